Context: an optimization exercise on an open-source flow, tuned for small area. The choices shown serve that exercise and are no tape-out recipe. Where RTL was checked, it was by simulation tests only, not by an equivalence proof against the original. The runs stand in the order in which they began. Some may have run side by side, so a run need not build on the results above it, and the first need not be the original design. Some runs may be left out. An edit can pass the tests and still lose a function that they never use. For run 1, only the layout was checked, not whether the RTL still works. Power and IR drop assume default switching activity.

<file path="run.sh">
#!/bin/bash
# synth_recipe.tcl (not shown) runs the flow's synth.tcl, then flattens the netlist and writes it again
# the make line also repeats each setting of config.mk as NAME=value (left out here)
make -C /OpenROAD-flow-scripts/flow DESIGN_CONFIG=/design/flow/config.mk WORK_HOME=/design/flow/orfs CLKGATE_MAP_FILE= SYNTH_SCRIPT=/design/flow/synth_recipe.tcl finish
</file>
<file path="config.mk">
export PLATFORM = sky130hd
export DESIGN_NAME = range_match_tree_param
export DESIGN_NICKNAME = range_match_tree_param
export VERILOG_FILES = /design/flow/design.v
export SDC_FILE = /design/flow/constraint.sdc
export NUM_CORES = 4
export LEC_CHECK = 0
export CAP_MARGIN = 20
export CORE_MARGIN = 2
export CORE_UTILIZATION = 40
export SLEW_MARGIN = 20
</file>
<file path="constraint.sdc">
create_clock -name core_clock -period 6.0 [get_ports {clk}]
set_input_delay 1.2000 -clock core_clock [delete_from_list [all_inputs] [get_ports {clk}]]
set_output_delay 1.2000 -clock core_clock [all_outputs]
set_load 0.01 [all_outputs]
</file>
<file path="design.v">
package rmt_pkg;
    function automatic int node_count(input int depth);
        node_count = (1 << depth) - 1;
    endfunction
    function automatic int leaf_count(input int depth);
        leaf_count = 1 << depth;
    endfunction
    function automatic int child_index(input int node, input logic go_right);
        child_index = 2 * node + (go_right ? 2 : 1);
    endfunction
    function automatic int leaf_offset(input int depth);
        leaf_offset = node_count(depth);
    endfunction
    function automatic int node_idx_width(input int depth);
        node_idx_width = depth + 1;
    endfunction
endpackage
module rmt_level_stage
#(
    parameter int DATA_WIDTH = 32,
    parameter int DEPTH      = 4,
    localparam int NODE_W    = rmt_pkg::node_idx_width(DEPTH)
) (
    input  logic                  clk,
    input  logic                  reset,
    input  logic                  in_valid,
    input  logic [DATA_WIDTH-1:0] in_key,
    input  logic [NODE_W-1:0]     in_node,
    input  logic [DATA_WIDTH-1:0] bound,
    output logic                  out_valid,
    output logic [DATA_WIDTH-1:0] out_key,
    output logic [NODE_W-1:0]     out_node
);
    logic go_right;
    assign go_right = (in_key >= bound);
    always_ff @(posedge clk) begin
        if (reset) begin
            out_valid <= 1'b0;
            out_key   <= '0;
            out_node  <= '0;
        end else begin
            out_valid <= in_valid;
            out_key   <= in_key;
            out_node  <= NODE_W'(rmt_pkg::child_index(int'(in_node), go_right));
        end
    end
endmodule
module range_match_tree_param
#(
    parameter int DATA_WIDTH = 32,
    parameter int DEPTH      = 5,
    parameter int RIDS_WIDTH = 32,
    localparam int NODE_W    = rmt_pkg::node_idx_width(DEPTH),
    localparam int NODES     = rmt_pkg::node_count(DEPTH),
    localparam int LEAVES    = rmt_pkg::leaf_count(DEPTH),
    localparam int WDATA_W   = (DATA_WIDTH > RIDS_WIDTH) ? DATA_WIDTH : RIDS_WIDTH
) (
    input  logic                  clk,
    input  logic                  reset,
    input  logic                  in_valid,
    input  logic [DATA_WIDTH-1:0] in_key,
    input  logic                  cfg_we,
    input  logic                  cfg_sel,
    input  logic [NODE_W-1:0]     cfg_addr,
    input  logic [WDATA_W-1:0]    cfg_wdata,
    output logic                  out_valid,
    output logic [RIDS_WIDTH-1:0] out_rids,
    output logic [DEPTH-1:0]      out_leaf
);
    localparam logic [NODE_W-1:0] NODES_LIMIT  = NODE_W'(NODES);
    localparam logic [NODE_W-1:0] LEAVES_LIMIT = NODE_W'(LEAVES);
    localparam logic [NODE_W-1:0] LEAF_BASE    = NODE_W'(rmt_pkg::leaf_offset(DEPTH));
    logic [DATA_WIDTH-1:0] bound_mem [NODES];
    logic [RIDS_WIDTH-1:0] rids_mem  [LEAVES];
    logic                  s_valid [DEPTH+1];
    logic [DATA_WIDTH-1:0] s_key   [DEPTH+1];
    logic [NODE_W-1:0]     s_node  [DEPTH+1];
    logic                  s0_valid;
    logic [DATA_WIDTH-1:0] s0_key;
    logic [DEPTH-1:0]      leaf;
    logic                  unused_last_key;
    always_ff @(posedge clk) begin
        if (reset) begin
            for (int i = 0; i < NODES; i++)  bound_mem[i] <= '0;
            for (int i = 0; i < LEAVES; i++) rids_mem[i]  <= '0;
        end else if (cfg_we) begin
            if (!cfg_sel && (cfg_addr < NODES_LIMIT))
                bound_mem[cfg_addr[DEPTH-1:0]] <= cfg_wdata[DATA_WIDTH-1:0];
            if (cfg_sel && (cfg_addr < LEAVES_LIMIT))
                rids_mem[cfg_addr[DEPTH-1:0]] <= cfg_wdata[RIDS_WIDTH-1:0];
        end
    end
    always_ff @(posedge clk) begin
        if (reset) begin
            s0_valid <= 1'b0;
            s0_key   <= '0;
        end else begin
            s0_valid <= in_valid;
            s0_key   <= in_key;
        end
    end
    assign s_valid[0] = s0_valid;
    assign s_key[0]   = s0_key;
    assign s_node[0]  = '0;
    for (genvar lvl = 0; lvl < DEPTH; lvl++) begin : g_level
        rmt_level_stage #(
            .DATA_WIDTH(DATA_WIDTH),
            .DEPTH     (DEPTH)
        ) u_stage (
            .clk      (clk),
            .reset    (reset),
            .in_valid (s_valid[lvl]),
            .in_key   (s_key[lvl]),
            .in_node  (s_node[lvl]),
            .bound    (bound_mem[s_node[lvl][DEPTH-1:0]]),
            .out_valid(s_valid[lvl+1]),
            .out_key  (s_key[lvl+1]),
            .out_node (s_node[lvl+1])
        );
    end
    assign leaf            = DEPTH'(s_node[DEPTH] - LEAF_BASE);
    assign unused_last_key = ^s_key[DEPTH];
    always_ff @(posedge clk) begin
        if (reset) begin
            out_valid <= 1'b0;
            out_rids  <= '0;
            out_leaf  <= '0;
        end else begin
            out_valid <= s_valid[DEPTH];
            if (s_valid[DEPTH]) begin
                out_rids <= rids_mem[leaf];
                out_leaf <= leaf;
            end
        end
    end
endmodule
</file>
==> summary.txt, run 1 <==
Critical path
  • Kind of critical path: reg2reg
  • Critical Path Sink Type: register
  • CP max FO: 25
  • CP Cell Sequence: buf_4 > buf_4 > mux4_2 > mux4_2 > mux2i_1 > ha_1 > a21o_1 > a21oi_1 > o21ai_0 > a21oi_1 > o31ai_1 > buf_4 > ha_1 > ha_1 > nor2b_1
  • R2R Setup Slk: 0.98 ns
  • Required time worst endpoint: 6.77 ns
  • Setup crit start kind: register
  • R2R cell count: 15
  • Slowest cell on the critical path: dfxtp_4
  • CP arrival: 5.78 ns
  • WP buf/inv: 3
  • Slowest stage delay, CP: 0.85 ns
  • R2r endpoint: g_level[4].u_stage.out_node[2]
  • Worst flop-to-flop path startpoint: s_node[4][0]
  • Crit-path leading delay family: multiplexers

Placed design
  • HPWL after DPL: ~220000 um
  • Placed Area: 0.121 mm^2
  • I/O Buffers: approximately 110
  • Gpl congestion: approximately 0.9
  • # placed instances: 10900

Yosys
  • Yosys reg bits: 2273
  • Predominant post-synthesis flop cell: edfxtp_1
  • Post-Syn Area: 0.115 mm^2
  • Synth warnings: 8
  • Post-synth EDFFs: 2048
  • Asr flop ratio synth: 0
  • Sequential share of the synthesized area: 0.574
  • Synth Instances: 7463
  • Yosys cell types: 48
  • Synth Area per Inst: 15.4 um^2

STA
  • Post-Route Setup TNS: 0 ns
  • Unrepaired setup endpoints after global routing: no
  • Slew of the pin with the lowest slew margin: ~1.1 ns
  • Post-route clock period utilization: 0.836
  • Setup Skew: 0.0534 ns
  • Fin crit period: 5.02 ns
  • Slew Viols, Final: 0
  • F_max: approximately 0.2 GHz
  • Final hold violation count: 0
  • Relative slew slack: 0.245
  • Final setup violating endpoints: 0

Final layout
  • Final Cell Area: 0.129 mm^2
  • Share of cells above drive strength 1: 0.250
  • Layout Utilization: 0.451
  • Syn-to-layout area delta: 11.9%
  • Nets: 7649
  • Post-Layout Cell Count: approximately 11000
  • Commonest non-fill, non-tap cell in the layout: edfxtp_1
  • Most frequent cells in the layout: edfxtp_1 (2048), and2_1 (2017), mux4_2 (1088)

Run
  • Max-Cap Viols: 0

Floorplanning
  • Io pins: 113
  • Core area: approximately 0.29 mm^2
  • Initial Utilization: 0.403
  • Die area: 0.292 mm^2
  • Die width: approximately 540 um
  • FP Rows: 196
  • Die Y: roughly 540 um

GRT
  • Vias in the first global route: a little under 70000
  • Initial antenna violation count: 34
  • Total gr overflow: 0
  • Total Routing Usage GR: 0.250
  • First-pass GRT wire length: 523000 um
  • Largest net degree at the start of global routing: 129

Drt
  • Initial detailed-routing violation count: between 8000 and 9000
  • Met2 WL: 175000 um
  • DRT antenna net count: 0
  • Wire length per cell: 32.3 um
  • DRT Pass-1 Iters: 9
  • Met3 WL: roughly 30000 um
  • DRC violations left: 0
  • M1 wire length: roughly 140000 um
  • Max Used Layer: met5
  • Post-Route WL: 368000 um
  • Vias: 67500
  • Drt via density: 5.93

Power
  • Cell Pwr Density: 298 mW/mm^2
  • Leakage: between 40 and 50 nW
  • Max IR drop VDD: 0.000234 V
  • Total power: 38.4 mW

Clock network
  • CTS Hold Bufs: 0
  • Clock transition at the registers of the reported paths: 0.06 ns
  • CTS tree: done
  • CTS root buffer: clkbuf_16
  • Post-CTS Setup Bufs: 0
  • Clock sinks: roughly 2300
  • Post-CTS resize count: 0
  • Inserted Clock Buffers: approximately 240
  • H-tree depth: 4
  • Bufs on Longest Clock Path: 4
  • Skew-Pair Late Insertion Delay: ~0.94 ns

Hold path
  • Worst Hold Depth: 1
  • Hold Path End: g_level[1].u_stage.out_valid
  • Hold Startpoint: g_level[0].u_stage.out_valid
  • HP Class: reg2reg

Status
  • Status: timing/DRC/antenna clean
-- Yosys cell counts, types with 36 or more instances --
cell type  count  share of area
a21o_1        53         0.0035
a21oi_1      118         0.0051
and2_1      2017           0.11
buf_1         50         0.0016
buf_2         88         0.0038
clkbuf_1     550          0.018
dfxtp_1      225          0.039
edfxtp_1    2048           0.54
ha_1         169          0.018
inv_1        104         0.0034
mux2i_1       91         0.0079
mux4_2      1088           0.21
nand2_1      228         0.0074
nor2_1       105         0.0034
nor2b_1      195          0.011
nor4_1        36         0.0020
or2_2         65         0.0035
-- worst reg2reg max path, stage by stage, from the launching register on --
cell	delay (ns)
dfxtp_4	0.85
buf_4	0.39
buf_4	0.23
mux4_2	0.52
mux4_2	0.54
mux2i_1	0.16
ha_1	0.26
a21o_1	0.17
a21oi_1	0.29
o21ai_0	0.19
a21oi_1	0.34
o31ai_1	0.17
buf_4	0.18
ha_1	0.21
ha_1	0.27
nor2b_1	0.14
-- where the power goes --
group	total [mW]	internal [mW]	switching, mW
combinational	4.90	2.24	2.66
clock	15.0	8.52	6.44
sequential	18.5	18.0	0.519
-- kinds of logic (layout without fill, tap and decap cells) --
group / count (synthesis) / in the layout / synth area share
DFF: 2273 / 2273 / 0.574
xor gates and xnor gates: 11 / 11 / 0.000838
adders and majority gates: 169 / 169 / 0.0184
buffers and inverters: 820 / 932 / 0.0288
AOI/OAI and AO/OA: 256 / 256 / 0.0137
and+or+nand+nor: 2752 / 2752 / 0.142
other: 1 / 41 / 0.0000326
muxes: 1181 / 1181 / 0.221
-- through the flow --
| stage | hold WS [ns] | worst slack [ns] |
|---|---|---|
| global placement | 0.428 | 0.962 |
| finish | 0.437 | 0.985 |
| global route | 0.449 | 0.773 |
| CTS | 0.443 | 0.961 |
| floorplan | 0.414 | 2.14 |
| detailed placement | 0.425 | 0.917 |
-- worst max path at each step --
stage	slack [ns]	cells past startpoint	endpoint	start
after floorplan	2.14	15	s_node[3][2]	s_node[2][0]
after global placement	0.96	16	g_level[4].u_stage.out_node[3]	s_node[4][0]
after detailed placement	0.92	15	g_level[4].u_stage.out_node[2]	s_node[4][0]
after CTS	0.96	15	g_level[4].u_stage.out_node[2]	s_node[4][0]
after global routing	0.77	15	g_level[4].u_stage.out_node[2]	s_node[4][0]
final	0.98	15	g_level[4].u_stage.out_node[2]	s_node[4][0]
-- metal layers --
metal	vias to the layer above	global-route usage
met3	718	0.0387
met1	35300	0.335
li1	28000	-
met4	2	0.113
met5	-	0
met2	3451	0.403
-- flip-flops by register name (all words and copies together), names as in the netlist --
register                   flops
g_level.u_stage.out_key      128
out_valid                      1
out_rids                      32
s0_key                        32
s0_valid                       1
s_node                        16
rids_mem                    1024
g_level.u_stage.out_node       5
out_leaf                       5
bound_mem                   1024
g_level.u_stage.out_valid      5
-- layout make-up --
| cell class | instances | area [um^2] |
|---|---|---|
| Clock inverter | 133 | 1130 |
| Fill cell | 24800 | 157000 |
| Tap cell | 3762 | 4710 |
| Clock buffer | 311 | 6630 |
| Timing Repair Buffer | 384 | 3660 |
| Inverter | 104 | 390 |
| Antenna cell | 9 | 22.5 |
| Multi-Input combinational cell | 4401 | 46000 |
| Sequential cell | 2273 | 66100 |
==> run 2: changes to the inputs <==
==> design.v (replaced) <==
package rmt_pkg;
    function automatic int node_count(input int depth);
        node_count = (1 << depth) - 1;
    endfunction
    function automatic int leaf_count(input int depth);
        leaf_count = 1 << depth;
    endfunction
    function automatic int child_index(input int node, input logic go_right);
        child_index = 2 * node + (go_right ? 2 : 1);
    endfunction
    function automatic int leaf_offset(input int depth);
        leaf_offset = node_count(depth);
    endfunction
    function automatic int node_idx_width(input int depth);
        node_idx_width = depth + 1;
    endfunction
endpackage
module rmt_level_stage
#(
    parameter int DATA_WIDTH = 32,
    parameter int LEVEL      = 0,
    localparam int NB        = 1 << LEVEL,
    localparam int PW        = (LEVEL > 0) ? LEVEL : 1
) (
    input  logic                     clk,
    input  logic                     reset,
    input  logic                     in_valid,
    input  logic [DATA_WIDTH-1:0]    in_key,
    input  logic [PW-1:0]            in_path,
    input  logic [NB*DATA_WIDTH-1:0] bounds,
    output logic                     out_valid,
    output logic [DATA_WIDTH-1:0]    out_key,
    output logic [LEVEL:0]           out_path
);
    logic [DATA_WIDTH-1:0] bound;
    logic                  go_right;
    always_comb begin
        bound = '0;
        for (int j = 0; j < NB; j++)
            if (LEVEL == 0 || in_path == PW'(j))
                bound = bound | bounds[j*DATA_WIDTH +: DATA_WIDTH];
    end
    always_comb begin
        go_right = 1'b1;
        for (int i = 0; i < DATA_WIDTH; i++)
            go_right = (in_key[i] & ~bound[i]) | ((in_key[i] | ~bound[i]) & go_right);
    end
    always_ff @(posedge clk) begin
        if (reset) out_valid <= 1'b0;
        else       out_valid <= in_valid;
    end
    always_ff @(posedge clk) out_key <= in_key;
    if (LEVEL == 0) begin : g_root
        always_ff @(posedge clk) out_path <= go_right;
    end else begin : g_inner
        always_ff @(posedge clk) out_path <= {in_path, go_right};
    end
endmodule
module range_match_tree_param
#(
    parameter int DATA_WIDTH = 32,
    parameter int DEPTH      = 5,
    parameter int RIDS_WIDTH = 32,
    localparam int NODE_W    = rmt_pkg::node_idx_width(DEPTH),
    localparam int NODES     = rmt_pkg::node_count(DEPTH),
    localparam int LEAVES    = rmt_pkg::leaf_count(DEPTH),
    localparam int WDATA_W   = (DATA_WIDTH > RIDS_WIDTH) ? DATA_WIDTH : RIDS_WIDTH
) (
    input  logic                  clk,
    input  logic                  reset,
    input  logic                  in_valid,
    input  logic [DATA_WIDTH-1:0] in_key,
    input  logic                  cfg_we,
    input  logic                  cfg_sel,
    input  logic [NODE_W-1:0]     cfg_addr,
    input  logic [WDATA_W-1:0]    cfg_wdata,
    output logic                  out_valid,
    output logic [RIDS_WIDTH-1:0] out_rids,
    output logic [DEPTH-1:0]      out_leaf
);
    logic [NODES*DATA_WIDTH-1:0]  bnd;
    logic [RIDS_WIDTH-1:0]        rids_mem [LEAVES];
    logic [DATA_WIDTH-1:0] wdata_b;
    logic [RIDS_WIDTH-1:0] wdata_r;
    assign wdata_b = cfg_wdata[DATA_WIDTH-1:0] & {DATA_WIDTH{~reset}};
    assign wdata_r = cfg_wdata[RIDS_WIDTH-1:0] & {RIDS_WIDTH{~reset}};
    for (genvar i = 0; i < NODES; i++) begin : g_bnd
        logic we;
        assign we = reset | (cfg_we & ~cfg_sel & (cfg_addr == NODE_W'(i)));
        always_ff @(posedge clk)
            if (we) bnd[i*DATA_WIDTH +: DATA_WIDTH] <= wdata_b;
    end
    for (genvar i = 0; i < LEAVES; i++) begin : g_rids
        logic we;
        assign we = reset | (cfg_we & cfg_sel & (cfg_addr == NODE_W'(i)));
        always_ff @(posedge clk)
            if (we) rids_mem[i] <= wdata_r;
    end
    logic                  s_valid [DEPTH+1];
    logic [DATA_WIDTH-1:0] s_key   [DEPTH+1];
    logic                  s0_valid;
    logic [DATA_WIDTH-1:0] s0_key;
    always_ff @(posedge clk) begin
        if (reset) s0_valid <= 1'b0;
        else       s0_valid <= in_valid;
    end
    always_ff @(posedge clk) s0_key <= in_key;
    assign s_valid[0] = s0_valid;
    assign s_key[0]   = s0_key;
    logic [DEPTH-1:0] leaf;
    for (genvar lvl = 0; lvl < DEPTH; lvl++) begin : g_level
        localparam int PW = (lvl > 0) ? lvl : 1;
        logic [PW-1:0]  path_in;
        logic [lvl:0]   path_out;
        rmt_level_stage #(
            .DATA_WIDTH(DATA_WIDTH),
            .LEVEL     (lvl)
        ) u_stage (
            .clk      (clk),
            .reset    (reset),
            .in_valid (s_valid[lvl]),
            .in_key   (s_key[lvl]),
            .in_path  (path_in),
            .bounds   (bnd[((1 << lvl) - 1)*DATA_WIDTH +: (1 << lvl)*DATA_WIDTH]),
            .out_valid(s_valid[lvl+1]),
            .out_key  (s_key[lvl+1]),
            .out_path (path_out)
        );
        if (lvl == 0) begin : g_p0
            assign path_in = 1'b0;
        end else begin : g_pn
            assign path_in = g_level[lvl-1].path_out;
        end
        if (lvl == DEPTH-1) begin : g_leaf
            assign leaf = path_out;
        end
    end
    logic [RIDS_WIDTH-1:0] rids_rd;
    always_comb begin
        rids_rd = '0;
        for (int j = 0; j < LEAVES; j++)
            if (leaf == DEPTH'(j)) rids_rd = rids_rd | rids_mem[j];
    end
    always_ff @(posedge clk) begin
        if (reset) begin
            out_valid <= 1'b0;
            out_rids  <= '0;
            out_leaf  <= '0;
        end else begin
            out_valid <= s_valid[DEPTH];
            if (s_valid[DEPTH]) begin
                out_rids <= rids_rd;
                out_leaf <= leaf;
            end
        end
    end
endmodule
==> summary.txt, run 2 <==
Placed design
  • Gpl congestion: 0.864 (was 0.886)
  • Dpl ws: 1.03 ns (was 0.917 ns)
  • HPWL after DPL: 140000 um (was 217000 um)
  • I/O Buffers: 112 (unchanged)

STA
  • Fin crit period: 5.10 ns (was 5.02 ns)
  • Final setup violating endpoints: 0 (unchanged)
  • Final hold violation count: 0 (unchanged)
  • Unrepaired setup endpoints after global routing: no (unchanged)
  • Slew Viols, Final: 0 (unchanged)
  • Slew of the pin with the lowest slew margin: 1.17 ns (was 1.10 ns)
  • F_max: 0.196 GHz (was 0.199 GHz)
  • Final setup margin: 0.903 ns (was 0.985 ns)
  • Relative slew slack: 0.220 (was 0.245)
  • Setup Skew: 0.0248 ns (was 0.0534 ns)
  • Post-Route Setup TNS: 0 ns (unchanged)
  • Post-route clock period utilization: 0.850 (was 0.836)

Clock network
  • Clock sinks: 2235 (was 2273)
  • Bufs on Longest Clock Path: 3 (was 4)
  • Post-CTS Setup Bufs: 0 (unchanged)
  • CTS root buffer: clkbuf_16 (unchanged)
  • Skew-Pair Late Insertion Delay: 0.86 ns (was 0.94 ns)
  • H-tree depth: 4 (unchanged)
  • Clock transition at the registers of the reported paths: 0.06 ns (about the same)
  • Post-CTS resize count: 0 (unchanged)
  • CTS tree: done (unchanged)
  • CTS Hold Bufs: 0 (unchanged)
  • Inserted Clock Buffers: 207 (was 241)

GRT
  • Vias in the first global route: 44400 (was 69100)
  • Total Routing Usage GR: 0.228 (was 0.250)
  • Initial antenna violation count: 16 (was 34)
  • Total gr overflow: 0 (unchanged)
  • First-pass GRT wire length: 335000 um (was 523000 um)
  • Largest net degree at the start of global routing: 85 (was 129)

Yosys
  • Post-synth EDFFs: 2016 (was 2048)
  • Synth area leaders: edfxtp_1 (74%), dfxtp_1 (5.4%), a22oi_1 (2.6%) (was edfxtp_1 (54%), mux4_2 (21%), and2_1 (11%))
  • Synth warnings: 12 (was 8)
  • Yosys cell types: 78 (was 48)
  • Sequential share of the synthesized area: 0.797 (was 0.574)
  • Asr flop ratio synth: 0 (unchanged)
  • Predominant post-synthesis flop cell: edfxtp_1 (unchanged)
  • Yosys reg bits: 2235 (was 2273)
  • Synth Area per Inst: 18.0 um^2 (was 15.4 um^2)
  • Post-Syn Area: 0.0814 mm^2 (was 0.115 mm^2)
  • Synth Instances: 4537 (was 7463)
  • Top-area cell type share of the netlist area: 0.743 (was 0.535)
  • Most common cell in the netlist: edfxtp_1 (unchanged)
  • Commonest cells in the netlist: edfxtp_1 (2016), a22oi_1 (285), dfxtp_1 (219), a221oi_1 (203), clkbuf_1 (200) (was edfxtp_1 (2048), and2_1 (2017), mux4_2 (1088), clkbuf_1 (550), nand2_1 (228))
  • Post-synth top area cell: edfxtp_1 (unchanged)

Drt
  • Post-Route WL: 240000 um (was 368000 um)
  • DRT Pass-1 Iters: 8 (was 9)
  • Drt via density: 6.04 (was 5.93)
  • Initial detailed-routing violation count: 7465 (was 8989)
  • Vias: 46300 (was 67500)
  • DRC violations left: 0 (unchanged)
  • Wire length per cell: 31.3 um (was 32.3 um)
  • DRT antenna net count: 0 (unchanged)

Status
  • Status: timing/DRC/antenna clean (unchanged)

Critical path
  • Critical Path Sink Type: register (unchanged)
  • CP Cell Sequence: buf_4 > nor3_1 > a221oi_1 > a21oi_1 > nor4b_1 > maj3_1 > maj3_1 > a221oi_1 > nor2_1 > a2111oi_0 > o31ai_1 > a211oi_1 > o31ai_1 > o22ai_1 > maj3_1 > a22oi_1 (was buf_4 > buf_4 > mux4_2 > mux4_2 > mux2i_1 > ha_1 > a21o_1 > a21oi_1 > o21ai_0 > a21oi_1 > o31ai_1 > buf_4 > ha_1 > ha_1 > nor2b_1)
  • Slowest stage delay, CP: 0.85 ns (about the same)
  • CP max FO: 64 (was 25)
  • Required time worst endpoint: 6.76 ns (was 6.77 ns)
  • Setup crit start kind: register (unchanged)
  • Slowest cell on the critical path: dfxtp_4 (unchanged)
  • Most common cell on crit path: maj3_1
  • Kind of critical path: reg2reg (unchanged)
  • CP arrival: 5.86 ns (was 5.78 ns)

Final layout
  • Commonest non-fill, non-tap cell in the layout: edfxtp_1 (unchanged)
  • Nets: 4875 (was 7649)
  • Largest Register: rids_mem
  • Fillers: 17000 (was 24800)
  • Area of the multi-input gates: 0.0163 mm^2 (was 0.0460 mm^2)
  • Seq. cell area: 0.0649 mm^2 (was 0.0661 mm^2)
  • Max reg flops: 1024
  • Most frequent cells in the layout: edfxtp_1 (2016), a22oi_1 (285), clkbuf_16 (210), dfxtp_1 (210), a221oi_1 (203) (was edfxtp_1 (2048), and2_1 (2017), mux4_2 (1088))
  • Syn-to-layout area delta: 15.4% (was 11.9%)
  • Biggest registers after layout: rids_mem x1024, bnd x992, g_level.u_stage.out_key x128 (was bound_mem x1024, rids_mem x1024, g_level.u_stage.out_key x128)
  • Layout Utilization: 0.465 (was 0.451)
  • Share of cells above drive strength 1: 0.155 (was 0.250)

Hold path
  • HP Class: reg2reg (unchanged)

Floorplanning
  • Io pins: 113 (unchanged)
  • Core area: 0.202 mm^2 (was 0.285 mm^2)
  • Die Y: 455 um (was 540 um)
  • FP Rows: 165 (was 196)
  • Initial Utilization: 0.403 (about the same)
  • Die area: 0.207 mm^2 (was 0.292 mm^2)
  • Die width: 455 um (was 540 um)

Power
  • Leakage: 31.2 nW (was 44.3 nW)
  • Max IR drop VDD: 0.000300 V (was 0.000234 V)
  • Cell Pwr Density: 402 mW/mm^2 (was 298 mW/mm^2)

Run
  • Max-Cap Viols: 0 (unchanged)
==> run 2: changes by cell type in the layout (fill, tap and decap cells not counted), moves of 81 or more <==
cell,delta
a22oi_1,+285
a22o_1,+196
mux4_2,-1016
nand4_1,+81
ha_1,-168
and2_1,-2004
a221oi_1,+189
nor2b_1,-157
nand2_1,-107
==> run 2: worst paths after layout <==
| check | endpoint | startpoint | slack [ns] | cells after the start |
|---|---|---|---|---|
| worst max-delay path | g_level[4].u_stage.out_path[0] | g_level[3].u_stage.out_path[1] | 0.90 | 16 |
| worst min-delay path | g_level[0].u_stage.out_key[19] | s0_key[19] | 0.35 | 0 |
| worst max register to register | g_level[4].u_stage.out_path[0] | g_level[3].u_stage.out_path[1] | 0.90 | 16 |
| worst min register to register | g_level[0].u_stage.out_key[19] | s0_key[19] | 0.35 | 0 |
==> run 2: worst max-delay path: cells and delay by family (launching register included) <==
kind	cells	cell delay, ns
AOI/OAI and AO/OA	9	1.99
buffers and inverters	1	0.36
and+or+nand+nor	3	0.98
DFF	1	0.85
adders and majority gates	3	0.82
==> run 2: area by class of cell <==
class	count	share of cell area
antenna	7	0.000186
clock buffer	283	0.0615
clock inverter	106	0.00988
inverter	63	0.00252
multi-input combinational	2005	0.173
sequential	2235	0.691
tap	2672	0.0356
timing repair buffer	288	0.0266
==> run 2: logic make-up after synthesis <==
| kind of cell | Yosys count | share of synthesized area |
|---|---|---|
| AND/OR/NAND/NOR | 749 | 0.0497 |
| adder cells (fa/ha/maj) | 35 | 0.00442 |
| AO/OA/AOI/OAI | 1046 | 0.101 |
| multiplexers | 175 | 0.0334 |
| buffers and inverters | 297 | 0.0141 |
| flip-flops | 2235 | 0.797 |
==> run 2: routing by layer <==
layer / global-route usage / part of all wire / routed length (um) / vias to the layer above
met2: 0.354 / 0.46 / 111000 / 2702
met4: 0.0783 / 0.032 / 7720 / 0
li1: - / - / - / 19300
met3: 0.0424 / 0.10 / 24600 / 402
met5: 0 / 0 / 0 / -
met1: 0.322 / 0.40 / 96500 / 23900
==> run 2: where the power goes <==
group          internal, mW  total [mW]  switching (mW)
Clock                  7.27        13.0            5.72
Sequential             18.3        19.0           0.699
Combinational          2.00        5.79            3.79
Total                  27.6        37.8            10.2
==> run 2: metrics by stage <==
step	cell area, um^2	hold WS [ns]	power, mW	std cells
finish	94000	0.351	37.8	7659
global route	94000	0.357	39.0	7658
floorplan	81400	0.323	22.5	4537
detailed placement	87300	0.338	25.0	7263
CTS	94000	0.349	37.8	7652
global placement	87200	0.333	24.9	7259
==> run 3: changes to the inputs <==
==> design.v (replaced) <==
package rmt_pkg;
    function automatic int node_count(input int depth);
        node_count = (1 << depth) - 1;
    endfunction
    function automatic int leaf_count(input int depth);
        leaf_count = 1 << depth;
    endfunction
    function automatic int node_level(input int n);
        node_level = 0;
        for (int l = 0; l < 31; l++)
            if (n >= (1 << l) - 1) node_level = l;
    endfunction
    function automatic int node_idx_width(input int depth);
        node_idx_width = depth + 1;
    endfunction
    function automatic logic mux_inv(input int n);
        mux_inv = (n == 2) || (n == 16) || (n == 32);
    endfunction
    localparam logic [63:0] EVEN_MASK = 64'h5555_5555_5555_5555;
    function automatic logic [63:0] bound_pol(input int level);
        bound_pol = mux_inv(1 << level) ? ~EVEN_MASK : EVEN_MASK;
    endfunction
endpackage
module rmt_g_and2  (input logic a, b, output logic y);           assign y = a & b;                    endmodule
module rmt_g_nand2 (input logic a, b, output logic y);           assign y = ~(a & b);                 endmodule
module rmt_g_nor2  (input logic a, b, output logic y);           assign y = ~(a | b);                 endmodule
module rmt_g_nand3 (input logic a, b, c, output logic y);        assign y = ~(a & b & c);             endmodule
module rmt_g_nand4 (input logic a, b, c, d, output logic y);     assign y = ~(a & b & c & d);         endmodule
module rmt_g_nor4  (input logic a, b, c, d, output logic y);     assign y = ~(a | b | c | d);         endmodule
module rmt_g_aoi21 (input logic a1, a2, b1, output logic y);     assign y = ~((a1 & a2) | b1);        endmodule
module rmt_g_oai21 (input logic a1, a2, b1, output logic y);     assign y = ~((a1 | a2) & b1);        endmodule
module rmt_g_aoi22 (input logic a1, a2, b1, b2, output logic y); assign y = ~((a1 & a2) | (b1 & b2)); endmodule
module rmt_g_aoi222 (input logic a1, a2, b1, b2, c1, c2, output logic y);
    assign y = ~((a1 & a2) | (b1 & b2) | (c1 & c2));
endmodule
module rmt_onehot
#(
    parameter int IW = 4,
    localparam int N = 1 << IW
) (
    input  logic [IW-1:0] idx,
    output logic [N-1:0]  sel
);
    always_comb
        for (int j = 0; j < N; j++) sel[j] = (idx == IW'(j));
endmodule
module rmt_aomux_bit
#(
    parameter int N = 16
) (
    input  logic [N-1:0] d,
    input  logic [N-1:0] sel,
    input  logic         rst,
    output logic         y
);
    if (N == 1) begin : g_n1
        assign y = d[0];
    end else if (N == 2) begin : g_n2
        rmt_g_aoi22 u0 (.a1(sel[0]), .a2(d[0]), .b1(sel[1]), .b2(d[1]), .y(y));
    end else if (N == 4) begin : g_n4
        logic x0, x1;
        rmt_g_aoi222 u0 (.a1(sel[0]), .a2(d[0]), .b1(sel[1]), .b2(d[1]), .c1(sel[2]), .c2(d[2]), .y(x0));
        rmt_g_nand2  u1 (.a(sel[3]), .b(d[3]), .y(x1));
        rmt_g_nand2  u2 (.a(x0), .b(x1), .y(y));
    end else if (N == 8) begin : g_n8
        logic x0, x1, x2;
        rmt_g_aoi222 u0 (.a1(sel[0]), .a2(d[0]), .b1(sel[1]), .b2(d[1]), .c1(sel[2]), .c2(d[2]), .y(x0));
        rmt_g_aoi222 u1 (.a1(sel[3]), .a2(d[3]), .b1(sel[4]), .b2(d[4]), .c1(sel[5]), .c2(d[5]), .y(x1));
        rmt_g_aoi22  u2 (.a1(sel[6]), .a2(d[6]), .b1(sel[7]), .b2(d[7]), .y(x2));
        rmt_g_nand3  u3 (.a(x0), .b(x1), .c(x2), .y(y));
    end else if (N == 16) begin : g_n16
        logic [5:0] x;
        logic       h0, h1;
        for (genvar k = 0; k < 5; k++) begin : g_a
            rmt_g_aoi222 u (.a1(sel[3*k]), .a2(d[3*k]), .b1(sel[3*k+1]), .b2(d[3*k+1]),
                            .c1(sel[3*k+2]), .c2(d[3*k+2]), .y(x[k]));
        end
        rmt_g_nand2 u5 (.a(sel[15]), .b(d[15]), .y(x[5]));
        rmt_g_nand3 u6 (.a(x[0]), .b(x[1]), .c(x[2]), .y(h0));
        rmt_g_nand3 u7 (.a(x[3]), .b(x[4]), .c(x[5]), .y(h1));
        rmt_g_nor2  u8 (.a(h0), .b(h1), .y(y));
    end else if (N == 32) begin : g_n32
        logic [10:0] x;
        logic [2:0]  h;
        for (genvar k = 0; k < 10; k++) begin : g_a
            rmt_g_aoi222 u (.a1(sel[3*k]), .a2(d[3*k]), .b1(sel[3*k+1]), .b2(d[3*k+1]),
                            .c1(sel[3*k+2]), .c2(d[3*k+2]), .y(x[k]));
        end
        rmt_g_aoi22 u10 (.a1(sel[30]), .a2(d[30]), .b1(sel[31]), .b2(d[31]), .y(x[10]));
        rmt_g_nand4 u11 (.a(x[0]), .b(x[1]), .c(x[2]), .d(x[3]), .y(h[0]));
        rmt_g_nand4 u12 (.a(x[4]), .b(x[5]), .c(x[6]), .d(x[7]), .y(h[1]));
        rmt_g_nand3 u13 (.a(x[8]), .b(x[9]), .c(x[10]), .y(h[2]));
        rmt_g_nor4  u14 (.a(h[0]), .b(h[1]), .c(h[2]), .d(rst), .y(y));
    end else begin : g_any
        logic o;
        always_comb begin
            o = 1'b0;
            for (int j = 0; j < N; j++) o = o | (sel[j] & d[j]);
        end
        assign y = rmt_pkg::mux_inv(N) ? ~o : o;
    end
endmodule
module rmt_ge
#(
    parameter int W = 32
) (
    input  logic [W-1:0] ka,
    input  logic [W-1:0] kb,
    output logic         ge
);
    logic [W:0] c;
    rmt_g_and2 u_b0 (.a(ka[0]), .b(kb[0]), .y(c[1]));
    for (genvar i = 1; i < W; i++) begin : g_bit
        logic gg, pp;
        if (i % 2 == 1) begin : g_odd
            rmt_g_nand2 u_g (.a(ka[i]), .b(kb[i]), .y(gg));
            rmt_g_nor2  u_p (.a(ka[i]), .b(kb[i]), .y(pp));
            rmt_g_oai21 u_c (.a1(pp), .a2(c[i]), .b1(gg), .y(c[i+1]));
        end else begin : g_even
            rmt_g_nor2  u_g (.a(ka[i]), .b(kb[i]), .y(gg));
            rmt_g_nand2 u_p (.a(ka[i]), .b(kb[i]), .y(pp));
            rmt_g_aoi21 u_c (.a1(pp), .a2(c[i]), .b1(gg), .y(c[i+1]));
        end
    end
    assign ge = c[W];
endmodule
module rmt_level_stage
#(
    parameter int DATA_WIDTH = 32,
    parameter int LEVEL      = 0,
    localparam int NB        = 1 << LEVEL,
    localparam int PW        = (LEVEL > 0) ? LEVEL : 1
) (
    input  logic [DATA_WIDTH-1:0]    key,        
    input  logic [PW-1:0]            path,       
    input  logic [NB*DATA_WIDTH-1:0] bounds,     
    output logic                     go_right
);
    logic [NB-1:0]         sel;
    logic [DATA_WIDTH-1:0] kb;
    if (LEVEL == 0) begin : g_root
        assign sel = 1'b1;
    end else begin : g_dec
        rmt_onehot #(.IW(LEVEL)) u_dec (.idx(path), .sel(sel));
    end
    for (genvar i = 0; i < DATA_WIDTH; i++) begin : g_rd
        logic [NB-1:0] d;
        for (genvar j = 0; j < NB; j++) begin : g_w
            assign d[j] = bounds[j*DATA_WIDTH + i];
        end
        rmt_aomux_bit #(.N(NB)) u_mux (.d(d), .sel(sel), .rst(1'b0), .y(kb[i]));
    end
    rmt_ge #(.W(DATA_WIDTH)) u_cmp (.ka(key), .kb(kb), .ge(go_right));
endmodule
module range_match_tree_param
#(
    parameter int DATA_WIDTH = 32,
    parameter int DEPTH      = 5,
    parameter int RIDS_WIDTH = 32,
    localparam int NODE_W    = rmt_pkg::node_idx_width(DEPTH),
    localparam int NODES     = rmt_pkg::node_count(DEPTH),
    localparam int LEAVES    = rmt_pkg::leaf_count(DEPTH),
    localparam int WDATA_W   = (DATA_WIDTH > RIDS_WIDTH) ? DATA_WIDTH : RIDS_WIDTH
) (
    input  logic                  clk,
    input  logic                  reset,
    input  logic                  in_valid,
    input  logic [DATA_WIDTH-1:0] in_key,
    input  logic                  cfg_we,
    input  logic                  cfg_sel,
    input  logic [NODE_W-1:0]     cfg_addr,
    input  logic [WDATA_W-1:0]    cfg_wdata,
    output logic                  out_valid,
    output logic [RIDS_WIDTH-1:0] out_rids,
    output logic [DEPTH-1:0]      out_leaf
);
    localparam logic [DATA_WIDTH-1:0] KEY_INV = rmt_pkg::EVEN_MASK[DATA_WIDTH-1:0];
    logic [NODES*DATA_WIDTH-1:0]  bnd;
    logic [LEAVES*RIDS_WIDTH-1:0] rids_n;
    logic [WDATA_W-1:0] wd;
    assign wd = cfg_wdata & {WDATA_W{~reset}};
    for (genvar i = 0; i < NODES; i++) begin : g_bnd
        localparam logic [DATA_WIDTH-1:0] POL = rmt_pkg::bound_pol(rmt_pkg::node_level(i));
        logic we;
        assign we = reset | (cfg_we & ~cfg_sel & (cfg_addr == NODE_W'(i)));
        always_ff @(posedge clk)
            if (we) bnd[i*DATA_WIDTH +: DATA_WIDTH] <= wd[DATA_WIDTH-1:0] ^ ~POL;
    end
    for (genvar i = 0; i < LEAVES; i++) begin : g_rids
        logic we;
        assign we = reset | (cfg_we & cfg_sel & (cfg_addr == NODE_W'(i)));
        always_ff @(posedge clk)
            if (we) rids_n[i*RIDS_WIDTH +: RIDS_WIDTH] <= ~wd[RIDS_WIDTH-1:0];
    end
    logic [DEPTH:0]        s_valid;
    logic [DATA_WIDTH-1:0] s_key [DEPTH];
    always_ff @(posedge clk) begin
        if (reset) s_valid <= '0;
        else       s_valid <= {s_valid[DEPTH-1:0], in_valid};
    end
    always_ff @(posedge clk) begin
        s_key[0] <= in_key ^ KEY_INV;
        for (int l = 1; l < DEPTH; l++) s_key[l] <= s_key[l-1];
    end
    logic [DEPTH-1:0] leaf;
    for (genvar lvl = 0; lvl < DEPTH; lvl++) begin : g_level
        localparam int PW = (lvl > 0) ? lvl : 1;
        logic [PW-1:0] path_in;
        logic [lvl:0]  path;
        logic          go_right;
        rmt_level_stage #(
            .DATA_WIDTH(DATA_WIDTH),
            .LEVEL     (lvl)
        ) u_stage (
            .key     (s_key[lvl]),
            .path    (path_in),
            .bounds  (bnd[((1 << lvl) - 1)*DATA_WIDTH +: (1 << lvl)*DATA_WIDTH]),
            .go_right(go_right)
        );
        if (lvl == 0) begin : g_p0
            assign path_in = 1'b0;
            always_ff @(posedge clk) path <= go_right;
        end else begin : g_pn
            assign path_in = g_level[lvl-1].path;
            always_ff @(posedge clk) path <= {path_in, go_right};
        end
    end
    assign leaf = g_level[DEPTH-1].path;
    logic [LEAVES-1:0]     leaf_sel;
    logic [RIDS_WIDTH-1:0] rids_rd;
    rmt_onehot #(.IW(DEPTH)) u_leaf_dec (.idx(leaf), .sel(leaf_sel));
    for (genvar i = 0; i < RIDS_WIDTH; i++) begin : g_rd
        logic [LEAVES-1:0] d;
        for (genvar j = 0; j < LEAVES; j++) begin : g_w
            assign d[j] = rids_n[j*RIDS_WIDTH + i];
        end
        if (rmt_pkg::mux_inv(LEAVES)) begin : g_inv
            rmt_aomux_bit #(.N(LEAVES)) u_mux (.d(d), .sel(leaf_sel), .rst(reset), .y(rids_rd[i]));
        end else begin : g_true
            logic y;
            rmt_aomux_bit #(.N(LEAVES)) u_mux (.d(d), .sel(leaf_sel), .rst(1'b0), .y(y));
            assign rids_rd[i] = ~y & ~reset;
        end
    end
    logic out_en;
    assign out_en = reset | s_valid[DEPTH];
    always_ff @(posedge clk) begin
        if (reset) out_valid <= 1'b0;
        else       out_valid <= s_valid[DEPTH];
    end
    always_ff @(posedge clk) begin
        if (out_en) begin
            out_rids <= rids_rd;
            out_leaf <= leaf & {DEPTH{~reset}};
        end
    end
endmodule
--- a/config.mk
+++ b/config.mk
@@ -9,3 +9,4 @@
 export CORE_MARGIN = 2
 export CORE_UTILIZATION = 40
 export SLEW_MARGIN = 20
+export SYNTH_HIERARCHICAL = 1
==> summary.txt, run 3 <==
Floorplanning
  • FP Rows: 162 (was 165)
  • Initial Utilization: 0.403 (about the same)
  • Die area: 0.200 mm^2 (was 0.207 mm^2)
  • Die Y: 447 um (was 455 um)
  • Core area: 0.195 mm^2 (was 0.202 mm^2)
  • Die width: 447 um (was 455 um)
  • Io pins: 113 (unchanged)

Clock network
  • Inserted Clock Buffers: 209 (was 207)
  • Post-CTS resize count: 0 (unchanged)
  • Clock sinks: 2235 (unchanged)
  • Skew-Pair Late Insertion Delay: 0.88 ns (was 0.86 ns)
  • CTS root buffer: clkbuf_16 (unchanged)
  • CTS Hold Bufs: 0 (unchanged)
  • Clock transition at the registers of the reported paths: 0.06 ns (about the same)
  • CTS tree: done (unchanged)
  • Post-CTS Setup Bufs: 0 (unchanged)
  • Bufs on Longest Clock Path: 3 (unchanged)
  • H-tree depth: 4 (unchanged)

Power
  • Cell Int Power: 27.4 mW (was 27.6 mW)
  • Sequential share of power: 0.506 (was 0.503)
  • Max IR drop VDD: 0.000366 V (was 0.000300 V)
  • Switching part of the total: 0.272 (was 0.270)
  • Total power: 37.6 mW (was 37.8 mW)
  • Psw: 10.2 mW (about the same)
  • Clock network power share: 0.343 (about the same)
  • Leakage: 30.8 nW (was 31.2 nW)
  • Comb pwr share: 0.151 (was 0.153)
  • Cell Pwr Density: 412 mW/mm^2 (was 402 mW/mm^2)

Drt
  • Initial detailed-routing violation count: 7451 (was 7465)
  • Post-Route WL: 216000 um (was 240000 um)
  • DRT Pass-1 Iters: 9 (was 8)
  • Vias: 43400 (was 46300)
  • DRC violations left: 0 (unchanged)
  • Drt via density: 5.94 (was 6.04)
  • DRT antenna net count: 0 (unchanged)
  • Wire length per cell: 29.5 um (was 31.3 um)

Critical path
  • WP buf/inv: 0 (was 1)
  • R2r endpoint: g_level[3].path[0] (was g_level[4].u_stage.out_path[0])
  • Worst flop-to-flop path startpoint: g_level[2].path[2] (was g_level[3].u_stage.out_path[1])
  • Setup crit start kind: register (unchanged)
  • Slowest stage delay, CP: 0.50 ns (was 0.85 ns)
  • Kind of critical path: reg2reg (unchanged)
  • R2R cell count: 35 (was 16)
  • CP max FO: 9 (was 64)
  • R2R Setup Slk: 0.46 ns (was 0.90 ns)
  • Required time worst endpoint: 6.70 ns (was 6.76 ns)
  • Crit-path leading delay family: compound AO/OA/AOI/OAI gates (unchanged)
  • Critical Path Sink Type: register (unchanged)
  • CP arrival: 6.25 ns (was 5.86 ns)
  • Slowest cell on the critical path: dfxtp_1 (was dfxtp_4)
  • Crit path depth: 35 (was 16)
  • Worst setup path endpoint: g_level[3].path[0] (was g_level[4].u_stage.out_path[0])
  • Worst Setup SP: g_level[2].path[2] (was g_level[3].u_stage.out_path[1])
  • Most common cell on crit path: o21ai_1 (was maj3_1)

Final layout
  • Nets: 4562 (was 4875)
  • Most frequent cells in the layout: edfxtp_1 (2053), a222oi_1 (576), nand2_1 (252) (was edfxtp_1 (2016), a22oi_1 (285), clkbuf_16 (210), dfxtp_1 (210), a221oi_1 (203))
  • Syn-to-layout area delta: 16.2% (was 15.4%)
  • Fillers: 16300 (was 17000)
  • Max reg flops: 1024 (unchanged)
  • Largest Register: rids_n (was rids_mem)
  • Commonest non-fill, non-tap cell in the layout: edfxtp_1 (unchanged)
  • Biggest registers after layout: rids_n x1024, bnd x992, s_key x160 (was rids_mem x1024, bnd x992, g_level.u_stage.out_key x128)
  • Share of cells above drive strength 1: 0.180 (was 0.155)

STA
  • Post-Route Setup TNS: 0 ns (unchanged)
  • Setup Skew: 0.0422 ns (was 0.0248 ns)
  • Slew Viols, Final: 0 (unchanged)
  • Final setup margin: 0.456 ns (was 0.903 ns)
  • Relative slew slack: 0.234 (was 0.220)
  • Slew of the pin with the lowest slew margin: 1.15 ns (was 1.17 ns)
  • Fin crit period: 5.54 ns (was 5.10 ns)
  • Final setup violating endpoints: 0 (unchanged)
  • Final hold violation count: 0 (unchanged)
  • F_max: 0.180 GHz (was 0.196 GHz)
  • Unrepaired setup endpoints after global routing: no (unchanged)
  • Post-route clock period utilization: 0.924 (was 0.850)

Yosys
  • Synth warnings: 14 (was 12)
  • Post-Syn Area: 0.0785 mm^2 (was 0.0814 mm^2)
  • Synth Area per Inst: 19.4 um^2 (was 18.0 um^2)
  • Synth Instances: 4042 (was 4537)

GRT
  • Initial antenna violation count: 9 (was 16)
  • Total gr overflow: 0 (unchanged)
  • First-pass GRT wire length: 303000 um (was 335000 um)
  • Total Routing Usage GR: 0.212 (was 0.228)
  • Vias in the first global route: 41300 (was 44400)
  • Largest net degree at the start of global routing: 73 (was 85)

Placed design
  • I/O Buffers: 112 (unchanged)
  • Gpl congestion: 0.871 (was 0.864)
  • HPWL after DPL: 130000 um (was 140000 um)
  • Dpl ws: 0.504 ns (was 1.03 ns)

Status
  • Status: timing/DRC/antenna clean (unchanged)

Hold path
  • HP Class: reg2reg (unchanged)

Run
  • Max-Cap Viols: 0 (unchanged)
[run 3: power groups by stage]
stage / clock, mW / combinational [mW] / sequential (mW)
after floorplan: 0 / 3.09 / 19.2
after global placement: 0 / 5.60 / 19.3
after detailed placement: 0 / 5.66 / 19.3
after CTS: 13.0 / 5.67 / 19.0
after global routing: 13.6 / 6.02 / 19.1
final: 12.9 / 5.69 / 19.0
[run 3: worst min-delay path by stage]
stage,end,slack (ns),from,cells after the start
finish,s_key[3][0],0.35,s_key[2][0],0
global route,s_key[3][0],0.37,s_key[2][0],0
CTS,s_key[3][0],0.36,s_key[2][0],0
floorplan,s_key[1][0],0.32,s_key[0][0],0
global placement,s_key[3][0],0.34,s_key[2][0],0
detailed placement,s_key[3][0],0.34,s_key[2][0],0
[run 3: metal layers]
layer / vias to the layer above / share of wire / wire length [um] / track usage
met2: 2261 / 0.47 / 102000 / 0.337
met4: 0 / 0.037 / 8030 / 0.0846
met1: 22400 / 0.40 / 86400 / 0.290
met5: - / 0 / 0 / 0
met3: 304 / 0.090 / 19300 / 0.0349
li1: 18400 / - / - / -
[run 3: cell type report]
| type | instances | area (um^2) | area share |
|---|---|---|---|
| clock buffers | 257 | 5410 | 0.0593 |
| well taps | 2624 | 3280 | 0.0360 |
| multi-input cells | 1698 | 13200 | 0.144 |
| diodes | 11 | 27.5 | 0.000302 |
| clock inverters | 137 | 1260 | 0.0138 |
| flip-flops and latches | 2235 | 65300 | 0.716 |
| inverters | 49 | 184 | 0.00202 |
| repair buffers | 294 | 2590 | 0.0284 |
[run 3: worst reg2reg max path, delay by kind of cell (launching register included)]
kind / cells / cell delay, ns
AO/OA/AOI/OAI: 32 / 4.35
flip-flops: 1 / 0.50
AND/OR/NAND/NOR: 3 / 0.54
[run 3: stage by stage]
stage           util  hold slack (ns)  std cells  area, um^2
2_1_floorplan      -            0.324       4042       78500
3_3_place_gp   0.433            0.340       6894       84400
3_5_place_dp   0.433            0.344       6896       84400
4_1_cts        0.467            0.356       7290       91100
5_1_grt        0.468            0.366       7301       91200
6_report       0.468            0.353       7305       91200
==> run 4: changes to the inputs <==
==> flow/run.sh (new file) <==
#!/bin/bash
# Standard layout with two changes:
#  - after the standard synthesis, every combinational cell is set to the smallest drive
#    strength of its type (flip-flops untouched); repair sizes up what timing needs;
#  - the port buffers are sky130_fd_sc_hd__buf_1 instead of the resizer's default pick.
# Each tool's output goes to a log file of its own in this folder.
set -euo pipefail
R=orfs/results/${FLOW_PLATFORM}/range_match_tree_param/base
LIB=${FLOW_HOME}/platforms/${FLOW_PLATFORM}/lib/sky130_fd_sc_hd__tt_025C_1v80.lib

bash standard.sh synth > synth.log 2>&1

cp "$R/1_2_yosys.v" "$R/1_2_yosys.standard.v"
python3 flow/downsize.py "$LIB" "$R/1_2_yosys.standard.v" "$R/1_2_yosys.v" > downsize.log 2>&1
rm -f "$R/1_synth.odb"
bash standard.sh synth > synth_odb.log 2>&1

export BUFFER_PORTS_ARGS="-buffer_cell sky130_fd_sc_hd__buf_1"
bash standard.sh > layout.log 2>&1
==> flow/downsize.py (new file) <==
#!/usr/bin/env python3
"""Set every combinational cell of a synthesized netlist to the smallest drive strength of
its type, keeping the pins: buffers and repair later size up what timing needs.
Flip-flops and every other sequential cell are left as they are.
usage: downsize.py LIBERTY NETLIST_IN NETLIST_OUT"""
import re
import sys
from collections import Counter

lib, src, dst = sys.argv[1:4]
PFX = "sky130_fd_sc_hd__"

cells = {}  # name -> (area, frozenset of pin names, sequential)
cur = None
pins = set()
seq = False
area = 0.0
depth = 0
for line in open(lib):
    m = re.match(r'\s*cell\s*\(\s*"?(\w+)"?\s*\)', line)
    if m:
        if cur:
            cells[cur] = (area, frozenset(pins), seq)
        cur, pins, seq, area = m.group(1), set(), False, 0.0
        continue
    if cur is None:
        continue
    m = re.match(r'\s*area\s*:\s*([\d.]+)', line)
    if m:
        area = float(m.group(1))
    m = re.match(r'\s*pin\s*\(\s*"?(\w+)"?\s*\)', line)
    if m:
        pins.add(m.group(1))
    if re.match(r'\s*(ff|latch|statetable)\s*\(', line):
        seq = True
if cur:
    cells[cur] = (area, frozenset(pins), seq)

# Same type = same name up to the trailing _<drive>.
smallest = {}
for name, (a, p, s) in cells.items():
    m = re.match(r'(' + PFX + r'\w+?)_(\d+)$', name)
    if not m or s:
        continue
    base = m.group(1)
    best = smallest.get(base)
    if best is None or a < cells[best][0]:
        smallest[base] = name

changed = Counter()
out = []
for line in open(src):
    m = re.match(r'(\s*)(' + PFX + r'\w+?)_(\d+)(\s+.*)$', line, re.S)
    if m:
        name = f"{m.group(2)}_{m.group(3)}"
        new = smallest.get(m.group(2))
        if new and new != name and name in cells and not cells[name][2] \
                and cells[new][1] == cells[name][1] and cells[new][0] < cells[name][0]:
            line = m.group(1) + new + m.group(4)
            changed[f"{name} -> {new}"] += 1
    out.append(line)
open(dst, "w").writelines(out)
for k, v in sorted(changed.items()):
    print(f"{v:6d} {k}")
==> standard.sh (new file) <==
#!/bin/bash
# synth_recipe.tcl (not shown) runs the flow's synth.tcl, then flattens the netlist and writes it again
# the make line also repeats each setting of config.mk as NAME=value (left out here)
make -C /OpenROAD-flow-scripts/flow DESIGN_CONFIG=/design/flow/config.mk WORK_HOME=/design/flow/orfs CLKGATE_MAP_FILE= SYNTH_SCRIPT=/design/flow/synth_recipe.tcl "${@:-finish}"
--- a/config.mk
+++ b/config.mk
@@ -8,5 +8,8 @@
 export CAP_MARGIN = 20
 export CORE_MARGIN = 2
 export CORE_UTILIZATION = 40
+export CTS_BUF_LIST = sky130_fd_sc_hd__clkbuf_8
+export CTS_CLUSTER_DIAMETER = 40
+export CTS_CLUSTER_SIZE = 12
 export SLEW_MARGIN = 20
 export SYNTH_HIERARCHICAL = 1
removed: run.sh
==> summary.txt, run 4 <==
Clock network
  • Clock transition at the registers of the reported paths: 0.08 ns (was 0.06 ns)
  • CTS Hold Bufs: 0 (unchanged)
  • Post-CTS Setup Bufs: 0 (unchanged)
  • H-tree depth: 4 (unchanged)
  • Post-CTS resize count: 0 (unchanged)
  • Clock sinks: 2235 (unchanged)
  • CTS root buffer: clkbuf_8 (was clkbuf_16)
  • Inserted Clock Buffers: 231 (was 209)
  • Skew-Pair Late Insertion Delay: 1.01 ns (was 0.88 ns)
  • CTS tree: done (unchanged)
  • Bufs on Longest Clock Path: 3 (unchanged)

Floorplanning
  • Die area: 0.197 mm^2 (was 0.200 mm^2)
  • Core area: 0.192 mm^2 (was 0.195 mm^2)
  • Io pins: 113 (unchanged)
  • Die Y: 444 um (was 447 um)
  • Initial Utilization: 0.402 (was 0.403)
  • FP Rows: 161 (was 162)
  • Die width: 444 um (was 447 um)

Power
  • Clock network power share: 0.283 (was 0.343)
  • Cell Pwr Density: 385 mW/mm^2 (was 412 mW/mm^2)
  • Cell Int Power: 24.3 mW (was 27.4 mW)
  • Sequential share of power: 0.566 (was 0.506)
  • Comb pwr share: 0.151 (about the same)
  • Psw: 9.30 mW (was 10.2 mW)
  • Leakage: 29.4 nW (was 30.8 nW)
  • Max IR drop VDD: 0.000263 V (was 0.000366 V)
  • Switching part of the total: 0.277 (was 0.272)

Final layout
  • Commonest non-fill, non-tap cell in the layout: edfxtp_1 (unchanged)
  • Nets: 4561 (was 4562)
  • Share of cells above drive strength 1: 0.131 (was 0.180)
  • Final Cell Area: 0.0871 mm^2 (was 0.0912 mm^2)
  • Biggest registers after layout: rids_n x1024, bnd x992, s_key x160 (unchanged)
  • Largest Register: rids_n (unchanged)
  • Max reg flops: 1024 (unchanged)
  • Most frequent cells in the layout: edfxtp_1 (2053), a222oi_1 (576), nand2_1 (252) (unchanged)
  • Syn-to-layout area delta: 12.6% (was 16.2%)

Critical path
  • Most common cell on crit path: o21ai_1 (unchanged)
  • Slowest cell on the critical path: dfxtp_1 (unchanged)
  • Kind of critical path: reg2reg (unchanged)
  • WP buf/inv: 2 (was 0)
  • Critical Path Sink Type: register (unchanged)
  • Slowest stage delay, CP: 0.71 ns (was 0.50 ns)
  • Required time worst endpoint: 6.88 ns (was 6.70 ns)
  • Crit-path leading delay family: compound AO/OA/AOI/OAI gates (unchanged)
  • CP max FO: 27 (was 9)
  • CP arrival: 6.27 ns (was 6.25 ns)
  • Setup crit start kind: register (unchanged)

Yosys
  • Post-Syn Area: 0.0773 mm^2 (was 0.0785 mm^2)
  • Synth Instances: 4042 (unchanged)
  • Synth warnings: 14 (unchanged)
  • Synth Area per Inst: 19.1 um^2 (was 19.4 um^2)

Placed design
  • HPWL after DPL: 128000 um (was 130000 um)
  • Dpl ws: 0.728 ns (was 0.504 ns)
  • Gpl congestion: 0.857 (was 0.871)
  • Placed Area: 0.0826 mm^2 (was 0.0844 mm^2)
  • I/O Buffers: 112 (unchanged)

STA
  • Slew Viols, Final: 0 (unchanged)
  • Final setup violating endpoints: 0 (unchanged)
  • Fin crit period: 5.39 ns (was 5.54 ns)
  • Final setup margin: 0.613 ns (was 0.456 ns)
  • Relative slew slack: 0.118 (was 0.234)
  • Post-route clock period utilization: 0.898 (was 0.924)
  • Final worst hold slack: 0.285 ns (was 0.353 ns)
  • Setup Skew: 0.0657 ns (was 0.0422 ns)
  • Unrepaired setup endpoints after global routing: no (unchanged)
  • Final hold violation count: 0 (unchanged)
  • Slew of the pin with the lowest slew margin: 1.31 ns (was 1.15 ns)
  • F_max: 0.186 GHz (was 0.180 GHz)
  • Post-Route Setup TNS: 0 ns (unchanged)

GRT
  • Initial antenna violation count: 15 (was 9)
  • First-pass GRT wire length: 304000 um (was 303000 um)
  • Vias in the first global route: 42100 (was 41300)
  • Largest net degree at the start of global routing: 67 (was 73)
  • Total gr overflow: 0 (unchanged)
  • Total Routing Usage GR: 0.213 (was 0.212)

Drt
  • DRT antenna net count: 0 (unchanged)
  • Vias: 43400 (about the same)
  • Drt via density: 6.04 (was 5.94)
  • Initial detailed-routing violation count: 7330 (was 7451)
  • Post-Route WL: 215000 um (was 216000 um)
  • DRT Pass-1 Iters: 9 (unchanged)
  • DRC violations left: 0 (unchanged)
  • Wire length per cell: 29.9 um (was 29.5 um)

Status
  • Status: timing/DRC/antenna clean (unchanged)

Hold path
  • HP Class: in2reg (was reg2reg)

Run
  • Max-Cap Viols: 0 (unchanged)
[run 4: path summary, 6_finish.rpt]
kind                            from  slack (ns)                  to  depth (start not counted)
setup / recovery  g_level[3].path[0]        0.61  g_level[4].path[0]                         36
hold / removal             in_key[9]        0.28         s_key[0][9]                          1
setup reg to reg  g_level[3].path[0]        0.61  g_level[4].path[0]                         36
hold reg to reg         s_key[2][10]        0.33        s_key[3][10]                          0
[run 4: area by class of cell]
cell class,count,area [um^2]
diodes,20,50.0
clock buffers,246,3390
clock inverters,142,1010
fillers,16200,105000
inverters,49,184
multi-input cells,1698,12300
flip-flops and latches,2235,65300
well taps,2526,3160
repair buffers,271,1690
[run 4: per-layer routing]
layer / routed length (um) / global-route usage / up-vias
met2: 102000 / 0.341 / 2382
met3: 19800 / 0.0336 / 342
met1: 85100 / 0.292 / 22400
met5: 0 / 0 / -
li1: - / - / 18300
met4: 8060 / 0.0884 / 0
[run 4: per-stage QoR]
| stage | util | total power [mW] | std cells |
|---|---|---|---|
| floorplan | - | 21.8 | 4042 |
| global placement | 0.429 | 24.3 | 6775 |
| finish | 0.453 | 33.6 | 7187 |
| detailed placement | 0.429 | 24.4 | 6776 |
| global route | 0.453 | 34.7 | 7186 |
| CTS | 0.452 | 33.7 | 7164 |
[run 4: power groups by stage]
stage               Sequential, mW  Combinational, mW  Clock, mW
floorplan                     19.1               2.68          0
global placement              19.3               5.00          0
detailed placement            19.3               5.04          0
CTS                           19.0               5.05       9.68
global route                  19.1               5.38       10.2
finish                        19.0               5.07       9.50
[run 4: worst reg2reg max path, delay by kind of cell, from the launching register on]
family	cells	cell delay, ns
compound gates	30	3.34
simple gates	4	0.60
buf+inv	2	0.63
flops	1	0.71
==> run 5: changes to the inputs <==
==> config.mk (replaced) <==
export PLATFORM = sky130hd
export DESIGN_NAME = range_match_tree_param
export DESIGN_NICKNAME = range_match_tree_param
export VERILOG_FILES = /design/flow/design.v
export SDC_FILE = /design/flow/constraint.sdc
export NUM_CORES = 4
export LEC_CHECK = 0
export CAP_MARGIN = 5
export CORE_MARGIN = 2
export CORE_UTILIZATION = 55
export CTS_BUF_LIST = sky130_fd_sc_hd__clkbuf_8
export CTS_CLUSTER_DIAMETER = 45
export CTS_CLUSTER_SIZE = 16
export SLEW_MARGIN = 5
export SYNTH_HIERARCHICAL = 1
==> summary.txt, run 5 <==
Yosys
  • Synth Area per Inst: 19.1 um^2 (unchanged)
  • Synth Instances: 4042 (unchanged)
  • Synth warnings: 14 (unchanged)
  • Post-Syn Area: 0.0773 mm^2 (unchanged)

Placed design
  • I/O Buffers: 112 (unchanged)
  • Gpl congestion: 0.879 (was 0.857)
  • HPWL after DPL: 123000 um (was 128000 um)

Drt
  • Post-Route WL: 213000 um (was 215000 um)
  • DRC violations left: 0 (unchanged)
  • Drt via density: 6.68 (was 6.04)
  • Wire length per cell: 32.9 um (was 29.9 um)
  • Initial detailed-routing violation count: 7816 (was 7330)
  • DRT Pass-1 Iters: 9 (unchanged)
  • DRT antenna net count: 0 (unchanged)
  • Vias: 43300 (was 43400)

STA
  • Final setup violating endpoints: 0 (unchanged)
  • Unrepaired setup endpoints after global routing: no (unchanged)
  • Slew Viols, Final: 0 (unchanged)
  • Slew of the pin with the lowest slew margin: 1.21 ns (was 1.31 ns)
  • F_max: 0.184 GHz (was 0.186 GHz)
  • Final worst hold slack: 0.329 ns (was 0.285 ns)
  • Fin crit period: 5.45 ns (was 5.39 ns)
  • Relative slew slack: 0.194 (was 0.118)
  • Post-Route Setup TNS: 0 ns (unchanged)
  • Final hold violation count: 0 (unchanged)
  • Setup Skew: 0.0358 ns (was 0.0657 ns)
  • Post-route clock period utilization: 0.908 (was 0.898)

Floorplanning
  • Die Y: 379 um (was 444 um)
  • Die width: 379 um (was 444 um)
  • FP Rows: 137 (was 161)
  • Initial Utilization: 0.554 (was 0.402)
  • Core area: 0.140 mm^2 (was 0.192 mm^2)
  • Io pins: 113 (unchanged)
  • Die area: 0.144 mm^2 (was 0.197 mm^2)

Hold path
  • HP Class: in2reg (unchanged)

Clock network
  • Post-CTS Setup Bufs: 0 (unchanged)
  • H-tree depth: 4 (unchanged)
  • Bufs on Longest Clock Path: 3 (unchanged)
  • Inserted Clock Buffers: 197 (was 231)
  • CTS root buffer: clkbuf_8 (unchanged)
  • Clock sinks: 2235 (unchanged)
  • Clock transition at the registers of the reported paths: 0.10 ns (was 0.08 ns)
  • CTS tree: done (unchanged)
  • Skew-Pair Late Insertion Delay: 0.94 ns (was 1.01 ns)

Final layout
  • Largest Register: rids_n (unchanged)
  • Biggest registers after layout: rids_n x1024, bnd x992, s_key x160 (unchanged)
  • Nets: 4518 (was 4561)
  • Share of cells above drive strength 1: 0.135 (was 0.131)
  • Syn-to-layout area delta: 11.1% (was 12.6%)
  • Max reg flops: 1024 (unchanged)
  • Most frequent cells in the layout: edfxtp_1 (2053), a222oi_1 (576), nand2_1 (252) (unchanged)
  • Commonest non-fill, non-tap cell in the layout: edfxtp_1 (unchanged)

Critical path
  • Slowest cell on the critical path: dfxtp_2 (was dfxtp_1)
  • Slowest stage delay, CP: 0.49 ns (was 0.71 ns)
  • Required time worst endpoint: 6.83 ns (was 6.88 ns)
  • Kind of critical path: reg2reg (unchanged)
  • CP max FO: 29 (was 27)
  • CP arrival: 6.28 ns (was 6.27 ns)
  • Critical Path Sink Type: register (unchanged)
  • Setup crit start kind: register (unchanged)

Power
  • Max IR drop VDD: 0.000255 V (was 0.000263 V)
  • Leakage: 29.1 nW (was 29.4 nW)
  • Cell Pwr Density: 390 mW/mm^2 (was 385 mW/mm^2)
  • Total power: 33.5 mW (was 33.6 mW)

Status
  • Status: timing/DRC/antenna clean (unchanged)

GRT
  • First-pass GRT wire length: 297000 um (was 304000 um)
  • Total gr overflow: 0 (unchanged)
  • Largest net degree at the start of global routing: 68 (was 67)
  • Initial antenna violation count: 34 (was 15)
  • Total Routing Usage GR: 0.296 (was 0.213)
  • Vias in the first global route: 41000 (was 42100)

Run
  • Max-Cap Viols: 0 (unchanged)
[run 5: worst paths after layout]
path / end / cells after the start / slack, ns / startpoint
max: g_level[4].path[0] / 35 / 0.55 / g_level[3].path[3]
min: s_key[0][31] / 1 / 0.33 / in_key[31]
max reg2reg: g_level[4].path[0] / 35 / 0.55 / g_level[3].path[3]
min reg2reg: s_key[1][6] / 0 / 0.36 / s_key[0][6]
[run 5: area by class of cell]
type                       count  area, um^2
tap                         1876        2350
sequential                  2235       65300
timing repair buffer         262        1570
clock buffer                 201        2770
multi-input combinational   1698       12300
fill                       10100       53600
inverter                      49         184
antenna                        8        20.0
clock inverter               158        1490
[run 5: power breakdown]
part | switching (mW) | internal [mW]
Clock | 5.37 | 4.06
Combinational | 3.63 | 1.49
Sequential | 0.513 | 18.5
Total | 9.51 | 24.0
[run 5: critical path: cells and delay by family, from the launching register on]
family          cells  cell delay (ns)
compound gates     29             3.57
flops               1             0.49
buf+inv             2             0.54
simple gates        4             0.73
[run 5: through the flow]
| step | instance area (um^2) | worst slack (ns) | utilization | instances |
|---|---|---|---|---|
| 2_1_floorplan | 77400 | 0.318 | - | 4042 |
| 3_3_place_gp | 81700 | 0.579 | 0.585 | 6120 |
| 3_5_place_dp | 81700 | 0.545 | 0.585 | 6120 |
| 4_1_cts | 85900 | 0.474 | 0.616 | 6479 |
| 5_1_grt | 85900 | 0.0250 | 0.616 | 6483 |
| 6_report | 85900 | 0.552 | 0.616 | 6487 |
[run 5: timing repair]
item | 4_1_cts | 5_1_grt
endpoints found under the setup margin | 0 | 1
gates resized for setup | 0 | 4
hold buffers | 0 | 0
[run 5: per-layer routing]
metal | global-route usage | vias to the layer above | part of all wire
met5 | 0.0196 | - | 0.0014
met4 | 0.0878 | 16 | 0.026
met3 | 0.102 | 335 | 0.14
met2 | 0.428 | 2693 | 0.44
met1 | 0.427 | 22100 | 0.40
li1 | - | 18200 | -
==> run 6: changes to the inputs <==
--- a/flow/run.sh
+++ b/flow/run.sh
@@ -2,7 +2,8 @@
 # Standard layout with two changes:
 #  - after the standard synthesis, every combinational cell is set to the smallest drive
 #    strength of its type (flip-flops untouched); repair sizes up what timing needs;
-#  - the port buffers are sky130_fd_sc_hd__buf_1 instead of the resizer's default pick.
+#  - the port buffers are sky130_fd_sc_hd__buf_1 instead of the resizer's default pick;
+#  - clock tree synthesis inserts no dummy loads.
 # Each tool's output goes to a log file of its own in this folder.
 set -euo pipefail
 R=orfs/results/${FLOW_PLATFORM}/range_match_tree_param/base
@@ -16,4 +17,5 @@
 bash standard.sh synth > synth_odb.log 2>&1
 
 export BUFFER_PORTS_ARGS="-buffer_cell sky130_fd_sc_hd__buf_1"
+export CTS_ARGS="-sink_clustering_enable -repair_clock_nets -dont_use_dummy_load -sink_clustering_size 16 -sink_clustering_max_diameter 45 -buf_list sky130_fd_sc_hd__clkbuf_8"
 bash standard.sh > layout.log 2>&1
==> summary.txt, run 6 <==
Final layout
  • Syn-to-layout area delta: 9.14% (was 11.1%)
  • Biggest registers after layout: rids_n x1024, bnd x992, s_key x160 (unchanged)
  • Most frequent cells in the layout: edfxtp_1 (2053), a222oi_1 (576), nand2_1 (252) (unchanged)
  • Commonest non-fill, non-tap cell in the layout: edfxtp_1 (unchanged)
  • Seq. cell area: 0.0653 mm^2 (unchanged)
  • Post-Layout Cell Count: 6322 (was 6487)
  • Nets: 4518 (unchanged)
  • Share of cells above drive strength 1: 0.111 (was 0.135)
  • Max reg flops: 1024 (unchanged)
  • Area of the multi-input gates: 0.0123 mm^2 (unchanged)
  • Fillers: 10200 (was 10100)
  • Largest Register: rids_n (unchanged)

GRT
  • Total Routing Usage GR: 0.295 (was 0.296)
  • Initial antenna violation count: 22 (was 34)
  • First-pass GRT wire length: 297000 um (about the same)
  • Total gr overflow: 0 (unchanged)
  • Vias in the first global route: 40700 (was 41000)
  • Largest net degree at the start of global routing: 68 (unchanged)

Yosys
  • Synth warnings: 14 (unchanged)
  • Synth Instances: 4042 (unchanged)
  • Synth Area per Inst: 19.1 um^2 (unchanged)
  • Post-Syn Area: 0.0773 mm^2 (unchanged)

Drt
  • Post-Route WL: 212000 um (was 213000 um)
  • Vias: 43000 (was 43300)
  • DRC violations left: 0 (unchanged)
  • Wire length per cell: 33.6 um (was 32.9 um)
  • DRT Pass-1 Iters: 10 (was 9)
  • DRT antenna net count: 0 (unchanged)
  • Initial detailed-routing violation count: 8046 (was 7816)
  • Drt via density: 6.80 (was 6.68)

STA
  • Final setup margin: 0.631 ns (was 0.552 ns)
  • Final setup violating endpoints: 0 (unchanged)
  • Relative slew slack: 0.185 (was 0.194)
  • Final hold violation count: 0 (unchanged)
  • Setup Skew: 0.0640 ns (was 0.0358 ns)
  • Slew Viols, Final: 0 (unchanged)
  • Unrepaired setup endpoints after global routing: no (unchanged)
  • Slew of the pin with the lowest slew margin: 1.22 ns (was 1.21 ns)
  • F_max: 0.186 GHz (was 0.184 GHz)
  • Post-route clock period utilization: 0.895 (was 0.908)
  • Fin crit period: 5.37 ns (was 5.45 ns)
  • Post-Route Setup TNS: 0 ns (unchanged)

Critical path
  • Critical Path Sink Type: register (unchanged)
  • Setup crit start kind: register (unchanged)
  • CP arrival: 6.16 ns (was 6.28 ns)
  • Slowest stage delay, CP: 0.49 ns (about the same)
  • Slowest cell on the critical path: dfxtp_1 (was dfxtp_2)
  • CP max FO: 15 (was 29)
  • Kind of critical path: reg2reg (unchanged)
  • Crit-path leading delay family: compound AO/OA/AOI/OAI gates (unchanged)
  • Most common cell on crit path: o21ai_1
  • Required time worst endpoint: 6.79 ns (was 6.83 ns)
  • WP buf/inv: 1 (was 2)

Clock network
  • Clock transition at the registers of the reported paths: 0.10 ns (about the same)
  • Skew-Pair Late Insertion Delay: 0.93 ns (was 0.94 ns)
  • CTS tree: done (unchanged)
  • H-tree depth: 4 (unchanged)
  • Bufs on Longest Clock Path: 3 (unchanged)
  • Post-CTS Setup Bufs: 0 (unchanged)
  • Clock sinks: 2235 (unchanged)
  • CTS root buffer: clkbuf_8 (unchanged)
  • Inserted Clock Buffers: 197 (unchanged)

Placed design
  • Dpl ws: 0.545 ns (unchanged)
  • I/O Buffers: 112 (unchanged)
  • # placed instances: 6120 (unchanged)
  • HPWL after DPL: 123000 um (unchanged)
  • Gpl congestion: 0.879 (unchanged)

Power
  • Leakage: 28.3 nW (was 29.1 nW)
  • Max IR drop VDD: 0.000253 V (was 0.000255 V)
  • Cell Pwr Density: 374 mW/mm^2 (was 390 mW/mm^2)

Floorplanning
  • Die Y: 379 um (unchanged)
  • FP Rows: 137 (unchanged)
  • Initial Utilization: 0.554 (unchanged)
  • Io pins: 113 (unchanged)
  • Core area: 0.140 mm^2 (unchanged)
  • Die area: 0.144 mm^2 (unchanged)
  • Die width: 379 um (unchanged)

Status
  • Status: timing/DRC/antenna clean (unchanged)

Hold path
  • HP Class: in2reg (unchanged)

Run
  • Max-Cap Viols: 0 (unchanged)
==> run 6: cell count changes in the layout (fill, tap and decap cells not counted) <==
cell	change
bufinv_16	-17
clkbuf_8	-4
clkinv_1	-11
clkinv_2	-23
clkinv_4	-17
clkinvlp_4	-22
diode_2	-3
inv_1	-25
inv_12	-1
inv_4	-2
inv_6	-25
inv_8	-15
==> run 6: metal layers <==
metal,track usage,vias to the layer above,part of all wire
li1,-,18100,-
met1,0.441,21900,0.41
met2,0.430,2708,0.44
met3,0.0792,301,0.13
met4,0.0805,6,0.025
met5,0,-,0.00014
==> run 6: cell type report <==
| class | count | share of cell area |
|---|---|---|
| flip-flops and latches | 2235 | 0.774 |
| clock buffers | 197 | 0.0321 |
| inverters | 49 | 0.00218 |
| well taps | 1876 | 0.0278 |
| diodes | 5 | 0.000148 |
| repair buffers | 262 | 0.0186 |
| multi-input cells | 1698 | 0.145 |
==> run 6: repair_timing <==
item                       in CTS  in global routing
setup endpoints to repair       0                  1
gates resized for setup         0                  4
hold buffers                    0                  0
==> run 6: metrics by stage <==
stage | total power [mW] | hold slack [ns] | util | cell area (um^2)
finish | 31.6 | 0.318 | 0.605 | 84400
global route | 32.6 | 0.271 | 0.605 | 84400
CTS | 31.6 | 0.237 | 0.605 | 84400
detailed placement | 24.4 | 0.358 | 0.585 | 81700
global placement | 24.3 | 0.354 | 0.585 | 81700
floorplan | 21.8 | 0.324 | - | 77400
==> run 6: path summary, 6_finish.rpt <==
kind                                    startpoint                  to  slack (ns)  depth (start not counted)
worst min-delay path                    in_key[31]        s_key[0][31]        0.32                          1
worst max-delay path            g_level[3].path[1]  g_level[4].path[0]        0.63                         37
worst max register to register  g_level[3].path[1]  g_level[4].path[0]        0.63                         37
worst min register to register         s_key[0][6]         s_key[1][6]        0.34                          0
==> run 6: power breakdown <==
group | leakage, nW | switching, mW | internal, mW
logic | 5.12 | 3.60 | 1.49
clock network | 1.42 | 4.58 | 2.91
registers | 21.8 | 0.512 | 18.5
total | 28.3 | 8.69 | 22.9
==> run 7: changes to the inputs <==
--- a/flow/run.sh
+++ b/flow/run.sh
@@ -1,5 +1,5 @@
 #!/bin/bash
-# Standard layout with two changes:
+# Standard layout with three changes:
 #  - after the standard synthesis, every combinational cell is set to the smallest drive
 #    strength of its type (flip-flops untouched); repair sizes up what timing needs;
 #  - the port buffers are sky130_fd_sc_hd__buf_1 instead of the resizer's default pick;
==> summary.txt, run 7 <==
Critical path
  • R2R cell count: 37 (unchanged)
  • Slowest cell on the critical path: dfxtp_1 (unchanged)
  • Kind of critical path: reg2reg (unchanged)
  • CP arrival: 6.16 ns (about the same)
  • Required time worst endpoint: 6.79 ns (about the same)
  • CP max FO: 15 (unchanged)
  • Most common cell on crit path: o21ai_1 (unchanged)
  • Setup crit start kind: register (unchanged)
  • Critical Path Sink Type: register (unchanged)
  • Slowest stage delay, CP: 0.49 ns (about the same)

STA
  • Fin crit period: 5.37 ns (unchanged)
  • Slew Viols, Final: 0 (unchanged)
  • Slew of the pin with the lowest slew margin: 1.22 ns (unchanged)
  • F_max: 0.186 GHz (unchanged)
  • Final hold violation count: 0 (unchanged)
  • Post-Route Setup TNS: 0 ns (unchanged)
  • Final setup margin: 0.631 ns (unchanged)
  • Relative slew slack: 0.185 (unchanged)
  • Final setup violating endpoints: 0 (unchanged)
  • Setup Skew: 0.0640 ns (unchanged)
  • Post-route clock period utilization: 0.895 (unchanged)
  • Unrepaired setup endpoints after global routing: no (unchanged)

Final layout
  • Largest Register: rids_n (unchanged)
  • Syn-to-layout area delta: 9.14% (unchanged)
  • Nets: 4518 (unchanged)
  • Biggest registers after layout: rids_n x1024, bnd x992, s_key x160 (unchanged)
  • Share of cells above drive strength 1: 0.111 (unchanged)
  • Commonest non-fill, non-tap cell in the layout: edfxtp_1 (unchanged)
  • Most frequent cells in the layout: edfxtp_1 (2053), a222oi_1 (576), nand2_1 (252) (unchanged)
  • Max reg flops: 1024 (unchanged)

Yosys
  • Synth warnings: 14 (unchanged)
  • Post-Syn Area: 0.0773 mm^2 (unchanged)
  • Synth Instances: 4042 (unchanged)
  • Synth Area per Inst: 19.1 um^2 (unchanged)

GRT
  • Total Routing Usage GR: 0.295 (unchanged)
  • Vias in the first global route: 40700 (unchanged)
  • First-pass GRT wire length: 297000 um (unchanged)
  • Total gr overflow: 0 (unchanged)
  • Initial antenna violation count: 22 (unchanged)
  • Largest net degree at the start of global routing: 68 (unchanged)

Clock network
  • Post-CTS resize count: 0 (unchanged)
  • CTS Hold Bufs: 0 (unchanged)
  • Bufs on Longest Clock Path: 3 (unchanged)
  • CTS tree: done (unchanged)
  • Clock transition at the registers of the reported paths: 0.10 ns (about the same)
  • CTS root buffer: clkbuf_8 (unchanged)
  • Post-CTS Setup Bufs: 0 (unchanged)
  • H-tree depth: 4 (unchanged)
  • Skew-Pair Late Insertion Delay: 0.93 ns (about the same)
  • Clock sinks: 2235 (unchanged)
  • Inserted Clock Buffers: 197 (unchanged)

Run
  • Max-Cap Viols: 0 (unchanged)

Drt
  • Vias: 43000 (unchanged)
  • Initial detailed-routing violation count: 8046 (unchanged)
  • DRT antenna net count: 0 (unchanged)
  • DRC violations left: 0 (unchanged)
  • Post-Route WL: 212000 um (unchanged)
  • DRT Pass-1 Iters: 10 (unchanged)
  • Wire length per cell: 33.6 um (unchanged)
  • Drt via density: 6.80 (unchanged)

Placed design
  • Gpl congestion: 0.879 (unchanged)
  • Dpl ws: 0.545 ns (unchanged)
  • HPWL after DPL: 123000 um (unchanged)
  • I/O Buffers: 112 (unchanged)

Floorplanning
  • FP Rows: 137 (unchanged)
  • Core area: 0.140 mm^2 (unchanged)
  • Die width: 379 um (unchanged)
  • Die Y: 379 um (unchanged)
  • Die area: 0.144 mm^2 (unchanged)
  • Initial Utilization: 0.554 (unchanged)
  • Io pins: 113 (unchanged)

Power
  • Cell Pwr Density: 374 mW/mm^2 (unchanged)
  • Total power: 31.6 mW (unchanged)
  • Leakage: 28.3 nW (unchanged)
  • Max IR drop VDD: 0.000253 V (unchanged)

Hold path
  • HP Class: in2reg (unchanged)
  • Worst Hold Depth: 1 (unchanged)

Status
  • Status: timing/DRC/antenna clean (unchanged)
[run 7: metal layers]
layer | up-vias | global-route usage | routed length, um
met3 | 301 | 0.0792 | 27200
met4 | 6 | 0.0805 | 5260
met5 | - | 0 | 30
li1 | 18100 | - | -
met2 | 2708 | 0.430 | 93500
met1 | 21900 | 0.441 | 86300
[run 7: layout make-up]
type / count / area [um^2]
timing repair buffer: 262 / 1570
clock buffer: 197 / 2710
sequential: 2235 / 65300
inverter: 49 / 184
multi-input combinational: 1698 / 12300
tap: 1876 / 2350
antenna: 5 / 12.5
fill: 10200 / 55100
[run 7: where the power goes]
part / total, mW / internal, mW / switching (mW)
clock: 7.49 / 2.91 / 4.58
combinational: 5.09 / 1.49 / 3.60
sequential: 19.0 / 18.5 / 0.512
[run 7: path summary, 6_finish.rpt]
| kind | startpoint | end | slack [ns] |
|---|---|---|---|
| worst max register to register | g_level[3].path[1] | g_level[4].path[0] | 0.63 |
| worst max-delay path | g_level[3].path[1] | g_level[4].path[0] | 0.63 |
| worst min-delay path | in_key[31] | s_key[0][31] | 0.32 |
| worst min register to register | s_key[0][6] | s_key[1][6] | 0.34 |
[run 7: worst max-delay path, delay by kind of cell (launching register included)]
kind | cells | cell delay, ns
flip-flops | 1 | 0.49
buffers and inverters | 1 | 0.24
AND/OR/NAND/NOR | 4 | 0.70
AO/OA/AOI/OAI | 32 | 3.81
[run 7: stage by stage]
stage / util / hold slack, ns / cells / cell area (um^2)
after global routing: 0.605 / 0.271 / 6318 / 84400
after global placement: 0.585 / 0.354 / 6120 / 81700
after floorplan: - / 0.324 / 4042 / 77400
after CTS: 0.605 / 0.237 / 6317 / 84400
final: 0.605 / 0.318 / 6322 / 84400
after detailed placement: 0.585 / 0.358 / 6120 / 81700
==> run 8: changes to the inputs <==
--- a/flow/run.sh
+++ b/flow/run.sh
@@ -17,5 +17,5 @@
 bash standard.sh synth > synth_odb.log 2>&1
 
 export BUFFER_PORTS_ARGS="-buffer_cell sky130_fd_sc_hd__buf_1"
-export CTS_ARGS="-sink_clustering_enable -repair_clock_nets -dont_use_dummy_load -sink_clustering_size 16 -sink_clustering_max_diameter 45 -buf_list sky130_fd_sc_hd__clkbuf_8"
+export CTS_ARGS="-sink_clustering_enable -repair_clock_nets -dont_use_dummy_load -sink_clustering_size 18 -sink_clustering_max_diameter 45 -buf_list sky130_fd_sc_hd__clkbuf_8"
 bash standard.sh > layout.log 2>&1
--- a/config.mk
+++ b/config.mk
@@ -5,11 +5,11 @@
 export SDC_FILE = /design/flow/constraint.sdc
 export NUM_CORES = 4
 export LEC_CHECK = 0
-export CAP_MARGIN = 5
+export CAP_MARGIN = 0
 export CORE_MARGIN = 2
 export CORE_UTILIZATION = 55
 export CTS_BUF_LIST = sky130_fd_sc_hd__clkbuf_8
 export CTS_CLUSTER_DIAMETER = 45
-export CTS_CLUSTER_SIZE = 16
-export SLEW_MARGIN = 5
+export CTS_CLUSTER_SIZE = 18
+export SLEW_MARGIN = 0
 export SYNTH_HIERARCHICAL = 1
==> summary.txt, run 8 <==
Yosys
  • Synth Area per Inst: 19.1 um^2 (unchanged)
  • Synth warnings: 14 (unchanged)
  • Post-Syn Area: 0.0773 mm^2 (unchanged)
  • Synth Instances: 4042 (unchanged)

GRT
  • Initial antenna violation count: 23 (was 22)
  • Largest net degree at the start of global routing: 68 (unchanged)
  • Total gr overflow: 0 (unchanged)
  • Vias in the first global route: 40500 (was 40700)
  • First-pass GRT wire length: 296000 um (was 297000 um)
  • Total Routing Usage GR: 0.294 (was 0.295)

Final layout
  • Nets: 4509 (was 4518)
  • Post-Layout Cell Count: 6315 (was 6322)
  • Seq. cell area: 0.0653 mm^2 (unchanged)
  • Largest Register: rids_n (unchanged)
  • Layout Utilization: 0.604 (was 0.605)
  • Biggest registers after layout: rids_n x1024, bnd x992, s_key x160 (unchanged)
  • Max reg flops: 1024 (unchanged)
  • Share of cells above drive strength 1: 0.109 (was 0.111)
  • Most frequent cells in the layout: edfxtp_1 (2053), a222oi_1 (576), nand2_1 (252) (unchanged)
  • Fillers: 10200 (about the same)
  • Final Cell Area: 0.0843 mm^2 (was 0.0844 mm^2)
  • Area of the multi-input gates: 0.0123 mm^2 (unchanged)
  • Syn-to-layout area delta: 8.98% (was 9.14%)
  • Commonest non-fill, non-tap cell in the layout: edfxtp_1 (unchanged)

Clock network
  • Clock transition at the registers of the reported paths: 0.11 ns (was 0.10 ns)
  • Post-CTS Setup Bufs: 0 (unchanged)
  • CTS root buffer: clkbuf_8 (unchanged)
  • CTS Hold Bufs: 0 (unchanged)
  • CTS tree: done (unchanged)
  • Post-CTS resize count: 0 (unchanged)
  • Bufs on Longest Clock Path: 3 (unchanged)
  • Skew-Pair Late Insertion Delay: 0.95 ns (was 0.93 ns)
  • Inserted Clock Buffers: 188 (was 197)
  • H-tree depth: 4 (unchanged)
  • Clock sinks: 2235 (unchanged)

Critical path
  • Slowest stage delay, CP: 0.48 ns (was 0.49 ns)
  • Slowest cell on the critical path: dfxtp_2 (was dfxtp_1)
  • Required time worst endpoint: 6.78 ns (was 6.79 ns)
  • CP arrival: 6.20 ns (was 6.16 ns)
  • Kind of critical path: reg2reg (unchanged)
  • Critical Path Sink Type: register (unchanged)
  • CP max FO: 29 (was 15)
  • WP buf/inv: 2 (was 1)
  • Crit-path leading delay family: compound AO/OA/AOI/OAI gates (unchanged)
  • Setup crit start kind: register (unchanged)

Power
  • Leakage: 28.3 nW (about the same)
  • Max IR drop VDD: 0.000259 V (was 0.000253 V)
  • Cell Pwr Density: 372 mW/mm^2 (was 374 mW/mm^2)
  • Total power: 31.4 mW (was 31.6 mW)

Drt
  • DRT antenna net count: 0 (unchanged)
  • Initial detailed-routing violation count: 8031 (was 8046)
  • Drt via density: 6.81 (was 6.80)
  • DRC violations left: 0 (unchanged)
  • Wire length per cell: 33.6 um (about the same)
  • Post-Route WL: 212000 um (about the same)
  • DRT Pass-1 Iters: 8 (was 10)
  • Vias: 43000 (about the same)

STA
  • Fin crit period: 5.42 ns (was 5.37 ns)
  • Slew of the pin with the lowest slew margin: 1.21 ns (was 1.22 ns)
  • Relative slew slack: 0.195 (was 0.185)
  • F_max: 0.184 GHz (was 0.186 GHz)
  • Post-Route Setup TNS: 0 ns (unchanged)
  • Final setup violating endpoints: 0 (unchanged)
  • Final worst hold slack: 0.311 ns (was 0.318 ns)
  • Final setup margin: 0.579 ns (was 0.631 ns)
  • Post-route clock period utilization: 0.903 (was 0.895)
  • Slew Viols, Final: 0 (unchanged)
  • Final hold violation count: 0 (unchanged)
  • Setup Skew: 0.0877 ns (was 0.0640 ns)
  • Unrepaired setup endpoints after global routing: no (unchanged)

Floorplanning
  • Die area: 0.144 mm^2 (unchanged)
  • Io pins: 113 (unchanged)
  • Core area: 0.140 mm^2 (unchanged)
  • Die width: 379 um (unchanged)
  • FP Rows: 137 (unchanged)
  • Die Y: 379 um (unchanged)
  • Initial Utilization: 0.554 (unchanged)

Placed design
  • I/O Buffers: 112 (unchanged)
  • Placed Area: 0.0817 mm^2 (unchanged)
  • HPWL after DPL: 123000 um (unchanged)
  • # placed instances: 6120 (unchanged)
  • Dpl ws: 0.545 ns (unchanged)
  • Gpl congestion: 0.879 (unchanged)

Status
  • Status: timing/DRC/antenna clean (unchanged)

Run
  • Max-Cap Viols: 0 (unchanged)

Hold path
  • HP Class: reg2reg (was in2reg)
[run 8: worst reg2reg max path: cells and delay by family, from the launching register on]
family,cells,cell delay (ns)
AOI/OAI and AO/OA,29,3.51
and+or+nand+nor,4,0.77
buffers and inverters,2,0.54
DFF,1,0.48
[run 8: report_power, final]
part / total, mW / switching, mW / leakage (nW) / internal, mW
clock: 7.31 / 4.53 / 1.35 / 2.78
combinational: 5.09 / 3.60 / 5.12 / 1.49
sequential: 19.0 / 0.512 / 21.8 / 18.5
[run 8: path summary, 6_finish.rpt]
| check | startpoint | end | slack (ns) | cells after the start |
|---|---|---|---|---|
| setup / recovery | g_level[3].path[3] | g_level[4].path[0] | 0.58 | 35 |
| hold / removal | s_key[2][13] | s_key[3][13] | 0.31 | 0 |
| setup reg to reg | g_level[3].path[3] | g_level[4].path[0] | 0.58 | 35 |
| hold reg to reg | s_key[2][13] | s_key[3][13] | 0.31 | 0 |
[run 8: area by class of cell]
type | instances | area share
Clock buffer | 188 | 0.0307
Antenna cell | 7 | 0.000208
Sequential cell | 2235 | 0.775
Inverter | 49 | 0.00218
Multi-Input combinational cell | 1698 | 0.146
Tap cell | 1876 | 0.0279
Timing Repair Buffer | 262 | 0.0186
[run 8: routing by layer]
layer	GRT usage	wire length, um	up-vias
li1	-	-	18100
met1	0.443	86400	21900
met2	0.430	93200	2673
met3	0.0789	27300	316
met4	0.0767	5070	6
met5	0	30	-
==> run 9: changes to the inputs <==
--- a/config.mk
+++ b/config.mk
@@ -5,11 +5,11 @@
 export SDC_FILE = /design/flow/constraint.sdc
 export NUM_CORES = 4
 export LEC_CHECK = 0
-export CAP_MARGIN = 0
+export CAP_MARGIN = 5
 export CORE_MARGIN = 2
 export CORE_UTILIZATION = 55
 export CTS_BUF_LIST = sky130_fd_sc_hd__clkbuf_8
 export CTS_CLUSTER_DIAMETER = 45
 export CTS_CLUSTER_SIZE = 18
-export SLEW_MARGIN = 0
+export SLEW_MARGIN = 5
 export SYNTH_HIERARCHICAL = 1
==> summary.txt, run 9 <==
Critical path
  • Slowest cell on the critical path: dfxtp_2 (unchanged)
  • CP arrival: 6.20 ns (about the same)
  • Setup crit start kind: register (unchanged)
  • CP max FO: 29 (unchanged)
  • Kind of critical path: reg2reg (unchanged)
  • WP buf/inv: 2 (unchanged)
  • R2R cell count: 35 (unchanged)
  • Critical Path Sink Type: register (unchanged)
  • Required time worst endpoint: 6.78 ns (about the same)
  • Slowest stage delay, CP: 0.48 ns (about the same)
  • Crit-path leading delay family: compound AO/OA/AOI/OAI gates (unchanged)
  • Crit path depth: 35 (unchanged)

Drt
  • Initial detailed-routing violation count: 8031 (unchanged)
  • DRT antenna net count: 0 (unchanged)
  • DRC violations left: 0 (unchanged)
  • Wire length per cell: 33.6 um (unchanged)
  • Met2 WL: 93200 um (unchanged)
  • DRT Pass-1 Iters: 8 (unchanged)
  • Post-Route WL: 212000 um (unchanged)
  • Drt via density: 6.81 (unchanged)
  • Vias: 43000 (unchanged)
  • Met3 WL: 27300 um (unchanged)
  • M1 wire length: 86400 um (unchanged)
  • Max Used Layer: met5 (unchanged)

STA
  • Relative slew slack: 0.195 (unchanged)
  • Slew Viols, Final: 0 (unchanged)
  • Slew of the pin with the lowest slew margin: 1.21 ns (unchanged)
  • Post-route clock period utilization: 0.903 (unchanged)
  • Unrepaired setup endpoints after global routing: no (unchanged)
  • F_max: 0.184 GHz (unchanged)
  • Post-Route Setup TNS: 0 ns (unchanged)
  • Final setup margin: 0.579 ns (unchanged)
  • Fin crit period: 5.42 ns (unchanged)
  • Final setup violating endpoints: 0 (unchanged)
  • Setup Skew: 0.0877 ns (unchanged)
  • Final hold violation count: 0 (unchanged)

Power
  • Clock network power share: 0.233 (about the same)
  • Comb pwr share: 0.162 (about the same)
  • Psw: 8.64 mW (unchanged)
  • Cell Int Power: 22.7 mW (unchanged)
  • Total power: 31.4 mW (unchanged)
  • Max IR drop VDD: 0.000259 V (unchanged)
  • Leakage: 28.3 nW (unchanged)
  • Sequential share of power: 0.605 (about the same)
  • Cell Pwr Density: 372 mW/mm^2 (unchanged)
  • Switching part of the total: 0.275 (unchanged)

Clock network
  • CTS root buffer: clkbuf_8 (unchanged)
  • Skew-Pair Late Insertion Delay: 0.95 ns (about the same)
  • H-tree depth: 4 (unchanged)
  • Clock sinks: 2235 (unchanged)
  • Inserted Clock Buffers: 188 (unchanged)
  • Clock transition at the registers of the reported paths: 0.11 ns (about the same)
  • CTS Hold Bufs: 0 (unchanged)
  • Bufs on Longest Clock Path: 3 (unchanged)
  • CTS tree: done (unchanged)

Final layout
  • Commonest non-fill, non-tap cell in the layout: edfxtp_1 (unchanged)
  • Syn-to-layout area delta: 8.98% (unchanged)
  • Largest Register: rids_n (unchanged)
  • Share of cells above drive strength 1: 0.109 (unchanged)
  • Nets: 4509 (unchanged)
  • Max reg flops: 1024 (unchanged)
  • Biggest registers after layout: rids_n x1024, bnd x992, s_key x160 (unchanged)
  • Most frequent cells in the layout: edfxtp_1 (2053), a222oi_1 (576), nand2_1 (252) (unchanged)

Floorplanning
  • FP Rows: 137 (unchanged)
  • Io pins: 113 (unchanged)
  • Die Y: 379 um (unchanged)
  • Core area: 0.140 mm^2 (unchanged)
  • Initial Utilization: 0.554 (unchanged)
  • Die width: 379 um (unchanged)
  • Die area: 0.144 mm^2 (unchanged)

Yosys
  • Synth warnings: 14 (unchanged)
  • Synth Instances: 4042 (unchanged)
  • Post-Syn Area: 0.0773 mm^2 (unchanged)
  • Synth Area per Inst: 19.1 um^2 (unchanged)

Placed design
  • HPWL after DPL: 123000 um (unchanged)
  • Gpl congestion: 0.879 (unchanged)
  • Dpl ws: 0.545 ns (unchanged)
  • I/O Buffers: 112 (unchanged)

GRT
  • Total Routing Usage GR: 0.294 (unchanged)
  • Largest net degree at the start of global routing: 68 (unchanged)
  • Vias in the first global route: 40500 (unchanged)
  • Initial antenna violation count: 23 (unchanged)
  • First-pass GRT wire length: 296000 um (unchanged)
  • Total gr overflow: 0 (unchanged)

Status
  • Status: timing/DRC/antenna clean (unchanged)

Hold path
  • Worst Hold Depth: 0 (unchanged)
  • HP Class: reg2reg (unchanged)

Run
  • Max-Cap Viols: 0 (unchanged)
==> run 9: cell counts in the layout (fill, tap and decap cells not counted) <==
Identical to the previous run, type by type.
==> run 9: per-layer routing <==
layer | global-route usage | up-vias
li1 | - | 18100
met2 | 0.430 | 2673
met1 | 0.443 | 21900
met3 | 0.0789 | 316
met5 | 0 | -
met4 | 0.0767 | 6
==> run 9: path summary, 6_finish.rpt <==
path	from	end	slack [ns]
worst min-delay path	s_key[2][13]	s_key[3][13]	0.31
worst max register to register	g_level[3].path[3]	g_level[4].path[0]	0.58
worst min register to register	s_key[2][13]	s_key[3][13]	0.31
worst max-delay path	g_level[3].path[3]	g_level[4].path[0]	0.58
==> run 9: metrics by stage <==
step	utilization	instance area, um^2	hold WS, ns	instances
4_1_cts	0.604	84200	0.233	6308
6_report	0.604	84300	0.311	6315
2_1_floorplan	-	77400	0.324	4042
5_1_grt	0.604	84300	0.250	6309
3_5_place_dp	0.585	81700	0.358	6120
3_3_place_gp	0.585	81700	0.354	6120
==> run 9: area by class of cell <==
type / count / area (um^2)
Timing Repair Buffer: 262 / 1570
Fill cell: 10200 / 55300
Inverter: 49 / 184
Clock buffer: 188 / 2590
Multi-Input combinational cell: 1698 / 12300
Tap cell: 1876 / 2350
Sequential cell: 2235 / 65300
Antenna cell: 7 / 17.5
==> run 9: power by group through the flow <==
stage	clock network (mW)	logic [mW]	registers (mW)
after floorplan	0	2.68	19.1
after global routing	7.97	5.42	19.1
final	7.31	5.09	19.0
after global placement	0	5.01	19.3
after CTS	7.45	5.05	19.0
after detailed placement	0	5.04	19.3
==> run 9: timing repair <==
item	in CTS	in global routing
resized for setup	0	4
setup endpoints to repair	0	1
setup buffers	0	0
==> run 10: changes to the inputs <==
--- a/flow/run.sh
+++ b/flow/run.sh
@@ -17,5 +17,5 @@
 bash standard.sh synth > synth_odb.log 2>&1
 
 export BUFFER_PORTS_ARGS="-buffer_cell sky130_fd_sc_hd__buf_1"
-export CTS_ARGS="-sink_clustering_enable -repair_clock_nets -dont_use_dummy_load -sink_clustering_size 18 -sink_clustering_max_diameter 45 -buf_list sky130_fd_sc_hd__clkbuf_8"
+export CTS_ARGS="-sink_clustering_enable -repair_clock_nets -dont_use_dummy_load -sink_clustering_size 18 -sink_clustering_max_diameter 55 -buf_list sky130_fd_sc_hd__clkbuf_8"
 bash standard.sh > layout.log 2>&1
--- a/config.mk
+++ b/config.mk
@@ -9,7 +9,7 @@
 export CORE_MARGIN = 2
 export CORE_UTILIZATION = 55
 export CTS_BUF_LIST = sky130_fd_sc_hd__clkbuf_8
-export CTS_CLUSTER_DIAMETER = 45
+export CTS_CLUSTER_DIAMETER = 55
 export CTS_CLUSTER_SIZE = 18
 export SLEW_MARGIN = 5
 export SYNTH_HIERARCHICAL = 1
==> summary.txt, run 10 <==
Status
  • Status: timing/DRC/antenna clean (unchanged)

Final layout
  • Nets: 4481 (was 4509)
  • Largest Register: rids_n (unchanged)
  • Biggest registers after layout: rids_n x1024, bnd x992, s_key x160 (unchanged)
  • Most frequent cells in the layout: edfxtp_1 (2053), a222oi_1 (576), nand2_1 (252) (unchanged)
  • Fillers: 10300 (was 10200)
  • Share of cells above drive strength 1: 0.104 (was 0.109)
  • Commonest non-fill, non-tap cell in the layout: edfxtp_1 (unchanged)
  • Syn-to-layout area delta: 8.48% (was 8.98%)
  • Max reg flops: 1024 (unchanged)

Yosys
  • Post-Syn Area: 0.0773 mm^2 (unchanged)
  • Synth Instances: 4042 (unchanged)
  • Synth Area per Inst: 19.1 um^2 (unchanged)
  • Synth warnings: 14 (unchanged)

Critical path
  • R2r endpoint: g_level[4].path[0] (unchanged)
  • R2R Setup Slk: 0.61 ns (was 0.58 ns)
  • WP buf/inv: 2 (unchanged)
  • Slowest stage delay, CP: 0.45 ns (was 0.48 ns)
  • Required time worst endpoint: 6.80 ns (was 6.78 ns)
  • R2R cell count: 35 (unchanged)
  • Worst Setup SP: g_level[3].path[2] (was g_level[3].path[3])
  • CP max FO: 29 (unchanged)
  • Kind of critical path: reg2reg (unchanged)
  • Critical Path Sink Type: register (unchanged)
  • Crit-path leading delay family: compound AO/OA/AOI/OAI gates (unchanged)
  • Slowest cell on the critical path: dfxtp_1 (was dfxtp_2)
  • Setup crit start kind: register (unchanged)
  • CP arrival: 6.19 ns (was 6.20 ns)
  • Worst setup path endpoint: g_level[4].path[0] (unchanged)
  • Worst flop-to-flop path startpoint: g_level[3].path[2] (was g_level[3].path[3])
  • Crit path depth: 35 (unchanged)

Floorplanning
  • Die width: 379 um (unchanged)
  • Io pins: 113 (unchanged)
  • Die area: 0.144 mm^2 (unchanged)
  • FP Rows: 137 (unchanged)
  • Core area: 0.140 mm^2 (unchanged)
  • Die Y: 379 um (unchanged)
  • Initial Utilization: 0.554 (unchanged)

Clock network
  • Post-CTS Setup Bufs: 0 (unchanged)
  • Clock transition at the registers of the reported paths: 0.10 ns (was 0.11 ns)
  • CTS root buffer: clkbuf_8 (unchanged)
  • Skew-Pair Late Insertion Delay: 0.93 ns (was 0.95 ns)
  • H-tree depth: 4 (unchanged)
  • Bufs on Longest Clock Path: 3 (unchanged)
  • Clock sinks: 2235 (unchanged)
  • CTS tree: done (unchanged)
  • CTS Hold Bufs: 0 (unchanged)
  • Inserted Clock Buffers: 160 (was 188)
  • Post-CTS resize count: 0 (unchanged)

Hold path
  • Hold Startpoint: s_key[3][31] (was s_key[2][13])
  • HP Class: reg2reg (unchanged)

Placed design
  • HPWL after DPL: 123000 um (unchanged)
  • Gpl congestion: 0.879 (unchanged)
  • I/O Buffers: 112 (unchanged)
  • Dpl ws: 0.545 ns (unchanged)

Drt
  • Vias: 43100 (was 43000)
  • Drt via density: 6.85 (was 6.81)
  • DRT Pass-1 Iters: 8 (unchanged)
  • Initial detailed-routing violation count: 8139 (was 8031)
  • Post-Route WL: 212000 um (about the same)
  • Wire length per cell: 33.7 um (was 33.6 um)
  • DRT antenna net count: 0 (unchanged)
  • DRC violations left: 0 (unchanged)

STA
  • Post-route clock period utilization: 0.899 (was 0.903)
  • Fin crit period: 5.39 ns (was 5.42 ns)
  • Final setup margin: 0.606 ns (was 0.579 ns)
  • Final setup violating endpoints: 0 (unchanged)
  • Slew of the pin with the lowest slew margin: 1.18 ns (was 1.21 ns)
  • Relative slew slack: 0.211 (was 0.195)
  • Final hold violation count: 0 (unchanged)
  • F_max: 0.185 GHz (was 0.184 GHz)
  • Post-Route Setup TNS: 0 ns (unchanged)
  • Unrepaired setup endpoints after global routing: no (unchanged)
  • Slew Viols, Final: 0 (unchanged)
  • Setup Skew: 0.0681 ns (was 0.0877 ns)

Power
  • Cell Int Power: 22.3 mW (was 22.7 mW)
  • Psw: 8.54 mW (was 8.64 mW)
  • Clock network power share: 0.220 (was 0.233)
  • Comb pwr share: 0.165 (was 0.162)
  • Sequential share of power: 0.615 (was 0.605)
  • Switching part of the total: 0.276 (was 0.275)
  • Leakage: 28.1 nW (was 28.3 nW)
  • Max IR drop VDD: 0.000218 V (was 0.000259 V)
  • Cell Pwr Density: 368 mW/mm^2 (was 372 mW/mm^2)

GRT
  • Vias in the first global route: 40400 (was 40500)
  • First-pass GRT wire length: 296000 um (about the same)
  • Initial antenna violation count: 23 (unchanged)
  • Total gr overflow: 0 (unchanged)
  • Total Routing Usage GR: 0.294 (about the same)
  • Largest net degree at the start of global routing: 68 (unchanged)

Run
  • Max-Cap Viols: 0 (unchanged)
## run 10: how the worst min path moves through the flow
stage                     cells past startpoint  slack [ns]      endpoint
after floorplan                               0        0.32   s_key[1][0]
after global placement                        0        0.35   s_key[1][9]
after detailed placement                      0        0.36  s_key[2][29]
after CTS                                     1        0.26   s_key[0][3]
after global routing                          1        0.30   s_key[0][3]
final                                         0        0.35  s_key[4][31]
## run 10: cell type report
type | count | area (um^2) | share of cell area
Antenna cell | 8 | 20.0 | 0.000239
Clock buffer | 160 | 2200 | 0.0262
Inverter | 49 | 184 | 0.00219
Multi-Input combinational cell | 1698 | 12300 | 0.146
Sequential cell | 2235 | 65300 | 0.778
Tap cell | 1876 | 2350 | 0.0280
Timing Repair Buffer | 262 | 1570 | 0.0187
## run 10: per-layer routing
metal | wire [um] | GRT usage | up-vias
li1 | - | - | 18000
met1 | 87300 | 0.442 | 22200
met2 | 93200 | 0.429 | 2621
met3 | 26200 | 0.0773 | 305
met4 | 5090 | 0.0776 | 8
met5 | 33 | 0 | -
## run 10: power by group through the flow
stage	sequential, mW	combinational [mW]	clock, mW
after floorplan	19.1	2.68	0
after global placement	19.3	5.01	0
after detailed placement	19.3	5.04	0
after CTS	19.0	5.05	6.94
after global routing	19.1	5.43	7.43
final	19.0	5.10	6.80
## run 10: through the flow
stage / std cells / hold WS, ns / cell area [um^2] / power [mW] / utilization
4_1_cts: 6280 / 0.258 / 83900 / 31.0 / 0.601
3_3_place_gp: 6120 / 0.354 / 81700 / 24.3 / 0.585
2_1_floorplan: 4042 / 0.324 / 77400 / 21.8 / -
6_report: 6288 / 0.351 / 83900 / 30.9 / 0.601
5_1_grt: 6281 / 0.302 / 83900 / 32.0 / 0.601
3_5_place_dp: 6120 / 0.358 / 81700 / 24.4 / 0.585
## run 10: worst register-to-register path: cells and delay by family (launching register included)
family                 cells  cell delay [ns]
AOI/OAI and AO/OA         29             3.53
buffers and inverters      2             0.57
DFF                        1             0.45
and+or+nand+nor            4             0.79
==> run 11: changes to the inputs <==
--- a/flow/run.sh
+++ b/flow/run.sh
@@ -17,5 +17,5 @@
 bash standard.sh synth > synth_odb.log 2>&1
 
 export BUFFER_PORTS_ARGS="-buffer_cell sky130_fd_sc_hd__buf_1"
-export CTS_ARGS="-sink_clustering_enable -repair_clock_nets -dont_use_dummy_load -sink_clustering_size 18 -sink_clustering_max_diameter 55 -buf_list sky130_fd_sc_hd__clkbuf_8"
+export CTS_ARGS="-sink_clustering_enable -repair_clock_nets -dont_use_dummy_load -sink_clustering_size 18 -sink_clustering_max_diameter 70 -buf_list sky130_fd_sc_hd__clkbuf_8"
 bash standard.sh > layout.log 2>&1
--- a/config.mk
+++ b/config.mk
@@ -9,7 +9,7 @@
 export CORE_MARGIN = 2
 export CORE_UTILIZATION = 55
 export CTS_BUF_LIST = sky130_fd_sc_hd__clkbuf_8
-export CTS_CLUSTER_DIAMETER = 55
+export CTS_CLUSTER_DIAMETER = 70
 export CTS_CLUSTER_SIZE = 18
 export SLEW_MARGIN = 5
 export SYNTH_HIERARCHICAL = 1
==> summary.txt, run 11 <==
Clock network
  • Clock sinks: 2235 (unchanged)
  • Post-CTS Setup Bufs: 0 (unchanged)
  • Inserted Clock Buffers: 144 (was 160)
  • CTS Hold Bufs: 0 (unchanged)
  • H-tree depth: 4 (unchanged)
  • Bufs on Longest Clock Path: 3 (unchanged)
  • Skew-Pair Late Insertion Delay: 0.91 ns (was 0.93 ns)
  • CTS tree: done (unchanged)
  • Clock transition at the registers of the reported paths: 0.11 ns (was 0.10 ns)
  • CTS root buffer: clkbuf_8 (unchanged)

Final layout
  • Final Cell Area: 0.0837 mm^2 (was 0.0839 mm^2)
  • Biggest registers after layout: rids_n x1024, bnd x992, s_key x160 (unchanged)
  • Post-Layout Cell Count: 6272 (was 6288)
  • Nets: 4465 (was 4481)
  • Commonest non-fill, non-tap cell in the layout: edfxtp_1 (unchanged)
  • Seq. cell area: 0.0653 mm^2 (unchanged)
  • Fillers: 10200 (was 10300)
  • Layout Utilization: 0.600 (was 0.601)
  • Share of cells above drive strength 1: 0.101 (was 0.104)
  • Most frequent cells in the layout: edfxtp_1 (2053), a222oi_1 (576), nand2_1 (252) (unchanged)
  • Largest Register: rids_n (unchanged)
  • Max reg flops: 1024 (unchanged)
  • Syn-to-layout area delta: 8.20% (was 8.48%)
  • Area of the multi-input gates: 0.0123 mm^2 (unchanged)

GRT
  • Vias in the first global route: 40200 (was 40400)
  • Total Routing Usage GR: 0.294 (about the same)
  • Largest net degree at the start of global routing: 68 (unchanged)
  • Initial antenna violation count: 37 (was 23)
  • First-pass GRT wire length: 295000 um (was 296000 um)
  • Total gr overflow: 0 (unchanged)

Drt
  • DRT Pass-1 Iters: 10 (was 8)
  • Post-Route WL: 212000 um (about the same)
  • DRC violations left: 0 (unchanged)
  • Initial detailed-routing violation count: 7984 (was 8139)
  • Wire length per cell: 33.7 um (about the same)
  • DRT antenna net count: 0 (unchanged)
  • Vias: 42700 (was 43100)
  • Drt via density: 6.80 (was 6.85)

Power
  • Cell Int Power: 22.1 mW (was 22.3 mW)
  • Leakage: 27.9 nW (was 28.1 nW)
  • Clock network power share: 0.214 (was 0.220)
  • Switching part of the total: 0.278 (was 0.276)
  • Psw: 8.52 mW (was 8.54 mW)
  • Max IR drop VDD: 0.000218 V (about the same)
  • Sequential share of power: 0.619 (was 0.615)
  • Comb pwr share: 0.167 (was 0.165)
  • Total power: 30.6 mW (was 30.9 mW)
  • Cell Pwr Density: 366 mW/mm^2 (was 368 mW/mm^2)

Placed design
  • # placed instances: 6120 (unchanged)
  • I/O Buffers: 112 (unchanged)
  • Dpl ws: 0.545 ns (unchanged)
  • Gpl congestion: 0.879 (unchanged)
  • Placed Area: 0.0817 mm^2 (unchanged)
  • HPWL after DPL: 123000 um (unchanged)

STA
  • Unrepaired setup endpoints after global routing: no (unchanged)
  • Post-route clock period utilization: 0.900 (was 0.899)
  • F_max: 0.185 GHz (about the same)
  • Fin crit period: 5.40 ns (was 5.39 ns)
  • Final worst hold slack: 0.355 ns (was 0.351 ns)
  • Setup Skew: 0.0549 ns (was 0.0681 ns)
  • Final setup margin: 0.602 ns (was 0.606 ns)
  • Final setup violating endpoints: 0 (unchanged)
  • Slew of the pin with the lowest slew margin: 1.19 ns (was 1.18 ns)
  • Slew Viols, Final: 0 (unchanged)
  • Final hold violation count: 0 (unchanged)
  • Post-Route Setup TNS: 0 ns (unchanged)
  • Relative slew slack: 0.205 (was 0.211)

Critical path
  • Required time worst endpoint: 6.80 ns (about the same)
  • Setup crit start kind: register (unchanged)
  • R2R cell count: 35 (unchanged)
  • CP arrival: 6.20 ns (was 6.19 ns)
  • R2R Setup Slk: 0.60 ns (was 0.61 ns)
  • Critical Path Sink Type: register (unchanged)
  • R2r endpoint: g_level[4].path[0] (unchanged)
  • WP buf/inv: 2 (unchanged)
  • Slowest stage delay, CP: 0.47 ns (was 0.45 ns)
  • Kind of critical path: reg2reg (unchanged)
  • CP max FO: 29 (unchanged)
  • Worst setup path endpoint: g_level[4].path[0] (unchanged)
  • Slowest cell on the critical path: dfxtp_1 (unchanged)
  • Worst Setup SP: g_level[3].path[2] (unchanged)
  • Worst flop-to-flop path startpoint: g_level[3].path[2] (unchanged)
  • Crit-path leading delay family: compound AO/OA/AOI/OAI gates (unchanged)
  • Crit path depth: 35 (unchanged)

Floorplanning
  • Initial Utilization: 0.554 (unchanged)
  • Die width: 379 um (unchanged)
  • Core area: 0.140 mm^2 (unchanged)
  • Io pins: 113 (unchanged)
  • Die Y: 379 um (unchanged)
  • Die area: 0.144 mm^2 (unchanged)
  • FP Rows: 137 (unchanged)

Status
  • Status: timing/DRC/antenna clean (unchanged)

Yosys
  • Synth Instances: 4042 (unchanged)
  • Synth Area per Inst: 19.1 um^2 (unchanged)
  • Synth warnings: 14 (unchanged)
  • Post-Syn Area: 0.0773 mm^2 (unchanged)

Run
  • Max-Cap Viols: 0 (unchanged)

Hold path
  • HP Class: reg2reg (unchanged)
## run 11: what timing repair did
action	CTS	global route
hold endpoints to repair	0	0
resized for setup	0	3
endpoints found under the setup margin	0	1
## run 11: power groups by stage
stage	sequential, mW	combinational [mW]	clock [mW]
6_report	19.0	5.10	6.56
5_1_grt	19.1	5.44	7.18
4_1_cts	19.0	5.05	6.67
3_5_place_dp	19.3	5.04	0
3_3_place_gp	19.3	5.01	0
2_1_floorplan	19.1	2.68	0
## run 11: worst min path at each step
stage / startpoint / end / slack (ns) / depth (start not counted)
6_report: s_key[3][31] / s_key[4][31] / 0.35 / 0
5_1_grt: in_key[25] / s_key[0][25] / 0.31 / 1
4_1_cts: in_key[31] / s_key[0][31] / 0.27 / 1
3_5_place_dp: s_key[1][29] / s_key[2][29] / 0.36 / 0
3_3_place_gp: s_key[0][9] / s_key[1][9] / 0.35 / 0
2_1_floorplan: s_key[0][0] / s_key[1][0] / 0.32 / 0
## run 11: worst register-to-register path: cells and delay by family, from the launching register on
family | cells | cell delay, ns
compound gates | 29 | 3.49
simple gates | 4 | 0.78
buf+inv | 2 | 0.51
flops | 1 | 0.47
## run 11: routing by layer
metal	track usage	wire [um]	up-vias
met5	0	49	-
met4	0.0802	5150	12
met3	0.0952	27900	299
met2	0.427	93000	2579
met1	0.430	85400	21800
li1	-	-	18000
## run 11: layout make-up
| cell class | instances | share of cell area |
|---|---|---|
| multi-input combinational | 1698 | 0.147 |
| antenna | 8 | 0.000239 |
| timing repair buffer | 262 | 0.0187 |
| sequential | 2235 | 0.780 |
| clock buffer | 144 | 0.0237 |
| tap | 1876 | 0.0281 |
| inverter | 49 | 0.00220 |
==> run 12: changes to the inputs <==
--- a/flow/run.sh
+++ b/flow/run.sh
@@ -17,5 +17,5 @@
 bash standard.sh synth > synth_odb.log 2>&1
 
 export BUFFER_PORTS_ARGS="-buffer_cell sky130_fd_sc_hd__buf_1"
-export CTS_ARGS="-sink_clustering_enable -repair_clock_nets -dont_use_dummy_load -sink_clustering_size 18 -sink_clustering_max_diameter 70 -buf_list sky130_fd_sc_hd__clkbuf_8"
+export CTS_ARGS="-sink_clustering_enable -repair_clock_nets -dont_use_dummy_load -sink_clustering_size 18 -sink_clustering_max_diameter 100 -buf_list sky130_fd_sc_hd__clkbuf_8"
 bash standard.sh > layout.log 2>&1
--- a/config.mk
+++ b/config.mk
@@ -9,7 +9,7 @@
 export CORE_MARGIN = 2
 export CORE_UTILIZATION = 55
 export CTS_BUF_LIST = sky130_fd_sc_hd__clkbuf_8
-export CTS_CLUSTER_DIAMETER = 70
+export CTS_CLUSTER_DIAMETER = 100
 export CTS_CLUSTER_SIZE = 18
 export SLEW_MARGIN = 5
 export SYNTH_HIERARCHICAL = 1
==> summary.txt, run 12 <==
Yosys
  • Synth Instances: 4042 (unchanged)
  • Synth warnings: 14 (unchanged)
  • Post-Syn Area: 0.0773 mm^2 (unchanged)
  • Synth Area per Inst: 19.1 um^2 (unchanged)

Floorplanning
  • FP Rows: 137 (unchanged)
  • Initial Utilization: 0.554 (unchanged)
  • Io pins: 113 (unchanged)
  • Die width: 379 um (unchanged)
  • Core area: 0.140 mm^2 (unchanged)
  • Die area: 0.144 mm^2 (unchanged)
  • Die Y: 379 um (unchanged)

Final layout
  • Largest Register: rids_n (unchanged)
  • Biggest registers after layout: rids_n x1024, bnd x992, s_key x160 (unchanged)
  • Final Cell Area: 0.0836 mm^2 (was 0.0837 mm^2)
  • Most frequent cells in the layout: edfxtp_1 (2053), a222oi_1 (576), nand2_1 (252) (unchanged)
  • Share of cells above drive strength 1: 0.100 (was 0.101)
  • Nets: 4463 (was 4465)
  • Syn-to-layout area delta: 8.15% (was 8.20%)
  • Fillers: 10300 (was 10200)
  • Commonest non-fill, non-tap cell in the layout: edfxtp_1 (unchanged)
  • Max reg flops: 1024 (unchanged)

Drt
  • DRC violations left: 0 (unchanged)
  • Initial detailed-routing violation count: 7650 (was 7984)
  • Wire length per cell: 33.7 um (about the same)
  • Drt via density: 6.80 (about the same)
  • DRT antenna net count: 0 (unchanged)
  • Vias: 42700 (about the same)
  • Post-Route WL: 211000 um (was 212000 um)
  • DRT Pass-1 Iters: 7 (was 10)

STA
  • Fin crit period: 5.41 ns (was 5.40 ns)
  • Slew of the pin with the lowest slew margin: 1.20 ns (was 1.19 ns)
  • F_max: 0.185 GHz (about the same)
  • Slew Viols, Final: 0 (unchanged)
  • Final hold violation count: 0 (unchanged)
  • Final setup violating endpoints: 0 (unchanged)
  • Relative slew slack: 0.197 (was 0.205)
  • Unrepaired setup endpoints after global routing: no (unchanged)
  • Post-route clock period utilization: 0.902 (was 0.900)
  • Setup Skew: 0.0583 ns (was 0.0549 ns)
  • Post-Route Setup TNS: 0 ns (unchanged)

Placed design
  • Placed Area: 0.0817 mm^2 (unchanged)
  • I/O Buffers: 112 (unchanged)
  • Gpl congestion: 0.879 (unchanged)
  • HPWL after DPL: 123000 um (unchanged)

Critical path
  • CP max FO: 15 (was 29)
  • Setup crit start kind: register (unchanged)
  • Slowest cell on the critical path: dfxtp_1 (unchanged)
  • Worst flop-to-flop path startpoint: g_level[3].path[1] (was g_level[3].path[2])
  • Most common cell on crit path: o21ai_1
  • Required time worst endpoint: 6.82 ns (was 6.80 ns)
  • R2R cell count: 37 (was 35)
  • R2R Setup Slk: 0.59 ns (was 0.60 ns)
  • Worst setup path endpoint: g_level[4].path[0] (unchanged)
  • Kind of critical path: reg2reg (unchanged)
  • R2r endpoint: g_level[4].path[0] (unchanged)
  • CP arrival: 6.23 ns (was 6.20 ns)
  • Slowest stage delay, CP: 0.50 ns (was 0.47 ns)
  • Worst Setup SP: g_level[3].path[1] (was g_level[3].path[2])
  • Critical Path Sink Type: register (unchanged)

Clock network
  • Clock transition at the registers of the reported paths: 0.11 ns (about the same)
  • Clock sinks: 2235 (unchanged)
  • Inserted Clock Buffers: 142 (was 144)
  • H-tree depth: 4 (unchanged)
  • Skew-Pair Late Insertion Delay: 0.89 ns (was 0.91 ns)
  • Bufs on Longest Clock Path: 3 (unchanged)
  • Post-CTS Setup Bufs: 0 (unchanged)
  • CTS tree: done (unchanged)
  • CTS root buffer: clkbuf_8 (unchanged)

Status
  • Status: timing/DRC/antenna clean (unchanged)

GRT
  • Total Routing Usage GR: 0.293 (was 0.294)
  • Total gr overflow: 0 (unchanged)
  • First-pass GRT wire length: 294000 um (was 295000 um)
  • Largest net degree at the start of global routing: 68 (unchanged)
  • Vias in the first global route: 40100 (was 40200)
  • Initial antenna violation count: 38 (was 37)

Power
  • Max IR drop VDD: 0.000213 V (was 0.000218 V)
  • Leakage: 27.9 nW (about the same)
  • Cell Pwr Density: 366 mW/mm^2 (about the same)

Run
  • Max-Cap Viols: 0 (unchanged)

Hold path
  • HP Class: reg2reg (unchanged)
run 12: cell count changes in the layout (fill, tap and decap cells not counted), sizes merged:
cell	before	now
clkbuf	145	143
diode	8	6
run 12: timing repair:
item	CTS	global route
resized for setup	0	2
endpoints found under the setup margin	0	1
hold buffers	0	0
run 12: routing by layer:
layer,track usage,vias to the layer above,part of all wire
li1,-,18000,-
met1,0.424,21800,0.40
met2,0.424,2549,0.44
met3,0.102,320,0.13
met4,0.0843,24,0.026
met5,0.0120,-,0.0016
run 12: power breakdown:
part	internal (mW)	total [mW]	switching (mW)	leakage, nW
logic	1.48	5.11	3.62	5.11
registers	18.5	19.0	0.510	21.8
clock network	2.14	6.51	4.37	1.02
total	22.1	30.6	8.50	27.9
run 12: through the flow:
step / utilization / setup slack (ns) / hold slack [ns] / power (mW) / std cells
6_report: 0.599 / 0.588 / 0.366 / 30.6 / 6268
5_1_grt: 0.599 / 0.0177 / 0.313 / 31.7 / 6265
4_1_cts: 0.599 / 0.521 / 0.276 / 30.7 / 6262
3_5_place_dp: 0.585 / 0.545 / 0.358 / 24.4 / 6120
3_3_place_gp: 0.585 / 0.579 / 0.354 / 24.3 / 6120
2_1_floorplan: - / 0.318 / 0.324 / 21.8 / 4042
run 12: worst min-delay path by stage:
stage | startpoint | to | depth (start not counted)
6_report | s_key[1][26] | s_key[2][26] | 0
5_1_grt | in_key[21] | s_key[0][21] | 1
4_1_cts | in_key[21] | s_key[0][21] | 1
3_5_place_dp | s_key[1][29] | s_key[2][29] | 0
3_3_place_gp | s_key[0][9] | s_key[1][9] | 0
2_1_floorplan | s_key[0][0] | s_key[1][0] | 0
run 12: final cells by class:
type | instances | area (um^2) | share of cell area
inverter | 49 | 184 | 0.00220
clock buffer | 142 | 1950 | 0.0234
sequential | 2235 | 65300 | 0.781
antenna | 6 | 15.0 | 0.000180
timing repair buffer | 262 | 1560 | 0.0187
tap | 1876 | 2350 | 0.0281
multi-input combinational | 1698 | 12300 | 0.147
run 12: critical path, delay by kind of cell, from the launching register on:
family / cells / cell delay, ns
and+or+nand+nor: 4 / 0.68
DFF: 1 / 0.50
AOI/OAI and AO/OA: 32 / 3.83
buffers and inverters: 1 / 0.31

afterwards: timing with drivers on the ports:
In the flow no input, the clock included, has a driving cell. The finished layouts below were timed again as built, in two steps. Step 1: set_driving_cell puts a clkbuf_16 on clk and a buf_2 on each other input, an assumption about the parent block. Step 2, shift: input delay + t, output delay - t, t = (earliest + latest rising clock arrival at the registers) / 2. This alone moves slack from input paths to output paths. Three values: ideal ports, drivers, drivers and shift; two values: the first two.
run	shift t [ns]	slack for setup (ns)	worst setup path after step 2
run 1	1.010	0.985 / 0.985 / 0.985	register to register
run 2	0.931	0.903 / 0.903 / 0.903	register to register
run 3	0.942	0.456 / 0.456 / 0.456	register to register
run 4	1.055	0.613 / 0.613 / 0.613	register to register
run 5	1.008	0.552 / 0.552 / 0.552	register to register
run 6	0.993	0.631 / 0.631 / 0.631	register to register
run 7	0.993	0.631 / 0.631 / 0.631	register to register
run 8	0.988	0.579 / 0.579 / 0.579	register to register
run 9	0.988	0.579 / 0.579 / 0.579	register to register
run 10	0.967	0.606 / 0.606 / 0.606	register to register
run 11	0.982	0.602 / 0.602 / 0.602	register to register
run 12	0.947	0.588 / 0.588 / 0.588	register to register
After both steps every run listed still meets setup and hold.
